From an optimization exercise on the open Yosys and OpenROAD flow, aimed at small area; shortcuts taken in it are not production practice.
At most, simulation tests tie the RTL to the original design; equivalence was not proved.
Order is by start time. A run may have started before the one above it ended, and the first run may already hold edits.
Some runs may be left out. An edit can pass the tests and still lose a function that they never use.
The RTL of run 1 was laid out without a check of its function.
Power figures rest on the tool's default switching activity, not on a simulated workload.

<file path="run.sh">
#!/bin/bash
# synth_recipe.tcl (not shown) runs the flow's synth.tcl, then flattens the netlist and writes it again
# the make line also repeats each setting of config.mk as NAME=value (left out here)
make -C /OpenROAD-flow-scripts/flow DESIGN_CONFIG=/design/flow/config.mk WORK_HOME=/design/flow/orfs CLKGATE_MAP_FILE= SYNTH_SCRIPT=/design/flow/synth_recipe.tcl finish
</file>
<file path="config.mk">
export PLATFORM = sky130hd
export DESIGN_NAME = prio_top
export DESIGN_NICKNAME = prio_top
export VERILOG_FILES = /design/flow/design.v
export SDC_FILE = /design/flow/constraint.sdc
export NUM_CORES = 4
export LEC_CHECK = 0
export CAP_MARGIN = 20
export CORE_MARGIN = 2
export CORE_UTILIZATION = 40
export SLEW_MARGIN = 20
</file>
<file path="design.v">
`default_nettype none
package calc_cmd_pkg;
   typedef logic [3:0]  opcode_t;
   typedef logic [1:0]  req_tag_t;
   typedef logic [1:0]  port_id_t;
   typedef logic [31:0] operand_t;
   localparam opcode_t OP_NONE = 4'd0;
   localparam opcode_t OP_ADD  = 4'd1;
   localparam opcode_t OP_SUB  = 4'd2;
   localparam opcode_t OP_SHL  = 4'd5;
   localparam opcode_t OP_SHR  = 4'd6;
   typedef struct packed {
      opcode_t  opcode;
      req_tag_t tag;
      operand_t data1;
      operand_t data2;
   } port_cmd_t;
   typedef struct packed {
      opcode_t  opcode;
      port_id_t port;
      req_tag_t tag;
      operand_t data1;
      operand_t data2;
   } queue_entry_t;
   typedef struct packed {
      logic     valid;
      req_tag_t tag;
   } invalid_rsp_t;
endpackage
`default_nettype wire
`default_nettype none
package prio_cfg_pkg;
   localparam int NUM_PORTS   = 4;
   localparam int QUEUE_DEPTH = 8;
   typedef logic [$clog2(QUEUE_DEPTH):0]   count_t;
   typedef logic [$clog2(QUEUE_DEPTH)-1:0] slot_t;
   typedef logic [NUM_PORTS-1:0]           port_mask_t;
endpackage
`default_nettype wire
`timescale 1ns/1ps
`default_nettype none
module cmd_sorter (
   input  wire                                 c_clk,
   input  wire                                 arst_n,
   input  wire [prio_cfg_pkg::NUM_PORTS*70-1:0] port_cmd,
   output logic                                cmd_ready,
   input  wire                                 add_room,
   input  wire                                 shift_room,
   output prio_cfg_pkg::port_mask_t            add_wr_mask,
   output prio_cfg_pkg::port_mask_t            shift_wr_mask,
   output logic [prio_cfg_pkg::NUM_PORTS*72-1:0] wr_entry,
   output logic [prio_cfg_pkg::NUM_PORTS*3-1:0]  invalid_rsp
);
   prio_cfg_pkg::port_mask_t is_add;
   prio_cfg_pkg::port_mask_t is_shift;
   prio_cfg_pkg::port_mask_t is_invalid;
   assign cmd_ready = add_room && shift_room;
   for (genvar k = 0; k < prio_cfg_pkg::NUM_PORTS; k++) begin : g_port
      calc_cmd_pkg::port_cmd_t    cmd;
      calc_cmd_pkg::queue_entry_t entry;
      assign cmd = port_cmd[70*k +: 70];
      assign is_add[k]   = (cmd.opcode == calc_cmd_pkg::OP_ADD) ||
                           (cmd.opcode == calc_cmd_pkg::OP_SUB);
      assign is_shift[k] = (cmd.opcode == calc_cmd_pkg::OP_SHL) ||
                           (cmd.opcode == calc_cmd_pkg::OP_SHR);
      assign is_invalid[k] = (cmd.opcode != calc_cmd_pkg::OP_NONE) &&
                             !is_add[k] && !is_shift[k];
      assign entry.opcode = cmd.opcode;
      assign entry.port   = calc_cmd_pkg::port_id_t'(k);
      assign entry.tag    = cmd.tag;
      assign entry.data1  = cmd.data1;
      assign entry.data2  = cmd.data2;
      assign wr_entry[72*k +: 72] = entry;
      always_ff @(posedge c_clk or negedge arst_n) begin
         if (!arst_n) begin
            invalid_rsp[3*k +: 3] <= '0;
         end else begin
            invalid_rsp[3*k+2]    <= cmd_ready && is_invalid[k];
            invalid_rsp[3*k +: 2] <= cmd.tag;
         end
      end
   end
   assign add_wr_mask   = cmd_ready ? is_add : '0;
   assign shift_wr_mask = cmd_ready ? is_shift : '0;
endmodule
`default_nettype wire
`timescale 1ns/1ps
`default_nettype none
module cmd_queue (
   input  wire                                   c_clk,
   input  wire                                   arst_n,
   input  prio_cfg_pkg::port_mask_t              wr_mask,
   input  wire [prio_cfg_pkg::NUM_PORTS*72-1:0]  wr_entry,
   output logic                                  room,
   output calc_cmd_pkg::queue_entry_t            head,
   output logic                                  head_valid,
   input  wire                                   pop
);
   logic [71:0] mem [0:prio_cfg_pkg::QUEUE_DEPTH-1];
   prio_cfg_pkg::slot_t  rd_ptr;
   prio_cfg_pkg::count_t count;
   prio_cfg_pkg::count_t wr_num;
   prio_cfg_pkg::slot_t  wr_slot [0:prio_cfg_pkg::NUM_PORTS-1];
   always_comb begin
      wr_num = '0;
      for (int k = 0; k < prio_cfg_pkg::NUM_PORTS; k++) begin
         wr_slot[k] = rd_ptr + prio_cfg_pkg::slot_t'(count) + prio_cfg_pkg::slot_t'(wr_num);
         wr_num     = wr_num + prio_cfg_pkg::count_t'(wr_mask[k]);
      end
   end
   always_ff @(posedge c_clk) begin
      for (int k = 0; k < prio_cfg_pkg::NUM_PORTS; k++) begin
         if (wr_mask[k]) begin
            mem[wr_slot[k]] <= wr_entry[72*k +: 72];
         end
      end
   end
   always_ff @(posedge c_clk or negedge arst_n) begin
      if (!arst_n) begin
         rd_ptr <= '0;
         count  <= '0;
      end else begin
         if (pop) begin
            rd_ptr <= rd_ptr + 1'b1;
         end
         count <= count + wr_num - prio_cfg_pkg::count_t'(pop);
      end
   end
   assign head       = mem[rd_ptr];
   assign head_valid = (count != '0);
   assign room       = (count <= prio_cfg_pkg::count_t'(prio_cfg_pkg::QUEUE_DEPTH -
                                                       prio_cfg_pkg::NUM_PORTS));
endmodule
`default_nettype wire
`timescale 1ns/1ps
`default_nettype none
module dispatch_arbiter (
   input  wire                             c_clk,
   input  wire                             arst_n,
   input  calc_cmd_pkg::queue_entry_t       add_head,
   input  wire                             add_head_valid,
   input  calc_cmd_pkg::queue_entry_t       shift_head,
   input  wire                             shift_head_valid,
   output logic                            add_pop,
   output logic                            shift_pop,
   output calc_cmd_pkg::queue_entry_t      add_out,
   output logic                            add_valid,
   output calc_cmd_pkg::queue_entry_t      shift_out,
   output logic                            shift_valid,
   input  wire                             add_ready,
   input  wire                             shift_ready
);
   typedef enum logic {
      TURN_ADD,
      TURN_SHIFT
   } turn_e;
   turn_e turn;
   logic  add_held;
   logic  shift_held;
   logic  conflict;
   assign conflict = add_head_valid && shift_head_valid &&
                     (add_head.port == shift_head.port);
   assign add_valid = add_head_valid &&
                      (!conflict || add_held || (!shift_held && turn == TURN_ADD));
   assign shift_valid = shift_head_valid &&
                        (!conflict || shift_held || (!add_held && turn == TURN_SHIFT));
   assign add_out   = add_head;
   assign shift_out = shift_head;
   assign add_pop   = add_valid && add_ready;
   assign shift_pop = shift_valid && shift_ready;
   always_ff @(posedge c_clk or negedge arst_n) begin
      if (!arst_n) begin
         turn       <= TURN_ADD;
         add_held   <= 1'b0;
         shift_held <= 1'b0;
      end else begin
         add_held   <= add_valid && !add_ready;
         shift_held <= shift_valid && !shift_ready;
         case (turn)
            TURN_ADD:   if (conflict && add_pop) turn <= TURN_SHIFT;
            TURN_SHIFT: if (conflict && shift_pop) turn <= TURN_ADD;
            default:    turn <= TURN_ADD;
         endcase
      end
   end
endmodule
`default_nettype wire
`timescale 1ns/1ps
`default_nettype none
module prio_top (
   input  wire         c_clk,
   input  wire         arst_n,
   input  wire [279:0] port_cmd,
   output logic        cmd_ready,
   output logic [11:0] invalid_rsp,
   output logic [71:0] add_out,
   output logic        add_valid,
   output logic [71:0] shift_out,
   output logic        shift_valid,
   input  wire         add_ready,
   input  wire         shift_ready
);
   prio_cfg_pkg::port_mask_t   add_wr_mask;
   prio_cfg_pkg::port_mask_t   shift_wr_mask;
   logic [prio_cfg_pkg::NUM_PORTS*72-1:0] wr_entry;
   logic                       add_room;
   logic                       shift_room;
   calc_cmd_pkg::queue_entry_t add_head;
   calc_cmd_pkg::queue_entry_t shift_head;
   logic                       add_head_valid;
   logic                       shift_head_valid;
   logic                       add_pop;
   logic                       shift_pop;
   cmd_sorter u_sorter (
      .c_clk         (c_clk),
      .arst_n        (arst_n),
      .port_cmd      (port_cmd),
      .cmd_ready     (cmd_ready),
      .add_room      (add_room),
      .shift_room    (shift_room),
      .add_wr_mask   (add_wr_mask),
      .shift_wr_mask (shift_wr_mask),
      .wr_entry      (wr_entry),
      .invalid_rsp   (invalid_rsp)
   );
   cmd_queue u_add_queue (
      .c_clk      (c_clk),
      .arst_n     (arst_n),
      .wr_mask    (add_wr_mask),
      .wr_entry   (wr_entry),
      .room       (add_room),
      .head       (add_head),
      .head_valid (add_head_valid),
      .pop        (add_pop)
   );
   cmd_queue u_shift_queue (
      .c_clk      (c_clk),
      .arst_n     (arst_n),
      .wr_mask    (shift_wr_mask),
      .wr_entry   (wr_entry),
      .room       (shift_room),
      .head       (shift_head),
      .head_valid (shift_head_valid),
      .pop        (shift_pop)
   );
   dispatch_arbiter u_arbiter (
      .c_clk            (c_clk),
      .arst_n           (arst_n),
      .add_head         (add_head),
      .add_head_valid   (add_head_valid),
      .shift_head       (shift_head),
      .shift_head_valid (shift_head_valid),
      .add_pop          (add_pop),
      .shift_pop        (shift_pop),
      .add_out          (add_out),
      .add_valid        (add_valid),
      .shift_out        (shift_out),
      .shift_valid      (shift_valid),
      .add_ready        (add_ready),
      .shift_ready      (shift_ready)
   );
endmodule
`default_nettype wire
</file>
<file path="constraint.sdc">
create_clock -name core_clock -period 8.0 [get_ports {c_clk}]
set_input_delay 1.6000 -clock core_clock [delete_from_list [all_inputs] [get_ports {c_clk}]]
set_output_delay 1.6000 -clock core_clock [all_outputs]
set_load 0.01 [all_outputs]
</file>
==> flow_summary.ini, run 1 <==
[outcome]
status = timing/DRC/antenna clean

[cts]
cts_inserted_buffers = 145
post_cts_buffers = 0
clock_sinks = 1181
cts-root-buf = clkbuf_16
clkLatencyLatePin_ps = 820
ctsResizeCount = 0
cts_buffer_depth = 3
htree_levels = 4
ctsHoldBuffers = 0
clkTransAtPathRegs_ps = 60
tritoncts = done

[floorplanning]
start_util_pct = 40.11
ios = 443
coreArea_um2 = 201500
std_cell_rows = 165
dieArea_um2 = 205700
die_x_um = 453.5
dieHeight_um = 453.5

[timing]
fin_crit_sh_pct = 83.44
hold_violations = 0
slew_violations = 0
worst_slew_pin_slew_ps = 1282
clock-skew-final_ps = 35.63
setup_tns_ps = 0
slew_headroom_pct = 14.51
fin_crit_ps = 6675
finalSetupViolCount = 0
rsz0062_at_grt = no
fmaxAchievable_ghz = 0.1498

[detailed_routing]
drtAntennaViolNets = 0
drt-pass1-iter-count = 7
vias_per_cell = 7.110
wl_per_cell_um = 35.21
drc = 0
dr.first_iter.drc_count = 12030
vias = 76100
routed_wirelength_um = 376900

[grt]
grt_first_pass_wirelength_um = 531100
track_usage_pct = 35.39
grt_start_max_net_pins = 139
grt_pass1_vias = 73470
antenna_found_initial = 25
overflow = 0

[pwr]
vdd_drop_max_mv = 0.5724
power_density_nw_per_um2 = 299.3
p_leak_nw = 34.36
power_mw = 27.38

[critical_path]
crit_path_max_fanout = 43
path_class = input pin to flip-flop
arrival_ps = 7320
cp-start-kind = input pin
cp-end-kind = flip-flop
cp.required_ps = 8650

[place]
gp_congestion = 0.9253
dp_hpwl_um = 214100
port_buffers = 442

[cells_and_area]
multi_input_area_um2 = 41640
layout.nets = 8240
nFillCells = 18620
syn2layout_area_growth_pct = 13.16
seq_area_um2 = 35020
layout-drive-gt1-share_pct = 13.34

[yosys]
syn-cell-area_um2 = 80830
yosys_warnings = 4
synth_xor_area_share_pct = 0.4164
synth-compound-area-share_pct = 21.20
synth_seq_area_share_pct = 43.30
muxShareOfSynthArea_pct = 16.38
synth-edff-count = 1120
synthAdderAreaFrac_pct = 0.7461
async_flop_share_pct = 2.456
ys_types = 73
synthSimpleGateAreaFrac_pct = 12.21
synth_comb_area_leader = compound AO/OA/AOI/OAI gates
syn_inst = 8217
synth_flop_cell = edfxtp_1
yosys_register_bits = 1181
syn_avg_cell_area_um2 = 9.837

[run]
cap_violations = 0

[worst_hold_path]
hp-class = flip-flop to flip-flop
[layout make-up]
cell class                      count  share of cell area [%]
Timing Repair Buffer              670                   7.578
Antenna cell                       17                 0.04651
Inverter                           54                  0.2216
Clock buffer                      198                   4.355
Multi-Input combinational cell   5863                   45.52
Sequential cell                  1181                   38.29
Clock inverter                     48                  0.3338
Tap cell                         2672                   3.655
[worst max-delay path, cell delays in order]
cell             delay, ps
clkdlybuf4s50_1        900
xnor2_1                220
a211o_1                310
buf_4                  210
nor3_1                 260
inv_1                  130
fa_1                   460
inv_1                  110
ha_1                   160
inv_1                   60
fa_1                   430
xor2_1                 220
xnor2_2                180
nand4_1                170
buf_4                  200
or2_4                  460
buf_4                  720
o21ai_0                210
o21ai_1                200
[routing by layer]
layer  routed length, µm  global-route usage (%)  part of all wire [%]  up-vias
li1                    -                       -                     -    30270
met1              130700                   42.89                    35    37320
met2              169500                   55.51                    45     6779
met3               47640                   9.077                    13     1717
met5                  83                 0.06996                 0.022        -
met4               28860                   23.75                   7.7       14
[metrics by stage]
step                hold WS [ps]  setup slack (ps)  utilization, %  area (µm²)  cells
floorplan                  430.8             71.78               -       80830   8217
global placement           446.0             735.9           43.25       87140  10440
detailed placement         446.8             697.7           43.25       87140  10440
CTS                        456.7              1488           45.37       91430  10690
global route               489.1              1244           45.38       91440  10690
finish                     459.5              1325           45.40       91470  10700
[placed cells by master (no fill, tap or decap), types with 42 or more instances in the layout]
| cell | count |
|---|---|
| nor3_1 | 42 |
| mux4_2 | 288 |
| a21o_1 | 444 |
| a22oi_1 | 50 |
| a221oi_1 | 202 |
| and3_1 | 277 |
| o31ai_1 | 68 |
| o21ai_1 | 193 |
| a211oi_1 | 548 |
| clkbuf_16 | 150 |
| clkdlybuf4s50_1 | 441 |
| mux2_2 | 279 |
| and2_1 | 60 |
| nand2_1 | 966 |
| a21oi_1 | 49 |
| clkbuf_1 | 43 |
| nor2_1 | 681 |
| buf_4 | 164 |
| inv_1 | 51 |
| mux2i_1 | 361 |
| o21ai_0 | 962 |
| buf_12 | 64 |
| edfxtp_1 | 1120 |
[cell families after synthesis]
family | after synthesis
mux | 928
compound gates | 2640
buf+inv | 1173
fa+ha+maj | 41
flops | 1181
xor+xnor | 31
simple gates | 2223
[Yosys cell counts, drive strengths merged, types with 6 or more instances]
cell type  number  area [µm²]
buf           254        1189
a21o          444        3333
fa             12       240.2
a22oi          50       375.4
mux2          279        3142
o2bb2ai        39       341.6
dfrtp          29       725.7
nand2b         11       68.82
a21oi          49       245.2
nor4           14       191.4
a31o           12       105.1
o21ai        1155        5781
nor2          685        2571
nand4b         14       122.6
nor2b           6       37.54
a221oi        202        1769
and2           61       381.6
and4           17       148.9
a31oi          38       237.7
xor2           13       121.4
nand4          36       231.5
nand2         975        3660
dfxtp          32       640.6
mux2i         361        3613
ha             29       362.9
a21boi          8       60.06
a211oi        549        4121
o31ai          68       510.5
nor3           55       311.6
mux4          288        6486
edfxtp       1120       33630
clkbuf        865        3247
or4             7       52.55
nand3          48       240.2
inv            52       195.2
and3          277        1733
xnor2          15       146.4
[flip-flops by register name (all words and copies together), names as in the netlist]
name,flops
u_add_queue.count,4
u_arbiter.shift_held,1
u_shift_queue.rd_ptr,3
u_add_queue.rd_ptr,3
u_shift_queue.mem,576
u_add_queue.mem,576
u_arbiter.add_held,1
u_arbiter.turn,1
u_sorter.invalid_rsp,12
u_shift_queue.count,4
[power breakdown]
group,internal (mW),switching (mW),leakage (nW)
clock,3.52,2.80,2.09
combinational,4.87,8.00,21.6
sequential,7.64,0.536,10.7
[final timing paths]
check,slack (ps),startpoint,cells after the start,to
min in group asynchronous,930,arst_n,1,u_shift_queue.count[2]$_DFF_PN0_
max in group asynchronous,6400,arst_n,1,u_shift_queue.rd_ptr[0]$_DFFE_PN0P_
worst min register to register,460,u_add_queue.mem[1][67]$_SDFFE_PP1P_,2,u_add_queue.mem[1][67]$_SDFFE_PP1P_
worst max register to register,1600,u_shift_queue.count[2]$_DFF_PN0_,14,u_shift_queue.mem[7][51]$_DFFE_PP_
worst min-delay path,460,u_add_queue.mem[1][67]$_SDFFE_PP1P_,2,u_add_queue.mem[1][67]$_SDFFE_PP1P_
worst max-delay path,1320,port_cmd[136],19,u_shift_queue.mem[1][31]$_DFFE_PP_
==> run 2: changes to the inputs <==
==> design.v (replaced) <==
`default_nettype none
package calc_cmd_pkg;
   typedef logic [3:0]  opcode_t;
   typedef logic [1:0]  req_tag_t;
   typedef logic [1:0]  port_id_t;
   typedef logic [31:0] operand_t;
   localparam opcode_t OP_NONE = 4'd0;
   localparam opcode_t OP_ADD  = 4'd1;
   localparam opcode_t OP_SUB  = 4'd2;
   localparam opcode_t OP_SHL  = 4'd5;
   localparam opcode_t OP_SHR  = 4'd6;
   typedef struct packed {
      opcode_t  opcode;
      req_tag_t tag;
      operand_t data1;
      operand_t data2;
   } port_cmd_t;
   typedef struct packed {
      opcode_t  opcode;
      port_id_t port;
      req_tag_t tag;
      operand_t data1;
      operand_t data2;
   } queue_entry_t;
   typedef struct packed {
      logic     valid;
      req_tag_t tag;
   } invalid_rsp_t;
endpackage
`default_nettype wire
`default_nettype none
package prio_cfg_pkg;
   localparam int NUM_PORTS   = 4;
   localparam int QUEUE_DEPTH = 8;
   typedef logic [$clog2(QUEUE_DEPTH):0]   count_t;
   typedef logic [$clog2(QUEUE_DEPTH)-1:0] slot_t;
   typedef logic [NUM_PORTS-1:0]           port_mask_t;
endpackage
`default_nettype wire
`timescale 1ns/1ps
`default_nettype none
module cmd_sorter (
   input  wire          c_clk,
   input  wire          arst_n,
   input  wire [279:0]  port_cmd,
   output logic         cmd_ready,
   input  wire          add_room,
   input  wire          shift_room,
   output logic [3:0]   add_wr_mask,
   output logic [3:0]   shift_wr_mask,
   output logic [267:0] wr_data,
   output logic [11:0]  invalid_rsp
);
   logic [3:0] is_add;
   logic [3:0] is_shift;
   logic [3:0] is_invalid;
   assign cmd_ready = add_room && shift_room;
   for (genvar k = 0; k < 4; k++) begin : g_port
      logic [3:0] op;
      assign op = port_cmd[70*k+66 +: 4];
      assign is_add[k]     = (op == 4'd1) || (op == 4'd2);
      assign is_shift[k]   = (op == 4'd5) || (op == 4'd6);
      assign is_invalid[k] = (op != 4'd0) && !is_add[k] && !is_shift[k];
      assign wr_data[67*k +: 67] = {op[1], port_cmd[70*k +: 66]};
      always_ff @(posedge c_clk or negedge arst_n) begin
         if (!arst_n) invalid_rsp[3*k+2] <= 1'b0;
         else         invalid_rsp[3*k+2] <= cmd_ready && is_invalid[k];
      end
      always_ff @(posedge c_clk) invalid_rsp[3*k +: 2] <= port_cmd[70*k+64 +: 2];
   end
   assign add_wr_mask   = cmd_ready ? is_add : '0;
   assign shift_wr_mask = cmd_ready ? is_shift : '0;
endmodule
`default_nettype wire
`timescale 1ns/1ps
`default_nettype none
module cmd_queue (
   input  wire          c_clk,
   input  wire          arst_n,
   input  wire  [3:0]   wr_mask,
   input  wire  [267:0] wr_data,
   output logic         room,
   output logic [68:0]  head,
   output logic         head_valid,
   input  wire          pop
);
   logic [68:0] mem [0:7];
   logic [2:0] rd_ptr;
   logic [3:0] count;
   logic [2:0] tail;
   logic [1:0] rank [0:3];
   logic [2:0] slot [0:3];
   logic [3:0] sel  [0:3];
   logic [3:0] bank_we;
   logic [3:0] bank_row;
   logic [68:0] bank_in [0:3];
   logic [2:0] wr_num;
   assign tail = rd_ptr + count[2:0];
   always_comb begin
      rank[0] = 2'd0;
      rank[1] = {1'b0, wr_mask[0]};
      rank[2] = {1'b0, wr_mask[0]} + {1'b0, wr_mask[1]};
      rank[3] = {1'b0, wr_mask[0]} + {1'b0, wr_mask[1]} + {1'b0, wr_mask[2]};
      wr_num  = {1'b0, rank[3]} + {2'b0, wr_mask[3]};
      for (int k = 0; k < 4; k++) slot[k] = tail + {1'b0, rank[k]};
      for (int b = 0; b < 4; b++) begin
         for (int k = 0; k < 4; k++) sel[b][k] = wr_mask[k] && (slot[k][1:0] == 2'(b));
         bank_we[b]  = |sel[b];
         bank_row[b] = 1'b0;
         bank_in[b]  = '0;
         for (int k = 0; k < 4; k++) begin
            bank_row[b] = bank_row[b] | (sel[b][k] & slot[k][2]);
            bank_in[b]  = bank_in[b] | ({69{sel[b][k]}} &
                          {wr_data[67*k+66], 2'(k), wr_data[67*k +: 66]});
         end
      end
   end
   always_ff @(posedge c_clk) begin
      for (int b = 0; b < 4; b++) begin
         if (bank_we[b] && !bank_row[b]) mem[b]   <= bank_in[b];
         if (bank_we[b] &&  bank_row[b]) mem[4+b] <= bank_in[b];
      end
   end
   always_ff @(posedge c_clk or negedge arst_n) begin
      if (!arst_n) begin
         rd_ptr <= '0;
         count  <= '0;
      end else begin
         if (pop) rd_ptr <= rd_ptr + 1'b1;
         count <= count + {1'b0, wr_num} - {3'b0, pop};
      end
   end
   always_comb begin
      head = '0;
      for (int i = 0; i < 8; i++)
         head = head | ({69{rd_ptr == 3'(i)}} & mem[i]);
   end
   assign head_valid = (count != '0);
   assign room       = (count <= 4'd4);
endmodule
`default_nettype wire
`timescale 1ns/1ps
`default_nettype none
module dispatch_arbiter (
   input  wire        c_clk,
   input  wire        arst_n,
   input  wire  [1:0] add_port,
   input  wire        add_head_valid,
   input  wire  [1:0] shift_port,
   input  wire        shift_head_valid,
   output logic       add_pop,
   output logic       shift_pop,
   output logic       add_valid,
   output logic       shift_valid,
   input  wire        add_ready,
   input  wire        shift_ready
);
   logic turn_shift;
   logic add_held;
   logic shift_held;
   logic conflict;
   assign conflict = add_head_valid && shift_head_valid && (add_port == shift_port);
   assign add_valid = add_head_valid &&
                      (!conflict || add_held || (!shift_held && !turn_shift));
   assign shift_valid = shift_head_valid &&
                        (!conflict || shift_held || (!add_held && turn_shift));
   assign add_pop   = add_valid && add_ready;
   assign shift_pop = shift_valid && shift_ready;
   always_ff @(posedge c_clk or negedge arst_n) begin
      if (!arst_n) begin
         turn_shift <= 1'b0;
         add_held   <= 1'b0;
         shift_held <= 1'b0;
      end else begin
         add_held   <= add_valid && !add_ready;
         shift_held <= shift_valid && !shift_ready;
         if (conflict && (turn_shift ? shift_pop : add_pop)) turn_shift <= !turn_shift;
      end
   end
endmodule
`default_nettype wire
`timescale 1ns/1ps
`default_nettype none
module prio_top (
   input  wire         c_clk,
   input  wire         arst_n,
   input  wire [279:0] port_cmd,
   output logic        cmd_ready,
   output logic [11:0] invalid_rsp,
   output logic [71:0] add_out,
   output logic        add_valid,
   output logic [71:0] shift_out,
   output logic        shift_valid,
   input  wire         add_ready,
   input  wire         shift_ready
);
   logic [3:0]   add_wr_mask;
   logic [3:0]   shift_wr_mask;
   logic [267:0] wr_data;
   logic         add_room;
   logic         shift_room;
   logic [68:0]  add_head;
   logic [68:0]  shift_head;
   logic         add_head_valid;
   logic         shift_head_valid;
   logic         add_pop;
   logic         shift_pop;
   cmd_sorter u_sorter (
      .c_clk         (c_clk),
      .arst_n        (arst_n),
      .port_cmd      (port_cmd),
      .cmd_ready     (cmd_ready),
      .add_room      (add_room),
      .shift_room    (shift_room),
      .add_wr_mask   (add_wr_mask),
      .shift_wr_mask (shift_wr_mask),
      .wr_data       (wr_data),
      .invalid_rsp   (invalid_rsp)
   );
   cmd_queue u_add_queue (
      .c_clk      (c_clk),
      .arst_n     (arst_n),
      .wr_mask    (add_wr_mask),
      .wr_data    (wr_data),
      .room       (add_room),
      .head       (add_head),
      .head_valid (add_head_valid),
      .pop        (add_pop)
   );
   cmd_queue u_shift_queue (
      .c_clk      (c_clk),
      .arst_n     (arst_n),
      .wr_mask    (shift_wr_mask),
      .wr_data    (wr_data),
      .room       (shift_room),
      .head       (shift_head),
      .head_valid (shift_head_valid),
      .pop        (shift_pop)
   );
   dispatch_arbiter u_arbiter (
      .c_clk            (c_clk),
      .arst_n           (arst_n),
      .add_port         (add_head[67:66]),
      .add_head_valid   (add_head_valid),
      .shift_port       (shift_head[67:66]),
      .shift_head_valid (shift_head_valid),
      .add_pop          (add_pop),
      .shift_pop        (shift_pop),
      .add_valid        (add_valid),
      .shift_valid      (shift_valid),
      .add_ready        (add_ready),
      .shift_ready      (shift_ready)
   );
   assign add_out   = {2'b00, add_head[68], !add_head[68], add_head[67:0]};
   assign shift_out = {2'b01, shift_head[68], !shift_head[68], shift_head[67:0]};
endmodule
`default_nettype wire
==> flow_summary.ini, run 2 <==
[outcome]
status = timing/DRC/antenna clean

[run]
cap_violations = 0

[grt]
top_usage_layer = met2
track_usage_pct = 29.74
grt_first_pass_wirelength_um = 303500
grt_use_met3_pct = 6.211
grt_start_max_net_pins = 120
met1_usage_pct = 35.46
overflow = 0
use_met2_pct = 51.06
antenna_found_initial = 14
grt_pass1_vias = 42730

[cts]
ctsResizeCount = 0
cts_inserted_buffers = 121
htree_levels = 3
tritoncts = done
ctsHoldBuffers = 0
cts_buffer_depth = 3
clkLatencyLatePin_ps = 760
cts-root-buf = clkbuf_16
clock_sinks = 1133
post_cts_buffers = 0
clkTransAtPathRegs_ps = 60

[critical_path]
cp-start-kind = flip-flop
crit_path_max_fanout = 36
arrival_ps = 4710
cp-end-kind = output port
cp.required_ps = 6400
rrSetupSlack_ps = 2400
path_class = flip-flop to output port

[detailed_routing]
wl_per_cell_um = 35.25
drc = 0
drt-pass1-iter-count = 13
dr.first_iter.drc_count = 8394
drtAntennaViolNets = 0
vias = 42680
vias_per_cell = 6.940
routed_wirelength_um = 216800

[yosys]
synth_top_cell_area_share_pct = 60.50
synth_area_leader_cell = edfxtp_1
synth_comb_area_leader = compound AO/OA/AOI/OAI gates
synth-edff-count = 1104
syn-cell-area_um2 = 54800
muxShareOfSynthArea_pct = 5.546
syn_inst = 4236
synth.area.top_cells = edfxtp_1, a222oi_1, nand2_1, mux2_2, a221o_1
synth_seq_area_share_pct = 61.75
yosys_warnings = 8
async_flop_share_pct = 1.853
syn_avg_cell_area_um2 = 12.94
synthTopCellsByCount = edfxtp_1, nand2_1, a222oi_1
synthSimpleGateAreaFrac_pct = 6.959
synth_flop_cell = edfxtp_1
yosys_register_bits = 1133
synthAdderAreaFrac_pct = 1.260
synth.most_common_cell = edfxtp_1
synth_xor_area_share_pct = 0.3767
ys_types = 62
synth-compound-area-share_pct = 19.09

[place]
placedCellCount = 5912
port_buffers = 438
pre_cts_ws_ps = 1178
dp_hpwl_um = 123600
gp_congestion = 0.8551

[timing]
setup_tns_ps = 0
fin_crit_ps = 6310
fin_crit_sh_pct = 78.88
clock-skew-final_ps = 42.41
fmaxAchievable_ghz = 0.1585
slew_violations = 0
fin_worst_hold_slack_ps = 521.3
rsz0062_at_grt = no
worst_slack_ps = 1690
hold_violations = 0
slew_headroom_pct = 24.88
worst_slew_pin_slew_ps = 1127
finalSetupViolCount = 0

[floorplanning]
ios = 443
coreArea_um2 = 135600
die_x_um = 374.1
std_cell_rows = 135
dieArea_um2 = 140000
dieHeight_um = 374.1
start_util_pct = 40.40

[worst_hold_path]
hp-class = flip-flop to flip-flop

[cells_and_area]
layout_commonest_cell = edfxtp_1
syn2layout_area_growth_pct = 17.26
layout-drive-gt1-share_pct = 13.31
post_layout_nonfiller_instances = 6149
layout_common_cells = edfxtp_1, nand2_1, a222oi_1
layout.nets = 4587

[pwr]
power_mw = 22.71
vdd_drop_max_mv = 0.2787
p_leak_nw = 22.47
power_density_nw_per_um2 = 353.5
[run 2: changes by cell type in the layout (fill, tap and decap cells not counted), sizes merged, moves of 201 or more]
cell / delta
o21ai: -1149
nor2: -658
a211oi: -548
a222oi: +544
a21o: -438
mux2i: -291
mux4: -288
and3: -271
a221o: +201
[run 2: power by group]
part | total [mW] | switching [mW] | internal (mW)
Clock | 5.68 | 2.40 | 3.28
Sequential | 7.74 | 0.256 | 7.48
Combinational | 9.30 | 5.60 | 3.69
Total | 22.7 | 8.26 | 14.5
[run 2: cell families after synthesis]
| logic type | count (synthesis) |
|---|---|
| AOI/OAI and AO/OA | 1123 |
| DFF | 1133 |
| xor gates and xnor gates | 22 |
| buffers and inverters | 694 |
| other | 2 |
| adders and majority gates | 48 |
| and+or+nand+nor | 937 |
| muxes | 277 |
[run 2: worst paths after layout]
| kind | endpoint | start | cells past startpoint |
|---|---|---|---|
| setup / recovery | add_valid | u_shift_queue.rd_ptr[2]$_DFFE_PN0P_ | 9 |
| min in group asynchronous | u_sorter.invalid_rsp[11]$_DFF_PN0_ | arst_n | 2 |
| setup reg to reg | u_add_queue.mem[1][33]$_DFFE_PP_ | u_shift_queue.count[3]$_DFF_PN0_ | 16 |
| max in group asynchronous | u_shift_queue.rd_ptr[2]$_DFFE_PN0P_ | arst_n | 2 |
| hold reg to reg | u_arbiter.turn_shift$_DFFE_PN0P_ | u_arbiter.turn_shift$_DFFE_PN0P_ | 1 |
| hold / removal | u_arbiter.turn_shift$_DFFE_PN0P_ | u_arbiter.turn_shift$_DFFE_PN0P_ | 1 |
[run 2: final cells by class]
type / instances / area, µm²
Clock buffer: 144 / 3198
Multi-Input combinational cell: 2411 / 18710
Sequential cell: 1133 / 33840
Antenna cell: 10 / 25.02
Tap cell: 1781 / 2228
Timing Repair Buffer: 533 / 5285
Fill cell: 11970 / 71380
Inverter: 55 / 209.0
Clock inverter: 82 / 767.0
[run 2: metal layers]
layer | routed length (µm) | share of wire [%]
met5 | 34 | 0.016
met4 | 10690 | 4.9
met3 | 24190 | 11
met2 | 106300 | 49
met1 | 75530 | 35
[run 2: metrics by stage]
stage	area (µm²)	utilization [%]
floorplan	54890	-
global placement	60250	44.42
detailed placement	60250	44.42
CTS	64210	47.34
global route	64260	47.37
finish	64260	47.38
[run 2: worst max-delay path, stage by stage (launching register included)]
cell and delay, ps:
dfrtp_4 710, inv_1 260, ha_4 600, buf_4 740
a222oi_1 250, nand2_1 230, xnor2_1 100, and4_4 210
a21boi_0 230, clkdlybuf4s50_1 620
==> run 3: changes to the inputs <==
==> flow/run.sh (new file) <==
#!/bin/bash
# Standard ORFS layout (standard.sh), with two tweaks:
#  - port buffers use the smallest buffer cell instead of the resizer's default pick
#  - CTS does not insert dummy loads and uses smaller clock buffers
set -euo pipefail
export BUFFER_PORTS_ARGS="-buffer_cell sky130_fd_sc_hd__buf_1"
export CTS_ARGS="-sink_clustering_enable -repair_clock_nets -dont_use_dummy_load -buf_list {sky130_fd_sc_hd__clkbuf_4 sky130_fd_sc_hd__clkbuf_8}"
bash standard.sh finish > flow_make.log 2>&1
==> standard.sh (new file) <==
#!/bin/bash
# synth_recipe.tcl (not shown) runs the flow's synth.tcl, then flattens the netlist and writes it again
# the make line also repeats each setting of config.mk as NAME=value (left out here)
make -C /OpenROAD-flow-scripts/flow DESIGN_CONFIG=/design/flow/config.mk WORK_HOME=/design/flow/orfs CLKGATE_MAP_FILE= SYNTH_SCRIPT=/design/flow/synth_recipe.tcl "${@:-finish}"
--- a/config.mk
+++ b/config.mk
@@ -7,5 +7,5 @@
 export LEC_CHECK = 0
 export CAP_MARGIN = 20
 export CORE_MARGIN = 2
-export CORE_UTILIZATION = 40
+export CORE_UTILIZATION = 55
 export SLEW_MARGIN = 20
removed: run.sh
==> flow_summary.ini, run 3 <==
[detailed_routing]
drtAntennaViolNets = 0
vias_per_cell = 7.602
wl_per_cell_um = 36.53
drt-pass1-iter-count = 14
routed_wirelength_um = 204800
vias = 42620
dr.first_iter.drc_count = 8720
drc = 0

[cts]
cts-root-buf = clkbuf_8
tritoncts = done
post_cts_buffers = 0
clkLatencyLatePin_ps = 870
ctsResizeCount = 0
ctsHoldBuffers = 0
cts_inserted_buffers = 187
clkTransAtPathRegs_ps = 60
htree_levels = 4
cts_buffer_depth = 3
clock_sinks = 1133

[critical_path]
slowest_stage = inv_4
path_depth = 8
cp_num_buf_inv = 3
regToRegEndpoint = u_add_queue.mem[6][36]$_DFFE_PP_
arrival_ps = 4610
cp-start-kind = flip-flop
path_cells = inv_4 > ha_4 > buf_4 > a221o_1 > xnor2_1 > and4_4 > a21boi_0 > buf_1
cp.required_ps = 6400
critical_path.max_stage_delay_ps = 730
critPathTopFamily = buffers and inverters
r2r-start = u_add_queue.count[2]$_DFF_PN0_
reg2reg_depth = 14
path_class = flip-flop to output port
rrSetupSlack_ps = 2330
crit_path_max_fanout = 41
cp-end-kind = output port

[cells_and_area]
layout_commonest_cell = edfxtp_1
layout_common_cells = edfxtp_1, nand2_1, a222oi_1
syn2layout_area_growth_pct = 8.428
nFillCells = 7788
final_area_um2 = 59420
layout.nets = 4651
post_layout_nonfiller_instances = 5607
layout-drive-gt1-share_pct = 13.50

[place]
gp_congestion = 0.8907
port_buffers = 438
post_dp_cell_area_um2 = 56790
placedCellCount = 5415
pre_cts_ws_ps = 1332
dp_hpwl_um = 115300

[yosys]
synth.area.top_cells = edfxtp_1, a222oi_1, nand2_1, mux2_2, a221o_1
syn-cell-area_um2 = 54800
synth_top_cell_area_share_pct = 60.50
yosys_warnings = 8
synth_area_leader_cell = edfxtp_1
synth_seq_area_share_pct = 61.75
syn_inst = 4236
yosys_register_bits = 1133
synth_flop_cell = edfxtp_1
synth.most_common_cell = edfxtp_1
ys_types = 62
syn_avg_cell_area_um2 = 12.94
synth-edff-count = 1104
synthTopCellsByCount = edfxtp_1, nand2_1, a222oi_1
async_flop_share_pct = 1.853

[worst_hold_path]
min_from = u_arbiter.turn_shift$_DFFE_PN0P_
hp-class = flip-flop to flip-flop
hold_depth = 1
hold_end = u_arbiter.turn_shift$_DFFE_PN0P_

[grt]
track_usage_pct = 38.94
antenna_found_initial = 1
grt_first_pass_wirelength_um = 289600
overflow = 0
grt_start_max_net_pins = 82
grt_pass1_vias = 41940

[timing]
slew_headroom_pct = 17.84
slew_violations = 0
worst_slew_pin_slew_ps = 1232
fin_worst_hold_slack_ps = 519.9
fin_crit_ps = 6206
fin_crit_sh_pct = 77.57
worst_slack_ps = 1794
clock-skew-final_ps = 63.51
rsz0062_at_grt = no
fmaxAchievable_ghz = 0.1611
hold_violations = 0
finalSetupViolCount = 0

[floorplanning]
die_x_um = 319.7
std_cell_rows = 115
ios = 443
dieArea_um2 = 102200
coreArea_um2 = 98560
dieHeight_um = 319.7
start_util_pct = 55.60

[run]
cap_violations = 0

[outcome]
status = timing/DRC/antenna clean

[pwr]
power_density_nw_per_um2 = 336.9
p_leak_nw = 20.65
vdd_drop_max_mv = 0.2444
[run 3: changes by cell type in the layout (fill, tap and decap cells not counted), sizes merged]
cell | previous run | this run
clkdlybuf4s50 | 438 | 0
buf | 95 | 531
clkinv | 62 | 0
clkbuf | 144 | 187
bufinv | 14 | 0
diode | 10 | 3
clkinvlp | 5 | 0
inv | 56 | 55
[run 3: metrics by stage]
step / total power [mW] / TNS (ps) / utilization [%]
CTS: 19.90 / 0 / 60.23
floorplan: 12.74 / -793130 / -
global placement: 15.78 / 0 / 57.62
finish: 20.01 / 0 / 60.28
detailed placement: 15.81 / 0 / 57.62
global route: 20.71 / 0 / 60.28
[run 3: cells by family (layout without fill, tap and decap cells)]
| kind of cell | count (synthesis) | count (layout) | share of synthesized area, % |
|---|---|---|---|
| flip-flops | 1133 | 1133 | 61.75 |
| AO/OA/AOI/OAI | 1123 | 1123 | 19.09 |
| AND/OR/NAND/NOR | 937 | 937 | 6.959 |
| buffers and inverters | 694 | 773 | 5.009 |
| multiplexers | 277 | 277 | 5.546 |
| adder cells (fa/ha/maj) | 48 | 48 | 1.260 |
| XOR/XNOR | 22 | 22 | 0.3767 |
| other | 2 | 7 | 0.01370 |
[run 3: how the worst max path moves through the flow]
stage                                 startpoint                            endpoint  slack, ps
6_report       u_add_queue.rd_ptr[2]$_DFFE_PN0P_                           add_valid       1790
5_1_grt        u_add_queue.rd_ptr[2]$_DFFE_PN0P_                         shift_valid       1650
4_1_cts        u_add_queue.rd_ptr[2]$_DFFE_PN0P_                         shift_valid       1750
3_5_place_dp                       port_cmd[137]    u_add_queue.mem[6][33]$_DFFE_PP_       1330
3_3_place_gp                       port_cmd[137]  u_shift_queue.mem[3][32]$_DFFE_PP_       1390
2_1_floorplan                      port_cmd[207]     u_add_queue.mem[3][0]$_DFFE_PP_      -3190
[run 3: area by class of cell]
| cell class | instances | area (µm²) | share of cell area, % |
|---|---|---|---|
| Sequential cell | 1133 | 33840 | 56.96 |
| Multi-Input combinational cell | 2411 | 18710 | 31.48 |
| Clock buffer | 187 | 2574 | 4.332 |
| Timing Repair Buffer | 531 | 2470 | 4.157 |
| Tap cell | 1287 | 1610 | 2.710 |
| Inverter | 55 | 209.0 | 0.3517 |
| Antenna cell | 3 | 7.507 | 0.01263 |
[run 3: report_power, final]
group | switching (mW) | internal, mW
Clock | 2.10 | 2.05
Sequential | 0.278 | 7.49
Combinational | 5.44 | 2.66
Total | 7.82 | 12.2
[run 3: layer usage]
layer / global-route usage (%) / wire, µm / vias up
met1: 49.36 / 73000 / 21280
met2: 63.10 / 97080 / 3555
met5: 0 / 0 / -
met4: 19.31 / 9486 / 0
met3: 9.005 / 25230 / 539
li1: - / - / 17250
==> run 4: changes to the inputs <==
==> design.v (replaced) <==
`default_nettype none
package calc_cmd_pkg;
   typedef logic [3:0]  opcode_t;
   typedef logic [1:0]  req_tag_t;
   typedef logic [1:0]  port_id_t;
   typedef logic [31:0] operand_t;
   localparam opcode_t OP_NONE = 4'd0;
   localparam opcode_t OP_ADD  = 4'd1;
   localparam opcode_t OP_SUB  = 4'd2;
   localparam opcode_t OP_SHL  = 4'd5;
   localparam opcode_t OP_SHR  = 4'd6;
   typedef struct packed {
      opcode_t  opcode;
      req_tag_t tag;
      operand_t data1;
      operand_t data2;
   } port_cmd_t;
   typedef struct packed {
      opcode_t  opcode;
      port_id_t port;
      req_tag_t tag;
      operand_t data1;
      operand_t data2;
   } queue_entry_t;
   typedef struct packed {
      logic     valid;
      req_tag_t tag;
   } invalid_rsp_t;
endpackage
`default_nettype wire
`default_nettype none
package prio_cfg_pkg;
   localparam int NUM_PORTS   = 4;
   localparam int QUEUE_DEPTH = 8;
   typedef logic [$clog2(QUEUE_DEPTH):0]   count_t;
   typedef logic [$clog2(QUEUE_DEPTH)-1:0] slot_t;
   typedef logic [NUM_PORTS-1:0]           port_mask_t;
endpackage
`default_nettype wire
`timescale 1ns/1ps
`default_nettype none
module cmd_sorter (
   input  wire          c_clk,
   input  wire          arst_n,
   input  wire [279:0]  port_cmd,
   input  wire          cmd_ready,
   output logic [3:0]   is_add,
   output logic [3:0]   is_shift,
   output logic [275:0] wr_entry,
   output logic [11:0]  invalid_rsp
);
   for (genvar k = 0; k < 4; k++) begin : g_port
      logic [3:0] op;
      logic       is_invalid;
      assign op = port_cmd[70*k+66 +: 4];
      assign is_add[k]   = (op == 4'd1) || (op == 4'd2);
      assign is_shift[k] = (op == 4'd5) || (op == 4'd6);
      assign is_invalid  = (op != 4'd0) && !is_add[k] && !is_shift[k];
      assign wr_entry[69*k +: 69] = {op[1], 2'(k), port_cmd[70*k +: 66]};
      always_ff @(posedge c_clk or negedge arst_n) begin
         if (!arst_n) invalid_rsp[3*k+2] <= 1'b0;
         else         invalid_rsp[3*k+2] <= cmd_ready && is_invalid;
      end
      always_ff @(posedge c_clk) invalid_rsp[3*k +: 2] <= port_cmd[70*k+64 +: 2];
   end
endmodule
`default_nettype wire
`timescale 1ns/1ps
`default_nettype none
module cmd_queue (
   input  wire          c_clk,
   input  wire          arst_n,
   input  wire          accept,
   input  wire  [3:0]   is_add,
   input  wire  [3:0]   is_shift,
   input  wire  [275:0] wr_entry,
   output logic         add_room,
   output logic         shift_room,
   output logic [68:0]  add_head,
   output logic [68:0]  shift_head,
   output logic         add_head_valid,
   output logic         shift_head_valid,
   input  wire          add_pop,
   input  wire          shift_pop
);
   logic [68:0] main_q [0:1][0:3];
   logic [68:0] ovf    [0:3];
   logic [3:0]  ovf_v;
   logic [3:0]  ovf_shift;
   logic [3:0]  cnt    [0:1];
   logic [3:0]  mask   [0:1];
   logic [1:0]  pop;
   logic [3:0]  base   [0:1];
   logic [3:0]  pos    [0:1][0:3];
   logic [3:0]  wsel   [0:1][0:3];    
   logic [3:0]  ovf_flag;
   logic [1:0]  oidx   [0:3];
   logic [3:0]  osel   [0:3];         
   logic [3:0]  dsel   [0:1];         
   logic [1:0]  drain;
   logic [1:0]  seen;
   logic [2:0]  num    [0:1];
   assign pop     = {shift_pop, add_pop};
   assign mask[0] = accept ? is_add   : 4'b0;
   assign mask[1] = accept ? is_shift : 4'b0;
   always_comb begin
      for (int q = 0; q < 2; q++) begin
         base[q] = cnt[q] - {3'b0, pop[q]};
         num[q]  = 3'd0;
         for (int k = 0; k < 4; k++) begin
            pos[q][k] = base[q] + {1'b0, num[q]};
            num[q]    = num[q] + {2'b0, mask[q][k]};
         end
         for (int i = 0; i < 4; i++)
            for (int k = 0; k < 4; k++)
               wsel[q][i][k] = mask[q][k] && (pos[q][k] == 4'(i));
      end
      for (int k = 0; k < 4; k++)
         ovf_flag[k] = (mask[0][k] && pos[0][k][3:2] != 2'b00) ||
                       (mask[1][k] && pos[1][k][3:2] != 2'b00);
      oidx[0] = 2'd0;
      for (int k = 1; k < 4; k++) oidx[k] = oidx[k-1] + {1'b0, ovf_flag[k-1]};
      for (int j = 0; j < 4; j++)
         for (int k = 0; k < 4; k++)
            osel[j][k] = (k >= j) && ovf_flag[k] && (oidx[k] == 2'(j));
      for (int q = 0; q < 2; q++) begin
         drain[q] = pop[q] && (cnt[q] > 4'd4);
         seen[q] = 1'b0;
         for (int j = 0; j < 4; j++) begin
            dsel[q][j] = ovf_v[j] && (ovf_shift[j] == q[0]) && !seen[q];
            seen[q]    = seen[q] || (ovf_v[j] && (ovf_shift[j] == q[0]));
         end
      end
   end
   for (genvar q = 0; q < 2; q++) begin : g_q
      for (genvar i = 0; i < 4; i++) begin : g_slot
         logic        wr;
         logic        mv;
         logic [68:0] d_in;
         always_comb begin
            wr = |wsel[q][i];
            mv = ((i < 3) ? pop[q] : drain[q]) && !wr;
            d_in = '0;
            for (int k = 0; k < 4; k++)
               d_in = d_in | ({69{wsel[q][i][k]}} & wr_entry[69*k +: 69]);
            if (i < 3) begin
               d_in = d_in | ({69{mv}} & main_q[q][(i < 3) ? i+1 : i]);
            end else begin
               for (int j = 0; j < 4; j++)
                  d_in = d_in | ({69{mv && dsel[q][j]}} & ovf[j]);
            end
         end
         always_ff @(posedge c_clk) begin
            if (wr || mv) main_q[q][i] <= d_in;
         end
      end
      always_ff @(posedge c_clk or negedge arst_n) begin
         if (!arst_n) cnt[q] <= '0;
         else         cnt[q] <= cnt[q] - {3'b0, pop[q]} + {1'b0, num[q]};
      end
   end
   for (genvar j = 0; j < 4; j++) begin : g_ovf
      logic        wr;
      logic [68:0] port_in;
      always_comb begin
         wr      = |osel[j];
         port_in = '0;
         for (int k = j; k < 4; k++)
            port_in = port_in | ({69{osel[j][k]}} & wr_entry[69*k +: 69]);
      end
      always_ff @(posedge c_clk) begin
         if (wr) begin
            ovf[j]       <= port_in;
            ovf_shift[j] <= |(osel[j] & is_shift);
         end
      end
      always_ff @(posedge c_clk or negedge arst_n) begin
         if (!arst_n)     ovf_v[j] <= 1'b0;
         else if (accept) ovf_v[j] <= wr;
         else if ((drain[0] && dsel[0][j]) || (drain[1] && dsel[1][j]))
                          ovf_v[j] <= 1'b0;
      end
   end
   assign add_head         = main_q[0][0];
   assign shift_head       = main_q[1][0];
   assign add_head_valid   = (cnt[0] != 4'd0);
   assign shift_head_valid = (cnt[1] != 4'd0);
   assign add_room         = (cnt[0] <= 4'd4);
   assign shift_room       = (cnt[1] <= 4'd4);
endmodule
`default_nettype wire
`timescale 1ns/1ps
`default_nettype none
module dispatch_arbiter (
   input  wire        c_clk,
   input  wire        arst_n,
   input  wire  [1:0] add_port,
   input  wire        add_head_valid,
   input  wire  [1:0] shift_port,
   input  wire        shift_head_valid,
   output logic       add_pop,
   output logic       shift_pop,
   output logic       add_valid,
   output logic       shift_valid,
   input  wire        add_ready,
   input  wire        shift_ready
);
   logic turn_shift;
   logic add_held;
   logic shift_held;
   logic conflict;
   assign conflict = add_head_valid && shift_head_valid && (add_port == shift_port);
   assign add_valid = add_head_valid &&
                      (!conflict || add_held || (!shift_held && !turn_shift));
   assign shift_valid = shift_head_valid &&
                        (!conflict || shift_held || (!add_held && turn_shift));
   assign add_pop   = add_valid && add_ready;
   assign shift_pop = shift_valid && shift_ready;
   always_ff @(posedge c_clk or negedge arst_n) begin
      if (!arst_n) begin
         turn_shift <= 1'b0;
         add_held   <= 1'b0;
         shift_held <= 1'b0;
      end else begin
         add_held   <= add_valid && !add_ready;
         shift_held <= shift_valid && !shift_ready;
         if (conflict && (turn_shift ? shift_pop : add_pop)) turn_shift <= !turn_shift;
      end
   end
endmodule
`default_nettype wire
`timescale 1ns/1ps
`default_nettype none
module prio_top (
   input  wire         c_clk,
   input  wire         arst_n,
   input  wire [279:0] port_cmd,
   output logic        cmd_ready,
   output logic [11:0] invalid_rsp,
   output logic [71:0] add_out,
   output logic        add_valid,
   output logic [71:0] shift_out,
   output logic        shift_valid,
   input  wire         add_ready,
   input  wire         shift_ready
);
   logic [3:0]   is_add;
   logic [3:0]   is_shift;
   logic [275:0] wr_entry;
   logic         add_room;
   logic         shift_room;
   logic [68:0]  add_head;
   logic [68:0]  shift_head;
   logic         add_head_valid;
   logic         shift_head_valid;
   logic         add_pop;
   logic         shift_pop;
   assign cmd_ready = add_room && shift_room;
   cmd_sorter u_sorter (
      .c_clk       (c_clk),
      .arst_n      (arst_n),
      .port_cmd    (port_cmd),
      .cmd_ready   (cmd_ready),
      .is_add      (is_add),
      .is_shift    (is_shift),
      .wr_entry    (wr_entry),
      .invalid_rsp (invalid_rsp)
   );
   cmd_queue u_queues (
      .c_clk            (c_clk),
      .arst_n           (arst_n),
      .accept           (cmd_ready),
      .is_add           (is_add),
      .is_shift         (is_shift),
      .wr_entry         (wr_entry),
      .add_room         (add_room),
      .shift_room       (shift_room),
      .add_head         (add_head),
      .shift_head       (shift_head),
      .add_head_valid   (add_head_valid),
      .shift_head_valid (shift_head_valid),
      .add_pop          (add_pop),
      .shift_pop        (shift_pop)
   );
   dispatch_arbiter u_arbiter (
      .c_clk            (c_clk),
      .arst_n           (arst_n),
      .add_port         (add_head[67:66]),
      .add_head_valid   (add_head_valid),
      .shift_port       (shift_head[67:66]),
      .shift_head_valid (shift_head_valid),
      .add_pop          (add_pop),
      .shift_pop        (shift_pop),
      .add_valid        (add_valid),
      .shift_valid      (shift_valid),
      .add_ready        (add_ready),
      .shift_ready      (shift_ready)
   );
   assign add_out   = {2'b00, add_head[68], !add_head[68], add_head[67:0]};
   assign shift_out = {2'b01, shift_head[68], !shift_head[68], shift_head[67:0]};
endmodule
`default_nettype wire
==> run.sh (new file) <==
#!/bin/bash
# synth_recipe.tcl (not shown) runs the flow's synth.tcl, then flattens the netlist and writes it again
# the make line also repeats each setting of config.mk as NAME=value (left out here)
make -C /OpenROAD-flow-scripts/flow DESIGN_CONFIG=/design/flow/config.mk WORK_HOME=/design/flow/orfs CLKGATE_MAP_FILE= SYNTH_SCRIPT=/design/flow/synth_recipe.tcl finish
--- a/config.mk
+++ b/config.mk
@@ -7,5 +7,5 @@
 export LEC_CHECK = 0
 export CAP_MARGIN = 20
 export CORE_MARGIN = 2
-export CORE_UTILIZATION = 55
+export CORE_UTILIZATION = 40
 export SLEW_MARGIN = 20
removed: flow/run.sh
removed: standard.sh
==> flow_summary.ini, run 4 <==
[grt]
antenna_found_initial = 26
track_usage_pct = 35.32
grt_start_max_net_pins = 72
grt_first_pass_wirelength_um = 335300
grt_pass1_vias = 47230
overflow = 0

[cells_and_area]
layout-drive-gt1-share_pct = 7.271
nFillCells = 11420
largest_reg_flops = 552
layout_common_cells = nand2_1, edfxtp_1, clkdlybuf4s50_1
syn2layout_area_growth_pct = 17.26
layout.nets = 5252
final_area_um2 = 58790
layout_commonest_cell = nand2_1
top_register = u_queues.main_q

[place]
port_buffers = 438
post_dp_cell_area_um2 = 55710
pre_cts_ws_ps = 551.5
gp_congestion = 0.9142
dp_hpwl_um = 130900

[worst_hold_path]
hp-class = flip-flop to flip-flop

[timing]
clock-skew-final_ps = 36.30
worst_slew_pin_slew_ps = 1262
finalSetupViolCount = 0
hold_violations = 0
slew_violations = 0
setup_tns_ps = 0
fin_crit_ps = 7025
rsz0062_at_grt = no
fin_crit_sh_pct = 87.81
fmaxAchievable_ghz = 0.1424
worst_slack_ps = 975.2
slew_headroom_pct = 15.67

[yosys]
yosys_warnings = 14
syn_avg_cell_area_um2 = 10.09
synth.area.top_cells = edfxtp_1, nand2_1, a221o_1, a222oi_1, clkbuf_1
syn_inst = 4969
synthTopCellsByCount = nand2_1, edfxtp_1, clkbuf_1
synth_flop_cell = edfxtp_1
synth.most_common_cell = nand2_1
synth_seq_area_share_pct = 51.04
syn-cell-area_um2 = 50140
synth_area_leader_cell = edfxtp_1
yosys_register_bits = 858
async_flop_share_pct = 2.214
ys_types = 78
synth_top_cell_area_share_pct = 49.77
synth-edff-count = 831

[critical_path]
slowest_stage = fa_1
path_class = flip-flop to flip-flop
cp_num_buf_inv = 3
cp-end-kind = flip-flop
arrival_ps = 7420
rrSetupSlack_ps = 980
path_cells = xor2_1 > nor2_1 > a31oi_1 > nand2_1 > inv_2 > ha_1 > xor2_4 > inv_2 > fa_1 > a32oi_2 > nand3_1 > a21oi_1 > fa_1 > nor4b_1 > or3_4 > buf_12
critical_path.max_stage_delay_ps = 590
cp-start-kind = flip-flop
crit_path_max_fanout = 22
cp.required_ps = 8400
critPathTopFamily = simple AND/OR/NAND/NOR gates

[cts]
ctsResizeCount = 0
cts-root-buf = clkbuf_16
tritoncts = done
htree_levels = 3
post_cts_buffers = 0
clock_sinks = 858
clkTransAtPathRegs_ps = 60
cts_buffer_depth = 3
ctsHoldBuffers = 0
clkLatencyLatePin_ps = 740
cts_inserted_buffers = 98

[detailed_routing]
dr.first_iter.drc_count = 10210
drt-pass1-iter-count = 11
vias = 48860
vias_per_cell = 7.333
routed_wirelength_um = 235000
wl_per_cell_um = 35.27
drc = 0
drtAntennaViolNets = 0

[pwr]
p_leak_nw = 20.15
vdd_drop_max_mv = 0.2762
power_density_nw_per_um2 = 307.3

[floorplanning]
dieArea_um2 = 128200
ios = 443
std_cell_rows = 129
die_x_um = 358.0
start_util_pct = 40.39
coreArea_um2 = 124100
dieHeight_um = 358.0

[run]
cap_violations = 0

[outcome]
status = timing/DRC/antenna clean
-- run 4: worst reg2reg max path, delay by kind of cell (launching register included) --
| kind | cells | cell delay (ps) |
|---|---|---|
| XOR/XNOR | 2 | 970 |
| adder cells (fa/ha/maj) | 3 | 1480 |
| flip-flops | 1 | 510 |
| AND/OR/NAND/NOR | 5 | 1750 |
| buffers and inverters | 3 | 710 |
| AO/OA/AOI/OAI | 3 | 1240 |
-- run 4: final cells by class --
cell class | count | area [µm²] | area share [%]
Tap cell | 1637 | 2048 | 3.484
Clock buffer | 132 | 2661 | 4.526
Sequential cell | 858 | 25590 | 43.52
Antenna cell | 20 | 50.05 | 0.08512
Multi-Input combinational cell | 3272 | 21740 | 36.98
Timing Repair Buffer | 580 | 5887 | 10.01
Inverter | 118 | 442.9 | 0.7534
Clock inverter | 46 | 372.9 | 0.6342
-- run 4: power breakdown --
group	total [mW]	internal, mW	switching, mW
combinational	6.11	1.95	4.15
clock	4.46	2.43	2.02
sequential	7.50	6.95	0.551
-- run 4: metal layers --
layer  wire length [µm]  vias up  track usage [%]  part of all wire (%)
met4              13720       12            19.21                   5.8
met2             103200     4452            54.10                    44
met1              87150    23980            45.67                    37
li1                   -    19500                -                     -
met3              30870      913            9.181                    13
met5                 87        -                0                 0.037
-- run 4: final timing paths --
kind	startpoint	end	depth (start not counted)
worst max register to register	u_queues.main_q[0][66]$_DFFE_PP_	u_queues.ovf[0][32]$_DFFE_PP_	16
worst max-delay path	u_queues.main_q[0][66]$_DFFE_PP_	u_queues.ovf[0][32]$_DFFE_PP_	16
worst min-delay path	u_queues.main_q[7][51]$_DFFE_PP_	u_queues.main_q[6][51]$_DFFE_PP_	2
max in group asynchronous	arst_n	u_queues.cnt[1][3]$_DFF_PN0_	1
min in group asynchronous	arst_n	u_arbiter.turn_shift$_DFFE_PN0P_	1
worst min register to register	u_queues.main_q[7][51]$_DFFE_PP_	u_queues.main_q[6][51]$_DFFE_PP_	2
-- run 4: per-stage QoR --
step                hold WS [ps]  power, mW  utilization (%)  instances
detailed placement         491.5      13.45            44.88       6465
global placement           487.1      13.40            44.87       6464
finish                     508.7      18.07            47.37       6663
CTS                        506.8      17.88            47.33       6643
global route               521.0      18.61            47.35       6653
floorplan                  468.5      10.47                -       4971
-- run 4: cell families after synthesis --
family                     share of synthesized area [%]
other                                            0.01498
xor gates and xnor gates                          0.6389
and+or+nand+nor                                    14.57
DFF                                                51.04
AOI/OAI and AO/OA                                  25.99
buffers and inverters                              6.566
adders and majority gates                          1.143
muxes                                            0.04242
==> run 5: changes to the inputs <==
--- a/design.v
+++ b/design.v
@@ -67,6 +67,18 @@
 `default_nettype wire
 `timescale 1ns/1ps
 `default_nettype none
+module entry_mux #(
+   parameter int N = 2
+) (
+   input  wire [N-1:0]    sel,
+   input  wire [N*69-1:0] src,
+   output logic [68:0]    y
+);
+   always_comb begin
+      y = '0;
+      for (int n = 0; n < N; n++) y = y | ({69{sel[n]}} & src[69*n +: 69]);
+   end
+endmodule
 module cmd_queue (
    input  wire          c_clk,
    input  wire          arst_n,
@@ -94,8 +106,6 @@
    logic [3:0]  pos    [0:1][0:3];
    logic [3:0]  wsel   [0:1][0:3];    
    logic [3:0]  ovf_flag;
-   logic [1:0]  oidx   [0:3];
-   logic [3:0]  osel   [0:3];         
    logic [3:0]  dsel   [0:1];         
    logic [1:0]  drain;
    logic [1:0]  seen;
@@ -118,11 +128,6 @@
       for (int k = 0; k < 4; k++)
          ovf_flag[k] = (mask[0][k] && pos[0][k][3:2] != 2'b00) ||
                        (mask[1][k] && pos[1][k][3:2] != 2'b00);
-      oidx[0] = 2'd0;
-      for (int k = 1; k < 4; k++) oidx[k] = oidx[k-1] + {1'b0, ovf_flag[k-1]};
-      for (int j = 0; j < 4; j++)
-         for (int k = 0; k < 4; k++)
-            osel[j][k] = (k >= j) && ovf_flag[k] && (oidx[k] == 2'(j));
       for (int q = 0; q < 2; q++) begin
          drain[q] = pop[q] && (cnt[q] > 4'd4);
          seen[q] = 1'b0;
@@ -134,51 +139,43 @@
    end
    for (genvar q = 0; q < 2; q++) begin : g_q
       for (genvar i = 0; i < 4; i++) begin : g_slot
-         logic        wr;
-         logic        mv;
-         logic [68:0] d_in;
-         always_comb begin
-            wr = |wsel[q][i];
-            mv = ((i < 3) ? pop[q] : drain[q]) && !wr;
-            d_in = '0;
-            for (int k = 0; k < 4; k++)
-               d_in = d_in | ({69{wsel[q][i][k]}} & wr_entry[69*k +: 69]);
-            if (i < 3) begin
-               d_in = d_in | ({69{mv}} & main_q[q][(i < 3) ? i+1 : i]);
-            end else begin
-               for (int j = 0; j < 4; j++)
-                  d_in = d_in | ({69{mv && dsel[q][j]}} & ovf[j]);
-            end
-         end
-         always_ff @(posedge c_clk) begin
-            if (wr || mv) main_q[q][i] <= d_in;
+         localparam int N = (i < 3) ? 6 : 9;
+         logic           wr;
+         logic           mv;
+         logic           hold;
+         logic [N-1:0]   sel;
+         logic [N*69-1:0] src;
+         logic [68:0]    d_in;
+         assign wr   = |wsel[q][i];
+         assign mv   = ((i < 3) ? pop[q] : drain[q]) && !wr;
+         assign hold = !wr && !((i < 3) ? pop[q] : drain[q]);
+         if (i < 3) begin : g_mid
+            assign sel = {hold, mv, wsel[q][i]};
+            assign src = {main_q[q][i], main_q[q][(i < 3) ? i+1 : i], wr_entry};
+         end else begin : g_last
+            assign sel = {hold, {4{mv}} & dsel[q], wsel[q][i]};
+            assign src = {main_q[q][i], ovf[3], ovf[2], ovf[1], ovf[0], wr_entry};
          end
+         entry_mux #(.N(N)) u_mux (.sel(sel), .src(src), .y(d_in));
+         always_ff @(posedge c_clk) main_q[q][i] <= d_in;
       end
       always_ff @(posedge c_clk or negedge arst_n) begin
          if (!arst_n) cnt[q] <= '0;
          else         cnt[q] <= cnt[q] - {3'b0, pop[q]} + {1'b0, num[q]};
       end
    end
-   for (genvar j = 0; j < 4; j++) begin : g_ovf
-      logic        wr;
-      logic [68:0] port_in;
-      always_comb begin
-         wr      = |osel[j];
-         port_in = '0;
-         for (int k = j; k < 4; k++)
-            port_in = port_in | ({69{osel[j][k]}} & wr_entry[69*k +: 69]);
-      end
+   for (genvar k = 0; k < 4; k++) begin : g_ovf
       always_ff @(posedge c_clk) begin
-         if (wr) begin
-            ovf[j]       <= port_in;
-            ovf_shift[j] <= |(osel[j] & is_shift);
+         if (ovf_flag[k]) begin
+            ovf[k]       <= wr_entry[69*k +: 69];
+            ovf_shift[k] <= is_shift[k];
          end
       end
       always_ff @(posedge c_clk or negedge arst_n) begin
-         if (!arst_n)     ovf_v[j] <= 1'b0;
-         else if (accept) ovf_v[j] <= wr;
-         else if ((drain[0] && dsel[0][j]) || (drain[1] && dsel[1][j]))
-                          ovf_v[j] <= 1'b0;
+         if (!arst_n)     ovf_v[k] <= 1'b0;
+         else if (accept) ovf_v[k] <= ovf_flag[k];
+         else if ((drain[0] && dsel[0][k]) || (drain[1] && dsel[1][k]))
+                          ovf_v[k] <= 1'b0;
       end
    end
    assign add_head         = main_q[0][0];
==> flow/run.sh (new file) <==
#!/bin/bash
# The standard layout (standard.sh, unchanged synthesis), with two tweaks:
#  - every port still gets a buffer, but of the smallest buffer cell
#  - CTS inserts no dummy loads and clusters up to 25 sinks per clkbuf_16
# The make output goes to flow_make.log; ORFS keeps each step's log under orfs/logs.
set -euo pipefail
export BUFFER_PORTS_ARGS="-buffer_cell sky130_fd_sc_hd__buf_1"
export CTS_ARGS="-sink_clustering_enable -repair_clock_nets -dont_use_dummy_load -sink_clustering_size 25 -sink_clustering_max_diameter 80 -buf_list {sky130_fd_sc_hd__clkbuf_16}"
bash standard.sh finish > flow_make.log 2>&1
==> standard.sh (new file) <==
#!/bin/bash
# synth_recipe.tcl (not shown) runs the flow's synth.tcl, then flattens the netlist and writes it again
# the make line also repeats each setting of config.mk as NAME=value (left out here)
make -C /OpenROAD-flow-scripts/flow DESIGN_CONFIG=/design/flow/config.mk WORK_HOME=/design/flow/orfs CLKGATE_MAP_FILE= SYNTH_SCRIPT=/design/flow/synth_recipe.tcl "${@:-finish}"
--- a/config.mk
+++ b/config.mk
@@ -7,5 +7,6 @@
 export LEC_CHECK = 0
 export CAP_MARGIN = 20
 export CORE_MARGIN = 2
-export CORE_UTILIZATION = 40
+export CORE_UTILIZATION = 45
 export SLEW_MARGIN = 20
+export SYNTH_HIERARCHICAL = 1
removed: run.sh
==> flow_summary.ini, run 5 <==
[detailed_routing]
routed_wirelength_um = 196100
drtAntennaViolNets = 0
dr.first_iter.drc_count = 7912
wl_per_cell_um = 35.43
vias_per_cell = 7.505
drc = 0
drt-pass1-iter-count = 14
vias = 41540

[place]
pre_cts_ws_ps = 1201
dp_hpwl_um = 109400
gp_congestion = 0.8575
port_buffers = 438
placedCellCount = 5465

[critical_path]
cp.required_ps = 8590
cp-end-kind = flip-flop
path_class = input pin to flip-flop
arrival_ps = 6990
crit_path_max_fanout = 62
cp-start-kind = input pin

[worst_hold_path]
hp-class = flip-flop to flip-flop

[timing]
slew_headroom_pct = 15.06
hold_violations = 0
fin_crit_ps = 6405
worst_slack_ps = 1596
rsz0062_at_grt = no
fin_worst_hold_slack_ps = 461.8
fin_crit_sh_pct = 80.06
finalSetupViolCount = 0
setup_tns_ps = 0
fmaxAchievable_ghz = 0.1561
slew_violations = 0
worst_slew_pin_slew_ps = 1271
clock-skew-final_ps = 62.66

[floorplanning]
die_x_um = 323.9
dieHeight_um = 323.9
start_util_pct = 45.33
std_cell_rows = 117
dieArea_um2 = 104900
coreArea_um2 = 101600
ios = 443

[grt]
grt_first_pass_wirelength_um = 279800
grt_pass1_vias = 39900
grt_start_max_net_pins = 70
antenna_found_initial = 29
overflow = 0
track_usage_pct = 35.80

[yosys]
synth-edff-count = 280
synthTopCellsByCount = a22oi_1, nand3_1, dfxtp_1
synth.most_common_cell = a22oi_1
ys_types = 68
yosys_register_bits = 859
syn-cell-area_um2 = 46060
synth_top_cell_area_share_pct = 24.34
async_flop_share_pct = 2.212
syn_inst = 4377
synth_area_leader_cell = dfxtp_1
yosys_warnings = 20
synth.area.top_cells = dfxtp_1, a22oi_1, edfxtp_1, buf_4, nand3_1
synth_flop_cell = dfxtp_1
synth_seq_area_share_pct = 43.63
syn_avg_cell_area_um2 = 10.52

[cells_and_area]
layout_common_cells = a22oi_1, nand3_1, dfxtp_1
layout-drive-gt1-share_pct = 9.959
top_register = u_queues.main_q
layout.nets = 4467
layout_commonest_cell = a22oi_1
syn2layout_area_growth_pct = 1.019
post_layout_nonfiller_instances = 5535
largest_reg_flops = 552
final_core_util_pct = 45.80

[run]
cap_violations = 0

[cts]
post_cts_buffers = 0
ctsHoldBuffers = 0
cts-root-buf = clkbuf_16
tritoncts = done
cts_inserted_buffers = 50
ctsResizeCount = 0
clkLatencyLatePin_ps = 700
clock_sinks = 859
cts_buffer_depth = 3
htree_levels = 2
clkTransAtPathRegs_ps = 100

[pwr]
p_leak_nw = 15.65
vdd_drop_max_mv = 0.3186
power_density_nw_per_um2 = 306.1

[outcome]
status = timing/DRC/antenna clean
==> run 5: changes by cell type after synthesis, sizes merged, moves of 223 or more <==
cell / previous run / this run
a22oi: 250 / 1381
o21ai: 231 / 8
edfxtp: 831 / 280
buf: 183 / 768
nand2: 897 / 25
dfxtp: 8 / 560
clkbuf: 540 / 83
a221o: 318 / 1
==> run 5: worst max-delay path, cell delays in order <==
cell and delay [ps]:
buf_1 550, xnor2_1 160, nor3_1 420, nand2_1 330, inv_1 210, ha_1 210
xnor2_1 220, ha_1 300, a21o_1 150, a21oi_1 170, xor2_1 510, or4_1 240
o211ai_1 370, nor4_2 500, buf_12 490, a222oi_1 220, nand3_1 220
==> run 5: cell type report <==
cell class                      instances  area, µm²
Fill cell                            9792      55070
Inverter                               33      126.4
Clock buffer                           50       1251
Timing Repair Buffer                  563       2870
Sequential cell                       859      20090
Antenna cell                           20      50.05
Tap cell                             1368       1712
Multi-Input combinational cell       2642      20420
==> run 5: cells by family after synthesis <==
family	Yosys count	synth area share (%)
flops	859	43.63
other cells	4	0.03259
compound gates	1849	33.53
simple gates	714	8.095
fa+ha+maj	34	0.9888
buf+inv	884	13.02
xor+xnor	33	0.7009
==> run 5: power breakdown <==
part / internal, mW / switching (mW)
Sequential: 5.58 / 0.660
Clock: 1.11 / 1.55
Combinational: 1.58 / 3.76
Total: 8.27 / 5.97
==> run 5: metrics by stage <==
stage / power (mW) / instance area [µm²]
after floorplan: 9.771 / 46090
after global placement: 11.37 / 45220
after detailed placement: 11.44 / 45220
after CTS: 14.05 / 46470
after global routing: 14.73 / 46520
final: 14.24 / 46530
==> run 5: worst paths after layout <==
kind / start / end / slack (ps) / cells after the start
worst max-delay path: port_cmd[207] / u_queues.main_q[3][44]$_DFF_P_ / 1600 / 17
worst min-delay path: u_queues.main_q[3][68]$_DFF_P_ / u_queues.main_q[2][68]$_DFF_P_ / 460 / 2
worst min register to register: u_queues.main_q[3][68]$_DFF_P_ / u_queues.main_q[2][68]$_DFF_P_ / 460 / 2
min in group asynchronous: arst_n / u_queues.ovf_v[3]$_DFFE_PN0P_ / 910 / 2
worst max register to register: u_queues.main_q[4][66]$_DFF_P_ / u_queues.main_q[3][44]$_DFF_P_ / 1880 / 17
max in group asynchronous: arst_n / u_arbiter.add_held$_DFF_PN0_ / 6840 / 2
==> run 5: Yosys stat by module, one instance, submodules excluded, excerpt <==
module            cells  flops+latches  copies in the design
cmd_sorter          314             12                     1
cmd_queue          1248            844                     1
prio_top              9              0                     1
dispatch_arbiter     28              3                     1
==> run 5: routing by layer <==
layer / share of wire (%) / up-vias / wire length (µm) / global-route usage, %
li1: - / 16950 / - / -
met1: 39 / 20520 / 76750 / 48.49
met2: 43 / 3463 / 84820 / 53.30
met3: 13 / 591 / 26180 / 10.18
met4: 4.2 / 14 / 8178 / 14.97
met5: 0.085 / - / 167 / 0.6019
==> run 6: changes to the inputs <==
--- a/config.mk
+++ b/config.mk
@@ -9,4 +9,3 @@
 export CORE_MARGIN = 2
 export CORE_UTILIZATION = 45
 export SLEW_MARGIN = 20
-export SYNTH_HIERARCHICAL = 1
==> flow_summary.ini, run 6 <==
[yosys]
syn_inst = 4861
yosys_register_bits = 851
synth_area_leader_cell = dfxtp_1
synth_top_cell_area_share_pct = 24.26
async_flop_share_pct = 2.233
syn-cell-area_um2 = 46210
syn_avg_cell_area_um2 = 9.507
synth.area.top_cells = dfxtp_1, edfxtp_1, a221o_1, nand2_1, a22o_1
ys_types = 82
synth-edff-count = 272
synth.most_common_cell = nand2_1
yosys_warnings = 14
synth_flop_cell = dfxtp_1
synth_seq_area_share_pct = 42.96
synthTopCellsByCount = nand2_1, dfxtp_1, a221o_1

[cells_and_area]
final_core_util_pct = 47.47
syn2layout_area_growth_pct = 4.662
largest_reg_flops = 552
layout.nets = 4920
top_register = u_queues.main_q
layout_commonest_cell = nand2_1
post_layout_nonfiller_instances = 5974
layout-drive-gt1-share_pct = 5.633
layout_common_cells = nand2_1, dfxtp_1, a221o_1

[pwr]
power_density_nw_per_um2 = 317.0
vdd_drop_max_mv = 0.3437
p_leak_nw = 17.38

[critical_path]
cp.required_ps = 8580
arrival_ps = 7400
crit_path_max_fanout = 63
path_class = flip-flop to flip-flop
rrSetupSlack_ps = 1180
r2r-start = u_queues.cnt[1][3]$_DFF_PN0_
reg2reg_depth = 18
cp-end-kind = flip-flop
cp-start-kind = flip-flop
regToRegEndpoint = u_queues.main_q[3][68]$_DFF_P_

[cts]
htree_levels = 2
ctsResizeCount = 0
post_cts_buffers = 0
cts_inserted_buffers = 49
cts_buffer_depth = 3
clkTransAtPathRegs_ps = 90
ctsHoldBuffers = 0
clkLatencyLatePin_ps = 700
clock_sinks = 851
cts-root-buf = clkbuf_16
tritoncts = done

[floorplanning]
coreArea_um2 = 101900
dieHeight_um = 324.5
start_util_pct = 45.36
dieArea_um2 = 105300
die_x_um = 324.5
std_cell_rows = 117
ios = 443

[timing]
fmaxAchievable_ghz = 0.1467
hold_violations = 0
fin_crit_sh_pct = 85.23
fin_crit_ps = 6818
slew_headroom_pct = 16.86
setup_tns_ps = 0
rsz0062_at_grt = no
worst_slew_pin_slew_ps = 1247
finalSetupViolCount = 0
slew_violations = 0
clock-skew-final_ps = 101.8
fin_worst_hold_slack_ps = 454.8

[detailed_routing]
drtAntennaViolNets = 0
vias = 44520
vias_per_cell = 7.452
drt-pass1-iter-count = 11
wl_per_cell_um = 35.06
drc = 0
routed_wirelength_um = 209500
dr.first_iter.drc_count = 7756

[outcome]
status = timing/DRC/antenna clean

[grt]
grt_start_max_net_pins = 148
grt_use_met3_pct = 9.752
overflow = 0
grt_pass1_vias = 41890
grt_first_pass_wirelength_um = 297900
top_usage_layer = met2
track_usage_pct = 37.70
antenna_found_initial = 11
met1_usage_pct = 49.28
use_met2_pct = 57.79

[place]
dp_hpwl_um = 119200
gp_congestion = 0.9208
placedCellCount = 5916
port_buffers = 438

[worst_hold_path]
hp-class = flip-flop to flip-flop
min_from = u_queues.main_q[3][30]$_DFF_P_
hold_depth = 1
hold_end = u_queues.main_q[3][30]$_DFF_P_

[run]
cap_violations = 0
run 6: changes by cell type after synthesis, moves of 197 or more:
cell | before | now
clkbuf_1 | 77 | 520
a221o_1 | 1 | 554
buf_4 | 420 | 144
nand2_1 | 25 | 699
nand3_1 | 561 | 209
a22oi_1 | 1255 | 163
a21o_1 | 4 | 201
run 6: critical path: stages (launching register included):
cell and delay, ps:
dfrtp_1 490, or4_1 690, nand4_1 250, and2_1 290, nand2_4 350, inv_8 460
ha_1 260, nand2b_1 70, xnor2_1 630, ha_1 410, nand2_1 80, a21oi_1 50
nor4_1 420, o31ai_1 130, buf_4 180, nor2_4 460, buf_4 910, a221o_1 300
a21o_1 80
run 6: metal layers:
layer | vias to the layer above | routed length [µm]
met5 | - | 46
met4 | 8 | 10880
met3 | 680 | 26520
met2 | 3508 | 91900
met1 | 21950 | 80130
li1 | 18370 | -
run 6: worst max path at each step:
stage                            startpoint                              to  slack [ps]  cells after the start
2_1_floorplan                   shift_ready    u_queues.ovf[1][0]$_DFFE_PN_         630                     15
3_5_place_dp                  port_cmd[207]  u_queues.main_q[6][19]$_DFF_P_         990                     15
5_1_grt        u_queues.cnt[1][3]$_DFF_PN0_  u_queues.main_q[3][68]$_DFF_P_         890                     18
4_1_cts        u_queues.cnt[1][3]$_DFF_PN0_  u_queues.main_q[3][30]$_DFF_P_        1370                     18
3_3_place_gp                  port_cmd[207]  u_queues.main_q[6][15]$_DFF_P_        1080                     15
6_report       u_queues.cnt[1][3]$_DFF_PN0_  u_queues.main_q[3][68]$_DFF_P_        1180                     18
run 6: cell families (layout without fill, tap and decap cells):
logic type / after synthesis / after routing / synth area share [%]
other: 2 / 12 / 0.01625
multiplexers: 82 / 82 / 1.776
flip-flops: 851 / 851 / 42.96
AO/OA/AOI/OAI: 1874 / 1874 / 34.21
buffers and inverters: 910 / 645 / 8.832
adder cells (fa/ha/maj): 38 / 38 / 1.115
AND/OR/NAND/NOR: 1079 / 1079 / 10.54
XOR/XNOR: 25 / 25 / 0.5496
run 6: final cells by class:
type | count | area (µm²)
multi-input combinational | 3102 | 22710
inverter | 38 | 152.6
timing repair buffer | 558 | 2694
tap | 1368 | 1712
clock buffer | 49 | 1226
antenna | 8 | 20.02
sequential | 851 | 19850
fill | 9758 | 53520
run 6: per-stage QoR:
stage / cell area [µm²] / power (mW) / setup slack [ps]
floorplan: 46240 / 10.43 / 632.9
global placement: 47080 / 12.44 / 1078
detailed placement: 47090 / 12.53 / 994.9
CTS: 48320 / 15.08 / 1367
global route: 48360 / 15.82 / 894.7
finish: 48370 / 15.33 / 1182
run 6: report_power, final:
group	internal [mW]	switching [mW]
Sequential	5.51	0.708
Combinational	2.14	4.36
Clock	1.09	1.53
==> run 7: changes to the inputs <==
--- a/design.v
+++ b/design.v
@@ -68,15 +68,44 @@
 `timescale 1ns/1ps
 `default_nettype none
 module entry_mux #(
-   parameter int N = 2
+   parameter int N = 3
 ) (
    input  wire [N-1:0]    sel,
    input  wire [N*69-1:0] src,
    output logic [68:0]    y
 );
+   localparam int G = N / 3;
+   logic [G*69-1:0] grp_n;
+   for (genvar g = 0; g < G; g++) begin : g_grp
+      ao222_inv u_ao (
+         .s0(sel[3*g]),   .d0(src[69*(3*g)   +: 69]),
+         .s1(sel[3*g+1]), .d1(src[69*(3*g+1) +: 69]),
+         .s2(sel[3*g+2]), .d2(src[69*(3*g+2) +: 69]),
+         .y_n(grp_n[69*g +: 69]));
+   end
+   nand_vec #(.G(G)) u_nand (.a(grp_n), .y(y));
+endmodule
+module ao222_inv (
+   input  wire        s0,
+   input  wire [68:0] d0,
+   input  wire        s1,
+   input  wire [68:0] d1,
+   input  wire        s2,
+   input  wire [68:0] d2,
+   output logic [68:0] y_n
+);
+   assign y_n = ~(({69{s0}} & d0) | ({69{s1}} & d1) | ({69{s2}} & d2));
+endmodule
+module nand_vec #(
+   parameter int G = 2
+) (
+   input  wire [G*69-1:0] a,
+   output logic [68:0]    y
+);
    always_comb begin
-      y = '0;
-      for (int n = 0; n < N; n++) y = y | ({69{sel[n]}} & src[69*n +: 69]);
+      y = '1;
+      for (int g = 0; g < G; g++) y = y & a[69*g +: 69];
+      y = ~y;
    end
 endmodule
 module cmd_queue (
--- a/config.mk
+++ b/config.mk
@@ -9,3 +9,4 @@
 export CORE_MARGIN = 2
 export CORE_UTILIZATION = 45
 export SLEW_MARGIN = 20
+export SYNTH_HIERARCHICAL = 1
==> flow_summary.ini, run 7 <==
[yosys]
synth_xor_area_share_pct = 0.7538
synth.most_common_cell = a222oi_1
synth_seq_area_share_pct = 46.92
muxShareOfSynthArea_pct = 0
syn-cell-area_um2 = 42820
ys_types = 62
synth.area.top_cells = a222oi_1, dfxtp_1, edfxtp_1, buf_4, nand2_1
synth_comb_area_leader = compound AO/OA/AOI/OAI gates
synth_area_leader_cell = a222oi_1
async_flop_share_pct = 2.212
synthAdderAreaFrac_pct = 1.063
syn_avg_cell_area_um2 = 11.20
yosys_warnings = 20
yosys_register_bits = 859
synthSimpleGateAreaFrac_pct = 7.497
syn_inst = 3825
synth_flop_cell = dfxtp_1
synthTopCellsByCount = a222oi_1, dfxtp_1, nand2_1
synth_top_cell_area_share_pct = 29.03
synth-edff-count = 280
synth-compound-area-share_pct = 30.00

[floorplanning]
ios = 443
die_x_um = 312.5
coreArea_um2 = 94590
dieHeight_um = 312.5
dieArea_um2 = 97650
std_cell_rows = 113
start_util_pct = 45.28

[detailed_routing]
routed_wirelength_um = 188200
vias = 39790
dr.first_iter.drc_count = 13880
wl_per_cell_um = 38.82
vias_per_cell = 8.208
drc = 0
drtAntennaViolNets = 0
drt-pass1-iter-count = 17

[timing]
finalSetupViolCount = 0
setup_tns_ps = 0
worst_slew_pin_slew_ps = 1265
fin_crit_sh_pct = 81.15
fin_crit_ps = 6492
hold_violations = 0
fmaxAchievable_ghz = 0.1540
fin_worst_hold_slack_ps = 435.5
slew_headroom_pct = 15.70
clock-skew-final_ps = 86.73
slew_violations = 0
rsz0062_at_grt = no
worst_slack_ps = 1508

[grt]
overflow = 0
grt_start_max_net_pins = 70
grt_first_pass_wirelength_um = 266800
track_usage_pct = 36.01
antenna_found_initial = 13
grt_pass1_vias = 37750

[cells_and_area]
layout-drive-gt1-share_pct = 6.454
syn2layout_area_growth_pct = 0.6398
layout.nets = 3899
multi_input_area_um2 = 17300
post_layout_nonfiller_instances = 4847
layout_commonest_cell = a222oi_1
largest_reg_flops = 552
layout_common_cells = a222oi_1, dfxtp_1, nand2_1, buf_1, edfxtp_1
seq_area_um2 = 20090
top_register = u_queues.main_q
nFillCells = 8831

[critical_path]
slowest_stage = buf_4
rrSetupSlack_ps = 1900
cp.required_ps = 8590
cp-start-kind = input pin
cp_common_cell = xnor2_1
cp-end-kind = flip-flop
critPathTopFamily = buffers and inverters
crit_path_max_fanout = 56
path_cells = buf_1 > xnor2_1 > nor3_1 > xnor2_1 > nor2_1 > ha_1 > xnor2_1 > ha_1 > a21o_1 > a21oi_1 > xor2_1 > nor4_2 > buf_4 > nor2_1 > nor4bb_4 > buf_4 > a222oi_1 > nand2_1
regToRegEndpoint = u_queues.main_q[2][44]$_DFF_P_
r2r-start = u_queues.cnt[1][3]$_DFF_PN0_
path_class = input pin to flip-flop
arrival_ps = 7080
critical_path.max_stage_delay_ps = 900
reg2reg_depth = 19
cp_num_buf_inv = 3

[worst_hold_path]
min_from = u_queues.main_q[2][67]$_DFF_P_
hold_end = u_queues.main_q[1][67]$_DFF_P_
hp-class = flip-flop to flip-flop
hold_depth = 2

[cts]
clkTransAtPathRegs_ps = 110
htree_levels = 2
cts_inserted_buffers = 49
clock_sinks = 859
tritoncts = done
cts_buffer_depth = 3
ctsResizeCount = 0
cts-root-buf = clkbuf_16
clkLatencyLatePin_ps = 680
ctsHoldBuffers = 0
post_cts_buffers = 0

[pwr]
p_leak_nw = 16.05
power_density_nw_per_um2 = 350.5
vdd_drop_max_mv = 0.4047
power_mw = 15.10

[outcome]
status = timing/DRC/antenna clean

[place]
gp_congestion = 0.9081
port_buffers = 438
pre_cts_ws_ps = 1099
dp_hpwl_um = 101800
placedCellCount = 4794

[run]
cap_violations = 0
run 7: cell count changes in the layout (fill, tap and decap cells not counted), sizes merged, moves of 68 or more:
cell    before   now
a21o       201     4
mux2i       82     0
o22ai       68     0
a22o       258     0
o21ai      174     8
a222oi     183  1242
nand2      699   439
a221oi      95     0
a221o      554     1
a22oi      163     1
run 7: per-stage QoR:
step	utilization, %	cell area, µm²
after CTS	45.52	43060
after global placement	44.17	41780
after detailed placement	44.22	41830
final	45.57	43100
after global routing	45.56	43100
after floorplan	-	42850
run 7: per-layer routing:
layer	up-vias	global-route usage, %	wire (µm)
li1	15820	-	-
met1	19320	48.84	69400
met2	4073	54.53	82260
met3	562	9.821	29330
met4	18	14.07	7064
met5	-	0.4352	112
run 7: worst max path at each step:
stage	cells past startpoint	endpoint	startpoint
after global routing	18	u_queues.main_q[2][44]$_DFF_P_	port_cmd[67]
after detailed placement	18	u_queues.main_q[2][15]$_DFF_P_	port_cmd[137]
after global placement	18	u_queues.main_q[2][19]$_DFF_P_	port_cmd[67]
final	18	u_queues.main_q[2][44]$_DFF_P_	port_cmd[137]
after floorplan	12	u_queues.ovf[2][0]$_DFFE_PN_	shift_ready
after CTS	18	u_queues.main_q[2][23]$_DFF_P_	port_cmd[137]
run 7: cell families after synthesis:
group / after synthesis
XOR/XNOR: 33
adder cells (fa/ha/maj): 34
other: 4
AND/OR/NAND/NOR: 714
AO/OA/AOI/OAI: 1297
buffers and inverters: 884
flip-flops: 859
run 7: cell type report:
class	count	area share [%]
diodes	3	0.01742
clock buffers	49	2.845
inverters	33	0.2903
multi-input cells	2090	40.14
flip-flops and latches	859	46.62
well taps	1265	3.672
repair buffers	548	6.410
run 7: worst reg2reg max path, stage by stage, from the launching register on:
cell	delay, ps
dfrtp_1	530
or3_1	250
nand2_1	150
o41ai_1	620
nor2_1	90
buf_4	210
ha_1	240
ha_1	390
inv_1	290
ha_1	300
a21o_1	150
a21oi_1	160
xor2_1	500
nor4_2	110
buf_4	250
nor2_1	180
nor4bb_4	330
buf_4	900
a222oi_1	270
nand2_1	130
run 7: where the power goes:
group | leakage, nW | switching, mW | internal, mW
logic | 8.11 | 4.00 | 1.70
registers | 7.33 | 0.921 | 5.89
clock network | 0.604 | 1.50 | 1.09
run 7: modules after synthesis, one instance, submodules excluded, a selection:
module            cells inside  times used  cell area, µm²
cmd_queue                 1248           1           22750
ao222_inv                   93          18           835.8
dispatch_arbiter            28           1           226.5
cmd_sorter                 314           1            2510
prio_top                     9           1           51.30
==> run 8: changes to the inputs <==
--- a/config.mk
+++ b/config.mk
@@ -7,6 +7,6 @@
 export LEC_CHECK = 0
 export CAP_MARGIN = 20
 export CORE_MARGIN = 2
-export CORE_UTILIZATION = 45
+export CORE_UTILIZATION = 35
 export SLEW_MARGIN = 20
 export SYNTH_HIERARCHICAL = 1
==> flow_summary.ini, run 8 <==
[floorplanning]
std_cell_rows = 128
dieHeight_um = 353.8
start_util_pct = 35.23
die_x_um = 353.8
coreArea_um2 = 121600
ios = 443
dieArea_um2 = 125200

[yosys]
syn_avg_cell_area_um2 = 11.20
async_flop_share_pct = 2.212
synthTopCellsByCount = a222oi_1, dfxtp_1, nand2_1
syn_inst = 3825
synth_seq_area_share_pct = 46.92
synthSimpleGateAreaFrac_pct = 7.497
synthAdderAreaFrac_pct = 1.063
synth_top_cell_area_share_pct = 29.03
muxShareOfSynthArea_pct = 0
synth_flop_cell = dfxtp_1
synth-compound-area-share_pct = 30.00
synth_area_leader_cell = a222oi_1
synth.area.top_cells = a222oi_1, dfxtp_1, edfxtp_1, buf_4, nand2_1
yosys_register_bits = 859
synth-edff-count = 280
synth_xor_area_share_pct = 0.7538
synth_comb_area_leader = compound AO/OA/AOI/OAI gates
yosys_warnings = 20
syn-cell-area_um2 = 42820
ys_types = 62
synth.most_common_cell = a222oi_1

[detailed_routing]
vias_per_cell = 7.649
wl_per_cell_um = 36.99
drtAntennaViolNets = 0
dr.first_iter.drc_count = 13950
drc = 0
routed_wirelength_um = 192900
drt-pass1-iter-count = 22
vias = 39890

[cts]
clock_sinks = 859
htree_levels = 2
cts_inserted_buffers = 51
clkLatencyLatePin_ps = 700
clkTransAtPathRegs_ps = 80
cts-root-buf = clkbuf_16
cts_buffer_depth = 3
ctsHoldBuffers = 0
ctsResizeCount = 0
post_cts_buffers = 0
tritoncts = done

[grt]
grt_pass1_vias = 38050
grt_first_pass_wirelength_um = 272900
track_usage_pct = 28.79
antenna_found_initial = 17
grt_start_max_net_pins = 70
overflow = 0

[timing]
finalSetupViolCount = 0
rsz0062_at_grt = no
fin_crit_ps = 6568
worst_slew_pin_slew_ps = 1227
setup_tns_ps = 0
slew_violations = 0
fin_crit_sh_pct = 82.10
clock-skew-final_ps = 82.79
hold_violations = 0
fmaxAchievable_ghz = 0.1523
slew_headroom_pct = 18.20

[run]
cap_violations = 0

[pwr]
p_leak_nw = 16.05
vdd_drop_max_mv = 0.4716
power_density_nw_per_um2 = 350.1

[critical_path]
critPathTopFamily = simple AND/OR/NAND/NOR gates
cp.required_ps = 8590
path_class = input pin to flip-flop
critical_path.max_stage_delay_ps = 890
crit_path_max_fanout = 26
cp_common_cell = xnor2_1
path_cells = buf_1 > xnor2_1 > nor3_1 > xnor2_1 > nor2_1 > ha_1 > xnor2_1 > ha_1 > a21o_1 > a21oi_1 > xor2_1 > or4_1 > o211ai_1 > nor2_4 > buf_12 > a222oi_1 > nand3_1
cp-end-kind = flip-flop
slowest_stage = nor2_4
cp_num_buf_inv = 2
arrival_ps = 7160
cp-start-kind = input pin

[cells_and_area]
top_register = u_queues.main_q
largest_reg_flops = 552
multi_input_area_um2 = 17300
nFillCells = 12100
layout_commonest_cell = a222oi_1
layout-drive-gt1-share_pct = 6.454
layout_common_cells = a222oi_1, dfxtp_1, nand2_1, buf_1, edfxtp_1
seq_area_um2 = 20090
syn2layout_area_growth_pct = 1.604
final_core_util_pct = 35.80
layout.nets = 3899

[place]
port_buffers = 438
gp_congestion = 0.8604
dp_hpwl_um = 104900

[worst_hold_path]
hp-class = flip-flop to flip-flop

[outcome]
status = timing/DRC/antenna clean
[run 8: where the power goes]
part           internal (mW)  switching [mW]
Sequential              5.89           0.918
Clock                   1.13            1.55
Combinational           1.72            4.03
[run 8: cell type report]
cell class,instances,share of cell area (%)
clock buffers,51,2.933
flip-flops and latches,859,46.18
multi-input cells,2090,39.76
well taps,1625,4.673
repair buffers,546,6.102
diodes,11,0.06326
inverters,33,0.2876
[run 8: path summary, 6_finish.rpt]
path / endpoint / cells after the start / slack, ps / from
hold reg to reg: u_queues.main_q[4][48]$_DFF_P_ / 2 / 460 / u_queues.main_q[5][48]$_DFF_P_
hold / removal: u_queues.main_q[4][48]$_DFF_P_ / 2 / 460 / u_queues.main_q[5][48]$_DFF_P_
min in group asynchronous: u_sorter.invalid_rsp[11]$_DFF_PN0_ / 2 / 900 / arst_n
setup reg to reg: u_queues.main_q[3][33]$_DFF_P_ / 16 / 1980 / u_queues.main_q[0][67]$_DFF_P_
max in group asynchronous: u_queues.cnt[1][1]$_DFF_PN0_ / 2 / 6840 / arst_n
setup / recovery: u_queues.main_q[3][33]$_DFF_P_ / 17 / 1430 / port_cmd[137]
[run 8: logic make-up (layout without fill, tap and decap cells)]
| logic type | Yosys count | count (layout) |
|---|---|---|
| compound gates | 1297 | 1297 |
| xor+xnor | 33 | 33 |
| fa+ha+maj | 34 | 34 |
| buf+inv | 884 | 630 |
| flops | 859 | 859 |
| other cells | 4 | 23 |
| simple gates | 714 | 714 |
[run 8: per-stage QoR]
| stage | cell area [µm²] | power (mW) | std cells | setup slack (ps) | hold slack (ps) |
|---|---|---|---|---|---|
| after CTS | 43480 | 14.94 | 5204 | 1683 | 449.1 |
| after detailed placement | 42210 | 12.33 | 5153 | 1020 | 453.6 |
| after global routing | 43490 | 15.75 | 5208 | 1230 | 468.6 |
| after floorplan | 42850 | 10.45 | 3833 | 668.0 | 437.8 |
| after global placement | 42210 | 12.22 | 5153 | 1095 | 448.5 |
| final | 43510 | 15.23 | 5215 | 1432 | 456.4 |
[run 8: worst register-to-register path, cell delays in order (launching register included)]
cell and delay [ps]:
dfxtp_1 580, xor2_1 230, o41ai_1 650, nor2_1 80, buf_4 210, ha_1 240
ha_1 230, xor2_1 560, ha_1 380, a21oi_1 170, xor2_1 500, or4_1 250
o211ai_1 340, nor2_4 890, buf_12 330, a222oi_1 130, nand3_1 120
[run 8: modules after synthesis (local to each module, per instance), a selection]
module / cell area [µm²] / flip-flops and latches / copies in the design
cmd_sorter: 2510 / 12 / 1
cmd_queue: 22750 / 844 / 1
dispatch_arbiter: 226.5 / 3 / 1
ao222_inv: 835.8 / 0 / 18
prio_top: 51.30 / 0 / 1
[run 8: routing by layer]
metal / vias up / wire (µm) / share of wire, % / GRT usage, %
met5: - / 103 / 0.053 / 0.2264
met4: 16 / 6858 / 3.6 / 10.81
met3: 523 / 32410 / 17 / 9.727
met2: 4030 / 79490 / 41 / 41.42
met1: 19500 / 74060 / 38 / 39.66
li1: 15830 / - / - / -

afterwards: timing with drivers on the ports:
Ports are ideal in the flow. The routed layouts listed here were re-timed in OpenROAD. Step 1, drivers: a clkbuf_16 drives c_clk and a buf_2 each remaining input, both assumed. Step 2 adds t to the input delays and takes it off the output delays; t is the mean of the earliest and latest rising clock arrival at the registers after step 1. Input paths then give back, and output paths get back, about the clock's delay inside the block. a / b / c = no drivers / after step 1 / after step 2; a / b = the first two.
run	shift t [ns]	setup WS [ns]	hold slack, ns	cell pins on the clock port's net
run 1	0.893	1.325 / 1.302 / 0.497	0.460 / 0.460 / 0.460	1
run 2	0.812	1.690 / 1.618 / 1.097	0.521 / 0.521 / 0.521	1
run 3	0.916	1.794 / 1.716 / 1.277	0.520 / 0.520 / 0.520	1
run 4	0.796	0.975 / 0.975 / 0.412	0.509 / 0.509 / 0.509	1
run 5	0.732	1.595 / 1.635 / 0.903	0.462 / 0.462 / 0.462	1
run 6	0.730	1.182 / 1.182 / 0.746	0.455 / 0.455 / 0.455	1
run 7	0.709	1.508 / 1.547 / 0.838	0.435 / 0.435 / 0.435	1
run 8	0.729	1.432 / 1.470 / 0.741	0.456 / 0.456 / 0.456	1
After both steps setup and hold are still met in every run listed. The setup slack of run 1, which loses most, moves by -0.023 ns with the drivers and by -0.828 ns with both steps.
